Context: an optimization exercise on an open-source flow, tuned for small area, a short achievable clock period and few clock cycles per item. The choices shown serve that exercise and are no tape-out recipe.
At most, simulation tests tie the RTL to the original design; equivalence was not proved.
Runs are listed by start time; runs that overlapped did not see each other's results, and the first one shown may already differ from the original design.
Not every run is shown, and edits may drop behaviour that the tests do not exercise.
For runs 2 to 4, only the layout was checked, not whether the RTL still works.
No activity file was given, so power comes from the tool's default toggle rates.

===== flow/design.v =====
module alu_multicycle #(
  parameter int WORD_SIZE = 32
) (
  input  logic                 clk,
  input  logic                 reset,
  input  logic                 start,
  input  logic [3:0]           alu_ctr,
  input  logic [WORD_SIZE-1:0] R2,
  input  logic [WORD_SIZE-1:0] R3,
  output logic [WORD_SIZE-1:0] alu_out,
  output logic [WORD_SIZE-1:0] hi_out,
  output logic                 zero,
  output logic                 div_zero,
  output logic                 busy,
  output logic                 done
);
  localparam int W   = WORD_SIZE;
  localparam int SHW = $clog2(W);
  localparam int CW  = $clog2(W) + 1;
  localparam logic [CW-1:0] CNT_ONE  = CW'(1);
  localparam logic [CW-1:0] CNT_FULL = CW'(W);
  localparam logic [3:0] OP_AND  = 4'b0000;
  localparam logic [3:0] OP_ADD  = 4'b0001;
  localparam logic [3:0] OP_SUB  = 4'b0010;
  localparam logic [3:0] OP_XOR  = 4'b0011;
  localparam logic [3:0] OP_NOR  = 4'b0100;
  localparam logic [3:0] OP_OR   = 4'b0101;
  localparam logic [3:0] OP_SLT  = 4'b0110;
  localparam logic [3:0] OP_SLTU = 4'b0111;
  localparam logic [3:0] OP_SLL  = 4'b1000;
  localparam logic [3:0] OP_SRL  = 4'b1001;
  localparam logic [3:0] OP_SRA  = 4'b1010;
  localparam logic [3:0] OP_MULU = 4'b1100;
  localparam logic [3:0] OP_DIVU = 4'b1101;
  typedef enum logic [1:0] {
    IDLE = 2'd0,
    MUL  = 2'd1,
    DIV  = 2'd2
  } state_t;
  state_t         state_q, state_d;
  logic [CW-1:0]  count_q, count_d;
  logic [2*W-1:0] mcand_q, mcand_d;
  logic [W-1:0]   mplier_q, mplier_d;
  logic [2*W-1:0] acc_q, acc_d;
  logic [W-1:0]   dvd_q, dvd_d;
  logic [W-1:0]   rem_q, rem_d;
  logic [W-1:0]   divisor_q, divisor_d;
  logic [W-1:0]   alu_out_q, alu_out_d;
  logic [W-1:0]   hi_out_q, hi_out_d;
  logic           zero_q, zero_d;
  logic           div_zero_q, div_zero_d;
  logic           done_q, done_d;
  logic [W-1:0]   single_res;
  logic [SHW-1:0] shamt;
  logic [2*W-1:0] mul_acc_nxt;
  logic [W:0]     div_rem_sh;
  logic [W:0]     div_diff;
  logic           div_qbit;
  logic [W-1:0]   div_rem_nxt;
  logic [W-1:0]   div_dvd_nxt;
  assign shamt = R3[SHW-1:0];
  always_comb begin
    single_res = '0;
    case (alu_ctr)
      OP_AND:  single_res = R2 & R3;
      OP_ADD:  single_res = R2 + R3;
      OP_SUB:  single_res = R2 - R3;
      OP_XOR:  single_res = R2 ^ R3;
      OP_NOR:  single_res = ~(R2 | R3);
      OP_OR:   single_res = R2 | R3;
      OP_SLT:  single_res = {{(W-1){1'b0}}, ($signed(R2) < $signed(R3))};
      OP_SLTU: single_res = {{(W-1){1'b0}}, (R2 < R3)};
      OP_SLL:  single_res = R2 << shamt;
      OP_SRL:  single_res = R2 >> shamt;
      OP_SRA:  single_res = $unsigned($signed(R2) >>> shamt);
      default: single_res = '0;
    endcase
  end
  always_comb begin
    mul_acc_nxt = mplier_q[0] ? (acc_q + mcand_q) : acc_q;
    div_rem_sh  = {rem_q, dvd_q[W-1]};
    div_diff    = div_rem_sh - {1'b0, divisor_q};
    div_qbit    = ~div_diff[W];
    div_rem_nxt = div_qbit ? div_diff[W-1:0] : div_rem_sh[W-1:0];
    div_dvd_nxt = {dvd_q[W-2:0], div_qbit};
  end
  always_comb begin
    state_d    = state_q;
    count_d    = count_q;
    mcand_d    = mcand_q;
    mplier_d   = mplier_q;
    acc_d      = acc_q;
    dvd_d      = dvd_q;
    rem_d      = rem_q;
    divisor_d  = divisor_q;
    alu_out_d  = alu_out_q;
    hi_out_d   = hi_out_q;
    zero_d     = zero_q;
    div_zero_d = div_zero_q;
    done_d     = 1'b0;
    case (state_q)
      IDLE: begin
        if (start) begin
          case (alu_ctr)
            OP_MULU: begin
              mcand_d  = {{W{1'b0}}, R2};
              mplier_d = R3;
              acc_d    = '0;
              count_d  = CNT_FULL;
              state_d  = MUL;
            end
            OP_DIVU: begin
              if (R3 == '0) begin
                alu_out_d  = '1;
                hi_out_d   = R2;
                zero_d     = 1'b0;
                div_zero_d = 1'b1;
                done_d     = 1'b1;
              end else begin
                dvd_d     = R2;
                divisor_d = R3;
                rem_d     = '0;
                count_d   = CNT_FULL;
                state_d   = DIV;
              end
            end
            default: begin
              alu_out_d  = single_res;
              hi_out_d   = '0;
              zero_d     = (single_res == '0);
              div_zero_d = 1'b0;
              done_d     = 1'b1;
            end
          endcase
        end
      end
      MUL: begin
        acc_d    = mul_acc_nxt;
        mcand_d  = mcand_q << 1;
        mplier_d = mplier_q >> 1;
        count_d  = count_q - CNT_ONE;
        if (count_q == CNT_ONE) begin
          alu_out_d  = mul_acc_nxt[W-1:0];
          hi_out_d   = mul_acc_nxt[2*W-1:W];
          zero_d     = (mul_acc_nxt[W-1:0] == '0);
          div_zero_d = 1'b0;
          done_d     = 1'b1;
          state_d    = IDLE;
        end
      end
      DIV: begin
        rem_d   = div_rem_nxt;
        dvd_d   = div_dvd_nxt;
        count_d = count_q - CNT_ONE;
        if (count_q == CNT_ONE) begin
          alu_out_d  = div_dvd_nxt;
          hi_out_d   = div_rem_nxt;
          zero_d     = (div_dvd_nxt == '0);
          div_zero_d = 1'b0;
          done_d     = 1'b1;
          state_d    = IDLE;
        end
      end
      default: state_d = IDLE;
    endcase
  end
  always_ff @(posedge clk) begin
    if (reset) begin
      state_q    <= IDLE;
      count_q    <= '0;
      mcand_q    <= '0;
      mplier_q   <= '0;
      acc_q      <= '0;
      dvd_q      <= '0;
      rem_q      <= '0;
      divisor_q  <= '0;
      alu_out_q  <= '0;
      hi_out_q   <= '0;
      zero_q     <= 1'b0;
      div_zero_q <= 1'b0;
      done_q     <= 1'b0;
    end else begin
      state_q    <= state_d;
      count_q    <= count_d;
      mcand_q    <= mcand_d;
      mplier_q   <= mplier_d;
      acc_q      <= acc_d;
      dvd_q      <= dvd_d;
      rem_q      <= rem_d;
      divisor_q  <= divisor_d;
      alu_out_q  <= alu_out_d;
      hi_out_q   <= hi_out_d;
      zero_q     <= zero_d;
      div_zero_q <= div_zero_d;
      done_q     <= done_d;
    end
  end
  assign alu_out  = alu_out_q;
  assign hi_out   = hi_out_q;
  assign zero     = zero_q;
  assign div_zero = div_zero_q;
  assign done     = done_q;
  assign busy     = (state_q != IDLE);
endmodule

===== flow/run.sh =====
#!/bin/bash
# synth_recipe.tcl (not shown) runs the flow's synth.tcl, then flattens the netlist and writes it again
# the make line also repeats each setting of config.mk as NAME=value (left out here)
make -C /OpenROAD-flow-scripts/flow DESIGN_CONFIG=/design/flow/config.mk WORK_HOME=/design/flow/orfs CLKGATE_MAP_FILE= SYNTH_SCRIPT=/design/flow/synth_recipe.tcl finish

===== flow/config.mk =====
export PLATFORM = sky130hd
export DESIGN_NAME = alu_multicycle
export DESIGN_NICKNAME = alu_multicycle
export VERILOG_FILES = /design/flow/design.v
export SDC_FILE = /design/flow/constraint.sdc
export NUM_CORES = 4
export LEC_CHECK = 0
export CAP_MARGIN = 20
export CORE_MARGIN = 2
export CORE_UTILIZATION = 40
export SLEW_MARGIN = 20

===== flow/constraint.sdc =====
create_clock -name core_clock -period 5.5 [get_ports {clk}]
set_input_delay 1.1000 -clock core_clock [delete_from_list [all_inputs] [get_ports {clk}]]
set_output_delay 1.1000 -clock core_clock [all_outputs]
set_load 0.01 [all_outputs]

==> impl_metrics.tcl, run 1 <==
set metrics [dict create \
    yosys.cell_types.count 100 \
    core_area_mm2 0.0772 \
    fin_crit_sh 0.899 \
    p_per_area_mw_per_mm2 241 \
    grt_start_max_net_pins 132 \
    crit_start "R2[10]" \
    num_rows 102 \
    ir_worst_vdd_mv 0.232 \
    post_cts_buffers 0 \
    slew_violations 0 \
    yosysMostFrequentCell "nor2_1" \
    h-tree-depth 2 \
    max_stage_delay_ns 0.59 \
    cp-start-kind "input pin" \
    crit_fanout 3 \
    end_kind "flip-flop" \
    remaining_drc_errors 0 \
    cts-resized-gates 0 \
    grt_pass1_wl_mm 219 \
    worst-path-stages 14 \
    die_w_um 283 \
    clk_path_buf_depth 3 \
    dpl.hpwl_mm 114 \
    r2r_end "hi_out_q[22]$_SDFFE_PP0P_" \
    r2r_cells 13 \
    syn_area_per_cell_um2 7.59 \
    maxCapViolCount 0 \
    cp_cell_sequence "clkdlybuf4s50_1 -> inv_1 -> ha_1 -> or3_1 -> nor4_2 -> o221ai_1 -> a2111oi_4 -> nor4_1 -> o41ai_2 -> a21oi_1 -> nor4_1 -> nand4_1 -> or3_1 -> o21ai_1" \
    clock.fmax_ghz 0.202 \
    clock-root-buffer "clkbuf_16" \
    post-synth-top-area-fraction 0.213 \
    yosysSeqAreaShare 0.213 \
    initial_core_util 0.403 \
    syn_area_mm2 0.0311 \
    tns_ns 0 \
    cts_tree "done" \
    rsz0062_at_grt "no" \
    hold_viol 0 \
    crit_required_ns 6.03 \
    p_total_mw 8.80 \
    synth_edf_count 0 \
    cts_buffers 43 \
    crit_slowest_cell "clkdlybuf4s50_1" \
    drt_iter0_drc 4408 \
    max_slew_margin 0.267 \
    synth_fp_nets 4378 \
    critPathKind "input pin to flip-flop" \
    p_leak_nw 14.3 \
    fin_crit_ns 4.94 \
    layout.nets 4524 \
    drive_above_1_share 0.127 \
    status "no timing/DRC/antenna violations" \
    netlist_top_cells_count "493 x nor2_1, 406 x a21oi_1, 345 x nand2_1" \
    vias_per_cell 6.50 \
    reg2reg_setup_slack_ns 0.63 \
    cts.clk_slew.worst_paths_ns 0.06 \
    gp_congestion 1.07 \
    ys_seq_elements 331 \
    grt-ovfl-total 0 \
    netlist_instances 4102 \
    tightest_slew_ns 1.10 \
    r2r-start "acc_q[0]$_SDFFE_PP0P_" \
    syn_to_final_growth_pct 17.3 \
    worstSetupEndpoint "zero_q$_SDFFE_PP0P_" \
    antenna_found_initial 10 \
    ys_async_sr_fraction 0 \
    path_buf_inv 2 \
    port_buffers 138 \
    final.setup_skew_ns 0.0354 \
    cts_sinks 331 \
    hp-start "alu_out_q[25]$_SDFFE_PP0P_" \
    drtAntennaViolNets 0 \
    grt_pass1_vias 32000 \
    yosysTopAreaCell "dfxtp_1" \
    insertion_delay_ns 0.63 \
    dr.pass1.iters 6 \
    cp_top_family "compound AO/OA/AOI/OAI gates" \
    fp.dieH_um 283 \
    setup_violations 0 \
    die_area_mm2 0.0801 \
    yosysWarnings 1 \
    ios 139 \
    drt-wirelength-per-cell_um 28.1 \
    routed_wl_mm 150 \
    synth-main-ff-cell "dfxtp_1" \
    vias 34600 \
    min_path_type "flip-flop to flip-flop" \
    arrival_ns 5.48 \
    whs_ns 0.451 \
    cts_hold_buf 0 \
    grtUsageTotal 0.359 \
    synth_area_leaders "dfxtp_1 21%, ha_1 8.1%, a21oi_1 6.5%" \
]
## worst min-delay path, delay by kind of cell, from the launching register on
kind | cells | cell delay [ns]
simple gates | 1 | 0.05
compound gates | 1 | 0.05
flops | 1 | 0.30
## kinds of logic after synthesis
kind of cell,Yosys count,synth area share
compound gates,1344,0.294
mux,263,0.116
buf+inv,510,0.0670
xor+xnor,70,0.0197
flops,331,0.213
simple gates,1379,0.207
fa+ha+maj,205,0.0834
## sequential cells by signal, summed over array words and instances, names as in the netlist, 2 cells and up
| register | flops |
|---|---|
| mplier_q | 32 |
| count_q | 6 |
| mcand_q | 64 |
| rem_q | 32 |
| acc_q | 64 |
| hi_out_q | 32 |
| divisor_q | 32 |
| alu_out_q | 32 |
| state_q | 2 |
| dvd_q | 32 |
## worst min-delay path by stage
stage	endpoint	slack [ns]	cells past startpoint
final	alu_out_q[25]$_SDFFE_PP0P_	0.45	2
after global routing	alu_out_q[25]$_SDFFE_PP0P_	0.48	2
after floorplan	acc_q[26]$_SDFFE_PP0P_	0.44	2
after detailed placement	alu_out_q[21]$_SDFFE_PP0P_	0.45	2
after CTS	alu_out_q[21]$_SDFFE_PP0P_	0.45	2
after global placement	alu_out_q[9]$_SDFFE_PP0P_	0.44	2
## cells in the final DEF (no fill, tap or decap), types with 22 or more instances in the layout
master and instances:
a211oi_1 145, nor2b_1 33, a221oi_1 51, a21o_1 80
a21oi_1 405, nor4_1 32, nor2_1 488, dfxtp_1 330
a22oi_1 42, mux2i_1 155, o21ai_0 146, or3_1 34
clkdlybuf4s50_1 132, nor3_1 79, clkbuf_16 43, nand3_1 117
a221o_1 29, mux4_2 65, o31ai_1 22, a311oi_1 44
nand2_1 345, buf_4 285, and3_1 37, nand4_1 46
xnor2_1 42, xor2_1 27, mux2_2 36, nand2b_1 56
o21a_1 28, o211ai_1 57, inv_1 169, o21bai_1 26
ha_1 198, a31oi_1 38
## where the power goes
group	switching [mW]	total (mW)	internal, mW
registers	0.114	2.63	2.51
clock network	1.29	3.06	1.77
logic	1.96	3.11	1.15
total	3.37	8.80	5.43
## metal layers
| layer | vias to the layer above | track usage | share of wire |
|---|---|---|---|
| met2 | 1977 | 0.541 | 0.43 |
| li1 | 15600 | - | - |
| met4 | 14 | 0.194 | 0.062 |
| met5 | - | 0 | 0.00060 |
| met1 | 16600 | 0.488 | 0.41 |
| met3 | 431 | 0.0599 | 0.096 |
## layout make-up
cell class                 count  area [um^2]
multi-input combinational   3261        22500
tap                         1040         1300
sequential                   331         6630
fill                        7834        40700
inverter                     172          646
timing repair buffer         439         3870
clock buffer                  54         1200
antenna                        1         2.50
clock inverter                26          327
## stage by stage
stage	instance area [um^2]	worst slack, ns	instances	utilization
finish	36500	0.557	5324	0.473
global route	36500	0.372	5324	0.473
CTS	36500	0.628	5323	0.473
detailed placement	35000	0.0328	5243	0.453
global placement	35000	-0.00786	5243	0.453
floorplan	31100	0.598	4102	-
Testbench counts, summed over its fixed seeds: cycles 42,688, ops 3,200.
==> run 2: changes to the inputs <==
==> flow/design.v (replaced) <==
module alu_multicycle #(
  parameter int WORD_SIZE = 32
) (
  input  logic                 clk,
  input  logic                 reset,
  input  logic                 start,
  input  logic [3:0]           alu_ctr,
  input  logic [WORD_SIZE-1:0] R2,
  input  logic [WORD_SIZE-1:0] R3,
  output logic [WORD_SIZE-1:0] alu_out,
  output logic [WORD_SIZE-1:0] hi_out,
  output logic                 zero,
  output logic                 div_zero,
  output logic                 busy,
  output logic                 done
);
  localparam int W = WORD_SIZE;
  localparam logic [3:0] OP_AND  = 4'b0000;
  localparam logic [3:0] OP_ADD  = 4'b0001;
  localparam logic [3:0] OP_SUB  = 4'b0010;
  localparam logic [3:0] OP_XOR  = 4'b0011;
  localparam logic [3:0] OP_NOR  = 4'b0100;
  localparam logic [3:0] OP_OR   = 4'b0101;
  localparam logic [3:0] OP_SLT  = 4'b0110;
  localparam logic [3:0] OP_SLTU = 4'b0111;
  localparam logic [3:0] OP_SLL  = 4'b1000;
  localparam logic [3:0] OP_SRL  = 4'b1001;
  localparam logic [3:0] OP_SRA  = 4'b1010;
  localparam logic [3:0] OP_MULU = 4'b1100;
  localparam logic [3:0] OP_DIVU = 4'b1101;
  localparam logic [1:0] S_IDLE = 2'd0;
  localparam logic [1:0] S_MUL  = 2'd1;
  localparam logic [1:0] S_DIV  = 2'd2;
  function automatic logic [5:0] lzc32(input logic [31:0] v);
    logic [5:0] r;
    logic [3:0] n;
    logic [1:0] z;
    logic [2:0] idx;
    r = 6'd32;
    for (int i = 0; i < 8; i++) begin
      n = v[4*i +: 4];
      z = n[3] ? 2'd0 : n[2] ? 2'd1 : n[1] ? 2'd2 : 2'd3;
      idx = 7 - i;
      if (|n) r = {1'b0, idx, z};
    end
    lzc32 = r;
  endfunction
  logic [1:0]   state_q;
  logic [4:0]   cnt_q;
  logic [W-1:0] h_q, l_q;    
  logic [W:0]   x_q;         
  logic [W-1:0] y_q;         
  logic [3:0]   dig_q;       
  logic         done_q, dz_q;
  logic accept;
  assign accept = start & (state_q == S_IDLE);
  logic [W:0]   sub_w;
  logic         ltu, lts;
  logic [W-1:0] single_res;
  logic [4:0]   shamt;
  assign sub_w = {1'b0, R2} - {1'b0, R3};
  assign ltu   = sub_w[W];
  assign lts   = (R2[W-1] ^ R3[W-1]) ? R2[W-1] : ltu;
  assign shamt = R3[4:0];
  always_comb begin
    case (alu_ctr)
      OP_AND:  single_res = R2 & R3;
      OP_ADD:  single_res = R2 + R3;
      OP_SUB:  single_res = sub_w[W-1:0];
      OP_XOR:  single_res = R2 ^ R3;
      OP_NOR:  single_res = ~(R2 | R3);
      OP_OR:   single_res = R2 | R3;
      OP_SLT:  single_res = {{(W-1){1'b0}}, lts};
      OP_SLTU: single_res = {{(W-1){1'b0}}, ltu};
      OP_SLL:  single_res = R2 << shamt;
      OP_SRL:  single_res = R2 >> shamt;
      OP_SRA:  single_res = $unsigned($signed(R2) >>> shamt);
      default: single_res = '0;
    endcase
  end
  logic [5:0] lz_a, lz_b;
  logic       mul_swap;           
  logic [W-1:0] mplier, mcand;
  logic [2:0] mtop;               
  logic [3:0] mdig;
  logic       mul_zero;
  logic [5:0] dshift_w;
  logic [4:0] dshift;             
  logic       div_short;          
  assign lz_a     = lzc32(R2);
  assign lz_b     = lzc32(R3);
  assign mul_swap = (lz_a[5:2] > lz_b[5:2]);
  assign mplier   = mul_swap ? R2 : R3;
  assign mcand    = mul_swap ? R3 : R2;
  assign mtop     = 3'd7 - (mul_swap ? lz_a[4:2] : lz_b[4:2]);
  assign mdig     = mplier[4*mtop +: 4];
  assign mul_zero = lz_a[5] | lz_b[5];
  assign dshift_w  = lz_b - lz_a;
  assign dshift    = dshift_w[4:0] | 5'd1;
  assign div_short = (lz_a >= lz_b);
  logic [W+3:0]   mul_pp;
  logic [W+4:0]   mul_lo;
  logic [W-5:0]   mul_hi;
  assign mul_pp = x_q[W-1:0] * dig_q;
  assign mul_lo = {1'b0, l_q, 4'b0000} + {1'b0, mul_pp};
  assign mul_hi = h_q[W-5:0] + {{(W-5){1'b0}}, mul_lo[W+4]};
  logic [W+1:0] div_d1, div_d2;
  logic         div_q1, div_q2;
  logic [W-1:0] div_r1, div_r2;
  assign div_d1 = {2'b00, h_q} - {1'b0, x_q};
  assign div_q1 = ~div_d1[W+1];
  assign div_r1 = div_q1 ? div_d1[W-1:0] : h_q;
  assign div_d2 = {2'b00, div_r1} - {2'b00, x_q[W:1]};
  assign div_q2 = ~div_d2[W+1];
  assign div_r2 = div_q2 ? div_d2[W-1:0] : div_r1;
  logic last;
  assign last = (cnt_q == 5'd0);
  always_ff @(posedge clk) begin
    if (reset) begin
      state_q <= S_IDLE;
      done_q  <= 1'b0;
    end else begin
      done_q <= 1'b0;
      case (state_q)
        S_IDLE: if (start) begin
          case (alu_ctr)
            OP_MULU: begin
              if (!mul_zero) state_q <= S_MUL;
              else done_q <= 1'b1;
            end
            OP_DIVU: begin
              if (!(lz_b[5] | div_short)) state_q <= S_DIV;
              else done_q <= 1'b1;
            end
            default: done_q <= 1'b1;
          endcase
        end
        S_MUL: if (last) begin
          state_q <= S_IDLE;
          done_q  <= 1'b1;
        end
        S_DIV: if (last) begin
          state_q <= S_IDLE;
          done_q  <= 1'b1;
        end
        default: state_q <= S_IDLE;
      endcase
    end
  end
  always_ff @(posedge clk) begin
    case (state_q)
      S_IDLE: if (start) begin
        dz_q <= 1'b0;
        case (alu_ctr)
          OP_MULU: begin
            h_q   <= '0;
            l_q   <= '0;
            x_q   <= {1'b0, mcand};
            y_q   <= mplier;
            dig_q <= mdig;
            cnt_q <= {2'b00, mtop};
          end
          OP_DIVU: begin
            if (lz_b[5]) begin
              l_q  <= '1;
              h_q  <= R2;
              dz_q <= 1'b1;
            end else if (div_short) begin
              l_q <= {{(W-1){1'b0}}, ~ltu};
              h_q <= ltu ? R2 : sub_w[W-1:0];
            end else begin
              l_q   <= '0;
              h_q   <= R2;
              x_q   <= {1'b0, R3} << dshift;
              cnt_q <= {1'b0, dshift[4:1]};
            end
          end
          default: begin
            l_q <= single_res;
            h_q <= '0;
          end
        endcase
      end
      S_MUL: begin
        {h_q, l_q} <= {mul_hi, mul_lo[W+3:0]};
        dig_q      <= y_q[4*(cnt_q[2:0] - 3'd1) +: 4];
        cnt_q      <= cnt_q - 5'd1;
      end
      S_DIV: begin
        h_q   <= div_r2;
        l_q   <= {l_q[W-3:0], div_q1, div_q2};
        x_q   <= x_q >> 2;
        cnt_q <= cnt_q - 5'd1;
      end
      default: ;
    endcase
  end
  assign alu_out  = l_q;
  assign hi_out   = h_q;
  assign zero     = (l_q == '0);
  assign div_zero = dz_q;
  assign done     = done_q;
  assign busy     = (state_q != S_IDLE);
endmodule
--- a/flow/config.mk
+++ b/flow/config.mk
@@ -5,7 +5,9 @@
 export SDC_FILE = /design/flow/constraint.sdc
 export NUM_CORES = 4
 export LEC_CHECK = 0
+export ABC_CLOCK_PERIOD_IN_PS = 3500
 export CAP_MARGIN = 20
 export CORE_MARGIN = 2
 export CORE_UTILIZATION = 40
+export SETUP_SLACK_MARGIN = 1.5
 export SLEW_MARGIN = 20
==> run 2 against run 1 <==
  * Now fails the layout checks on negative setup slack
  * Synthesized area fell by 7.0%
  * Sequential power fell by 46%
  * First-iteration DRC count rose by 10%
  * Routed wire length rose by 15%
==> impl_metrics.tcl, run 2 <==
set metrics [dict create \
    status "finished with violations" \
    so_faults "negative setup slack" \
    grtUsageMet2 0.689 \
    grt_pass1_wl_mm 243 \
    syn_to_final_growth_pct 49.0 \
    tightest_slew_ns 1.10 \
    fin_cells 5717 \
    layout.nets 5138 \
    cpMostUsedCell "fa_1" \
    cp_top_family "adder cells" \
    syn_area_per_cell_um2 7.64 \
    top_register "x_q" \
    synth-main-ff-cell "edfxtp_1" \
    max_stage_delay_ns 0.53 \
    pre_cts_ws_ns -0.894 \
    max_slew_margin 0.260 \
    ios 139 \
    synth_area_leaders "edfxtp_1 14%, ha_1 9.6%, fa_1 6.6%" \
    grtUsageTotal 0.448 \
    grt_start_max_net_pins 76 \
    slew_violations 0 \
    yosys.cell_types.count 100 \
    cts_hold_buf 0 \
    initial_core_util 0.404 \
    placed_cells 5517 \
    grt-busiest-layer "met2" \
    largest_reg_flops 33 \
    cp-start-kind "flip-flop" \
    clock-root-buffer "clkbuf_16" \
    drt_iter0_drc 4855 \
    dr.pass1.iters 8 \
    grt-ovfl-total 0 \
    crit_required_ns 5.74 \
    yosysWarnings 1 \
    power_frac_seq 0.158 \
    ys_async_sr_fraction 0 \
    combPwrFrac 0.695 \
    yosysTopAreaCell "edfxtp_1" \
    switching_share 0.470 \
    num_rows 98 \
    core_area_mm2 0.0716 \
    cts.clk_slew.worst_paths_ns 0.07 \
    fin_crit_ns 6.31 \
    netlist_top_cells_count "357 x a21oi_1, 338 x inv_1, 337 x nand2_1" \
    p_leak_nw 18.6 \
    cts_tree "done" \
    yosysSeqAreaShare 0.146 \
    clockPowerShare 0.147 \
    crit_slowest_cell "fa_1" \
    synth_adder_area_share 0.163 \
    syn_area_mm2 0.0289 \
    final.setup_skew_ns 0.0204 \
    die_w_um 273 \
    synth_fp_nets 4180 \
    synth_xor_area_frac 0.0384 \
    synthMuxAreaShare 0.0938 \
    port_buffers 138 \
    remaining_drc_errors 0 \
    drtAntennaViolNets 0 \
    clk_path_buf_depth 2 \
    ys_seq_elements 142 \
    h-tree-depth 4 \
    rsz0062_at_grt "yes" \
    end_kind "flip-flop" \
    antenna_found_initial 8 \
    arrival_ns 6.55 \
    ir_worst_vdd_mv 0.184 \
    vias_per_cell 6.42 \
    synth_edf_count 139 \
    tns_ns -14.79 \
    cts_sinks 142 \
    grt_pass1_vias 35100 \
    dpl.hpwl_mm 134 \
    critPathKind "flip-flop to flip-flop" \
    hold_viol 0 \
    drt-wirelength-per-cell_um 30.2 \
    cts_buffers 17 \
    p_per_area_mw_per_mm2 208 \
    maxCapViolCount 0 \
    gr-usage-met3 0.109 \
    fin_ws_ns -0.811 \
    mostFrequentLayoutCell "buf_4" \
    min_path_type "flip-flop to flip-flop" \
    fin_crit_sh 1.15 \
    yosysMostFrequentCell "a21oi_1" \
    routed_wl_mm 173 \
    nFillCells 6471 \
    synth_comb_area_leader "compound AO/OA/AOI/OAI gates" \
    yosys.area_share.simple 0.194 \
    p_switching_mw 4.22 \
    clock.fmax_ghz 0.158 \
    crit_fanout 7 \
    setup_violations 31 \
    drive_above_1_share 0.357 \
    netlist_instances 3790 \
    layout_common_cells "906 x buf_4, 317 x nand2_1, 316 x inv_1" \
    fp.dieH_um 273 \
    final_util 0.602 \
    synth_compound_area_frac 0.285 \
    path_buf_inv 5 \
    gr-usage-met1 0.553 \
    p_total_mw 8.99 \
    p_int_mw 4.76 \
    insertion_delay_ns 0.51 \
    die_area_mm2 0.0745 \
    gp_congestion 1.09 \
    post-synth-top-area-fraction 0.144 \
    vias 36700 \
]
[run 2: final timing paths]
check	from	end	slack, ns	cells after the start
hold reg to reg	cnt_q[4]$_SDFFCE_PP0P_	cnt_q[4]$_SDFFCE_PP0P_	0.69	2
hold / removal	cnt_q[4]$_SDFFCE_PP0P_	cnt_q[4]$_SDFFCE_PP0P_	0.69	2
setup / recovery	dig_q[3]$_DFFE_PP_	h_q[31]$_DFFE_PP_	-0.81	27
setup reg to reg	dig_q[3]$_DFFE_PP_	h_q[31]$_DFFE_PP_	-0.81	27
[run 2: worst min-delay path, stage by stage (launching register included)]
cell and delay, ns:
edfxtp_1 0.34, o21ai_0 0.08, a21oi_1 0.15
[run 2: timing repair]
action,4_1_cts,5_1_grt
pin swaps,162,150
cloned,7,4
setup endpoints to repair,178,172
setup buffers,99,52
resized for setup,413,252
[run 2: cell type report]
class                   count  area, um^2  area share
multi-input cells        3061       25600       0.593
diodes                      6        15.0    0.000348
repair buffers           1184       10200       0.236
clock buffers              17         425     0.00987
well taps                 950        1190      0.0276
inverters                 342        1300      0.0301
flip-flops and latches    142        4230      0.0982
clock inverters            15         189     0.00438
[run 2: stage by stage]
step / area (um^2) / hold WS (ns)
finish: 43100 / 0.687
global route: 43100 / 0.732
CTS: 41500 / 0.677
detailed placement: 38300 / 0.660
global placement: 38300 / 0.633
floorplan: 30200 / 0.576
[run 2: routing by layer]
layer	vias up	wire length [um]
li1	15800	-
met1	17600	63700
met2	2592	74300
met3	678	19600
met4	8	14900
met5	-	57
[run 2: power groups by stage]
stage                     Sequential (mW)  Combinational [mW]  Clock, mW
after global routing                 1.43                6.53       1.37
final                                1.42                6.24       1.32
after CTS                            1.42                5.71       1.32
after detailed placement             1.44                5.24          0
after global placement               1.44                5.24          0
after floorplan                      1.44                2.82          0
[run 2: cells by family (layout without fill, tap and decap cells)]
| logic type | count (synthesis) | after routing |
|---|---|---|
| DFF | 142 | 142 |
| xor gates and xnor gates | 127 | 127 |
| AOI/OAI and AO/OA | 1255 | 1256 |
| other | 0 | 6 |
| muxes | 182 | 182 |
| adders and majority gates | 319 | 319 |
| buffers and inverters | 588 | 1558 |
| and+or+nand+nor | 1177 | 1177 |
==> run 3: changes to the inputs <==
--- a/flow/config.mk
+++ b/flow/config.mk
@@ -5,9 +5,7 @@
 export SDC_FILE = /design/flow/constraint.sdc
 export NUM_CORES = 4
 export LEC_CHECK = 0
-export ABC_CLOCK_PERIOD_IN_PS = 3500
 export CAP_MARGIN = 20
 export CORE_MARGIN = 2
 export CORE_UTILIZATION = 40
-export SETUP_SLACK_MARGIN = 1.5
 export SLEW_MARGIN = 20
==> run 3 against run 2 <==
  * Still fails the layout checks on negative setup slack
  * Sequential cell count stayed put
  * Clock-buffer cell count did not move
  * Core utilization down 3.1 points
  * Power down 5.7%
  * Critical path type unchanged
  * Highest routed layer unchanged
==> impl_metrics.tcl, run 3 <==
set metrics [dict create \
    yosysSeqAreaShare 0.146 \
    p_switching_mw 3.93 \
    tightest_slew_ns 1.20 \
    netlist_instances 3790 \
    vias 36300 \
    final.setup_skew_ns 0.0202 \
    p_per_area_mw_per_mm2 207 \
    synth_compound_area_frac 0.285 \
    pre_cts_ws_ns -1.14 \
    end_kind "flip-flop" \
    synth_fp_nets 4180 \
    drive_above_1_share 0.304 \
    ios 139 \
    status "finished with violations" \
    cp-start-kind "flip-flop" \
    drt-wirelength-per-cell_um 28.9 \
    remaining_drc_errors 0 \
    cts_tree "done" \
    netlist_top_cells_count "357 x a21oi_1, 338 x inv_1, 337 x nand2_1" \
    syn_area_mm2 0.0289 \
    maxCapViolCount 0 \
    layout.nets 5113 \
    grt_pass1_vias 34200 \
    num_rows 98 \
    synth_adder_area_share 0.163 \
    clockPowerShare 0.148 \
    syn_area_per_cell_um2 7.64 \
    gp_congestion 1.13 \
    grtUsageTotal 0.428 \
    dpl.hpwl_mm 132 \
    synth-main-ff-cell "edfxtp_1" \
    drtAntennaViolNets 0 \
    insertion_delay_ns 0.48 \
    synth_xor_area_frac 0.0384 \
    dr.pass1.iters 9 \
    p_leak_nw 18.0 \
    cts.clk_slew.worst_paths_ns 0.07 \
    final_util 0.571 \
    core_area_mm2 0.0716 \
    cts_sinks 142 \
    initial_core_util 0.404 \
    clock-root-buffer "clkbuf_16" \
    yosys.area_share.simple 0.194 \
    largest_reg_flops 33 \
    post-synth-top-area-fraction 0.144 \
    crit_slowest_cell "fa_1" \
    synth_area_leaders "edfxtp_1 14%, ha_1 9.6%, fa_1 6.6%" \
    combPwrFrac 0.685 \
    p_int_mw 4.55 \
    yosysMostFrequentCell "a21oi_1" \
    arrival_ns 6.49 \
    fp.dieH_um 273 \
    clock.fmax_ghz 0.159 \
    max_slew_margin 0.191 \
    synth_edf_count 139 \
    layout_common_cells "961 x buf_4, 331 x nand2_1, 325 x inv_1" \
    placed_area_mm2 0.0382 \
    tns_ns -16.08 \
    grt_pass1_wl_mm 233 \
    setup_violations 33 \
    power_frac_seq 0.168 \
    final_area_mm2 0.0409 \
    hold_viol 0 \
    die_w_um 273 \
    whs_ns 0.669 \
    slew_violations 0 \
    mostFrequentLayoutCell "buf_4" \
    ir_worst_vdd_mv 0.234 \
    synth_comb_area_leader "compound AO/OA/AOI/OAI gates" \
    port_buffers 138 \
    cts_buffers 17 \
    crit_required_ns 5.70 \
    so_faults "negative setup slack" \
    vias_per_cell 6.38 \
    yosysTopAreaCell "edfxtp_1" \
    min_path_type "flip-flop to flip-flop" \
    grt_start_max_net_pins 62 \
    crit_fanout 5 \
    antenna_found_initial 8 \
    ys_async_sr_fraction 0 \
    fin_ws_ns -0.789 \
    die_area_mm2 0.0745 \
    fin_crit_ns 6.29 \
    p_total_mw 8.48 \
    switching_share 0.464 \
    yosys.cell_types.count 100 \
    h-tree-depth 4 \
    yosysWarnings 1 \
    drt_iter0_drc 5131 \
    grt-ovfl-total 0 \
    r2r_cells 28 \
    fin_crit_sh 1.14 \
    routed_wl_mm 164 \
    rsz0062_at_grt "yes" \
    critPathKind "flip-flop to flip-flop" \
    ys_seq_elements 142 \
    whs_path_depth 2 \
    top_register "x_q" \
    placed_cells 5590 \
    synthMuxAreaShare 0.0938 \
    clk_path_buf_depth 2 \
    max_stage_delay_ns 0.52 \
    syn_to_final_growth_pct 41.3 \
    fin_cells 5689 \
]
[run 3: layout make-up]
class | instances | area (um^2)
clock inverter | 15 | 173
antenna | 3 | 7.51
inverter | 342 | 1290
timing repair buffer | 1160 | 9530
fill | 6729 | 30700
clock buffer | 17 | 425
multi-input combinational | 3060 | 24000
tap | 950 | 1190
sequential | 142 | 4230
[run 3: worst paths after layout]
kind,start,endpoint,slack [ns]
max reg2reg,dig_q[1]$_DFFE_PP_,h_q[31]$_DFFE_PP_,-0.79
min,cnt_q[4]$_SDFFCE_PP0P_,cnt_q[4]$_SDFFCE_PP0P_,0.67
max,dig_q[1]$_DFFE_PP_,h_q[31]$_DFFE_PP_,-0.79
min reg2reg,cnt_q[4]$_SDFFCE_PP0P_,cnt_q[4]$_SDFFCE_PP0P_,0.67
[run 3: what timing repair did]
item,in CTS,in global routing
endpoints found under the setup margin,69,72
gates resized for setup,170,168
setup buffers,44,34
gates cloned,4,0
hold buffers,0,0
pin swaps,102,110
[run 3: cell families after synthesis]
group | Yosys count
buffers and inverters | 588
multiplexers | 182
XOR/XNOR | 127
adder cells (fa/ha/maj) | 319
AO/OA/AOI/OAI | 1255
AND/OR/NAND/NOR | 1177
flip-flops | 142
[run 3: power by group through the flow]
| stage | Sequential [mW] | Clock, mW | Combinational (mW) |
|---|---|---|---|
| 5_1_grt | 1.42 | 1.29 | 6.09 |
| 2_1_floorplan | 1.44 | 0 | 2.62 |
| 4_1_cts | 1.42 | 1.26 | 5.43 |
| 3_3_place_gp | 1.44 | 0 | 5.14 |
| 3_5_place_dp | 1.44 | 0 | 5.16 |
| 6_report | 1.42 | 1.25 | 5.81 |
[run 3: critical path, delay by kind of cell, from the launching register on]
kind            cells  cell delay (ns)
fa+ha+maj           5             1.94
compound gates     11             2.12
buf+inv             6             0.65
simple gates        4             0.56
xor+xnor            2             0.34
flops               1             0.38
[run 3: routing by layer]
layer,GRT usage,vias up,routed length (um)
li1,-,15800,-
met1,0.544,17400,62000
met2,0.650,2506,70300
met3,0.0990,616,19100
met4,0.277,12,13000
met5,0,-,81
==> run 4: changes to the inputs <==
==> flow/design.v (replaced) <==
module alu_multicycle #(
  parameter int WORD_SIZE = 32
) (
  input  logic                 clk,
  input  logic                 reset,
  input  logic                 start,
  input  logic [3:0]           alu_ctr,
  input  logic [WORD_SIZE-1:0] R2,
  input  logic [WORD_SIZE-1:0] R3,
  output logic [WORD_SIZE-1:0] alu_out,
  output logic [WORD_SIZE-1:0] hi_out,
  output logic                 zero,
  output logic                 div_zero,
  output logic                 busy,
  output logic                 done
);
  localparam int W = WORD_SIZE;
  localparam logic [3:0] OP_AND  = 4'b0000;
  localparam logic [3:0] OP_ADD  = 4'b0001;
  localparam logic [3:0] OP_SUB  = 4'b0010;
  localparam logic [3:0] OP_XOR  = 4'b0011;
  localparam logic [3:0] OP_NOR  = 4'b0100;
  localparam logic [3:0] OP_OR   = 4'b0101;
  localparam logic [3:0] OP_SLT  = 4'b0110;
  localparam logic [3:0] OP_SLTU = 4'b0111;
  localparam logic [3:0] OP_SLL  = 4'b1000;
  localparam logic [3:0] OP_SRL  = 4'b1001;
  localparam logic [3:0] OP_SRA  = 4'b1010;
  localparam logic [3:0] OP_MULU = 4'b1100;
  localparam logic [3:0] OP_DIVU = 4'b1101;
  localparam logic [1:0] S_IDLE = 2'd0;
  localparam logic [1:0] S_MUL  = 2'd1;
  localparam logic [1:0] S_DIV  = 2'd2;
  function automatic logic [5:0] lzc32(input logic [31:0] v);
    logic [15:0] v1; logic [15:0] p1;           
    logic [7:0]  v2; logic [15:0] p2;           
    logic [3:0]  v3; logic [11:0] p3;           
    logic [1:0]  v4; logic [7:0]  p4;           
    logic [4:0]  p5;
    for (int i = 0; i < 16; i++) begin
      v1[i] = v[2*i+1] | v[2*i];
      p1[i] = ~v[2*i+1];
    end
    for (int i = 0; i < 8; i++) begin
      v2[i] = v1[2*i+1] | v1[2*i];
      p2[2*i +: 2] = v1[2*i+1] ? {1'b0, p1[2*i+1]} : {1'b1, p1[2*i]};
    end
    for (int i = 0; i < 4; i++) begin
      v3[i] = v2[2*i+1] | v2[2*i];
      p3[3*i +: 3] = v2[2*i+1] ? {1'b0, p2[2*(2*i+1) +: 2]} : {1'b1, p2[2*(2*i) +: 2]};
    end
    for (int i = 0; i < 2; i++) begin
      v4[i] = v3[2*i+1] | v3[2*i];
      p4[4*i +: 4] = v3[2*i+1] ? {1'b0, p3[3*(2*i+1) +: 3]} : {1'b1, p3[3*(2*i) +: 3]};
    end
    p5 = v4[1] ? {1'b0, p4[7:4]} : {1'b1, p4[3:0]};
    lzc32 = (v4[1] | v4[0]) ? {1'b0, p5} : 6'd32;
  endfunction
  function automatic logic [40:0] add40(input logic [39:0] a, input logic [39:0] b, input logic cin);
    logic [39:0] g, p, gg, pp;
    logic [40:0] s;
    g  = a & b;
    p  = a ^ b;
    gg = g;
    pp = p;
    gg[0] = g[0] | (p[0] & cin);
    for (int l = 0; l < 6; l++) begin
      for (int i = 0; i < 40; i++) begin
        if (((i >> l) & 1) == 1) begin
          gg[i] = gg[i] | (pp[i] & gg[((i >> l) << l) - 1]);
          pp[i] = pp[i] & pp[((i >> l) << l) - 1];
        end
      end
    end
    s[0] = p[0] ^ cin;
    for (int i = 1; i < 40; i++) s[i] = p[i] ^ gg[i-1];
    s[40] = gg[39];
    add40 = s;
  endfunction
  function automatic logic [31:0] rev32(input logic [31:0] v);
    for (int i = 0; i < 32; i++) rev32[i] = v[31-i];
  endfunction
  logic [1:0]   state_q;
  logic [4:0]   cnt_q;
  logic [W-1:0] h_q, l_q;
  logic [W:0]   x_q;         
  logic [W-1:0] y_q;         
  logic [3:0]   dig_q;       
  logic         done_q, dz_q;
  logic [W:0]   sub_w;
  logic         ltu, lts;
  logic [W-1:0] single_res;
  logic [4:0]   shamt;
  logic         sh_left;
  logic [W-1:0] sh_in, sh_out, sh_res;
  logic        as_sub;
  logic [40:0] as_f;
  assign as_sub = (alu_ctr != OP_ADD);
  assign as_f   = add40({8'h00, R2}, {{8{as_sub}}, R3 ^ {W{as_sub}}}, as_sub);
  assign sub_w  = as_f[W:0];
  assign ltu   = sub_w[W];     
  assign lts   = (R2[W-1] ^ R3[W-1]) ? R2[W-1] : ltu;
  assign shamt = R3[4:0];
  assign sh_left = ~alu_ctr[0] & ~alu_ctr[1];
  assign sh_in   = sh_left ? rev32(R2) : R2;
  assign sh_out  = $unsigned($signed({alu_ctr[1] & R2[W-1], sh_in}) >>> shamt);
  assign sh_res  = sh_left ? rev32(sh_out) : sh_out;
  always_comb begin
    case (alu_ctr)
      OP_AND:  single_res = R2 & R3;
      OP_ADD:  single_res = as_f[W-1:0];
      OP_SUB:  single_res = sub_w[W-1:0];
      OP_XOR:  single_res = R2 ^ R3;
      OP_NOR:  single_res = ~(R2 | R3);
      OP_OR:   single_res = R2 | R3;
      OP_SLT:  single_res = {{(W-1){1'b0}}, lts};
      OP_SLTU: single_res = {{(W-1){1'b0}}, ltu};
      OP_SLL, OP_SRL, OP_SRA: single_res = sh_res;
      default: single_res = '0;
    endcase
  end
  logic [5:0]   lz_a, lz_b;
  logic         mul_swap;         
  logic [W-1:0] mcand;
  logic [2:0]   mlz;              
  logic         mul_zero;
  logic [5:0]   dshift_w;
  logic         div_short;        
  logic [W-1:0] mplier;
  logic [2:0]   mtop;             
  logic [3:0]   mdig;
  logic [W:0]   div_al;
  assign lz_a     = lzc32(R2);
  assign lz_b     = lzc32(R3);
  assign mul_swap = (lz_a[5:2] > lz_b[5:2]);
  assign mcand    = mul_swap ? R3 : R2;
  assign mlz      = mul_swap ? lz_a[4:2] : lz_b[4:2];
  assign mul_zero = lz_a[5] | lz_b[5];
  assign dshift_w  = lz_b - lz_a;
  assign div_short = (lz_a >= lz_b);
  assign mplier   = mul_swap ? R2 : R3;
  assign mtop     = ~mlz;
  assign mdig     = mplier[4*mtop +: 4];
  assign div_al   = {1'b0, R3} << (dshift_w[4:0] | 5'd1);
  logic [40:0]  mul_f;
  logic [3:0]   mul_d;
  logic [36:0]  mul_a0, mul_a1, mul_a2, mul_a3, mul_a4;
  logic [36:0]  mul_s1, mul_c1, mul_s2, mul_c2, mul_s3, mul_c3;
  logic [W+4:0] mul_lo;
  logic [W-5:0] mul_hi_inc;
  logic [W-1:0] mul_h;
  assign mul_d  = dig_q;
  assign mul_a0 = {1'b0, l_q, 4'b0000};
  assign mul_a1 = {37{mul_d[0]}} & {5'b0, x_q[W-1:0]};
  assign mul_a2 = {37{mul_d[1]}} & {4'b0, x_q[W-1:0], 1'b0};
  assign mul_a3 = {37{mul_d[2]}} & {3'b0, x_q[W-1:0], 2'b0};
  assign mul_a4 = {37{mul_d[3]}} & {2'b0, x_q[W-1:0], 3'b0};
  assign mul_s1 = mul_a0 ^ mul_a1 ^ mul_a2;
  assign mul_c1 = {(mul_a0[35:0] & mul_a1[35:0]) | (mul_a0[35:0] & mul_a2[35:0]) | (mul_a1[35:0] & mul_a2[35:0]), 1'b0};
  assign mul_s2 = mul_a3 ^ mul_a4 ^ mul_s1;
  assign mul_c2 = {(mul_a3[35:0] & mul_a4[35:0]) | (mul_a3[35:0] & mul_s1[35:0]) | (mul_a4[35:0] & mul_s1[35:0]), 1'b0};
  assign mul_s3 = mul_c1 ^ mul_c2 ^ mul_s2;
  assign mul_c3 = {(mul_c1[35:0] & mul_c2[35:0]) | (mul_c1[35:0] & mul_s2[35:0]) | (mul_c2[35:0] & mul_s2[35:0]), 1'b0};
  assign mul_f      = add40({3'b000, mul_s3}, {3'b000, mul_c3}, 1'b0);
  assign mul_lo     = mul_f[W+4:0];
  assign mul_hi_inc = h_q[W-5:0] + 1'b1;
  assign mul_h      = {mul_lo[W+4] ? mul_hi_inc : h_q[W-5:0], mul_lo[W+3:W]};
  logic [39:0] dv_a, dv_b, dv_c, dv_s, dv_cy;
  logic [40:0] div_f1, div_f2a, div_f2b;
  logic        div_q1, div_q2;
  logic [W-1:0] div_r2;
  assign dv_a    = {8'h00, h_q};
  assign dv_b    = {7'h7F, ~x_q};
  assign dv_c    = {8'hFF, ~x_q[W:1]};
  assign dv_s    = dv_a ^ dv_b ^ dv_c;
  assign dv_cy   = {(dv_a[38:0] & dv_b[38:0]) | (dv_a[38:0] & dv_c[38:0]) | (dv_b[38:0] & dv_c[38:0]), 1'b1};
  assign div_f1  = add40(dv_a, dv_b, 1'b1);
  assign div_f2a = add40(dv_a, dv_c, 1'b1);
  assign div_f2b = add40(dv_s, dv_cy, 1'b1);
  assign div_q1  = ~div_f1[39];
  assign div_q2  = div_q1 ? ~div_f2b[39] : ~div_f2a[39];
  always_comb begin
    case ({div_q1, div_q2})
      2'b00:   div_r2 = h_q;
      2'b01:   div_r2 = div_f2a[W-1:0];
      2'b10:   div_r2 = div_f1[W-1:0];
      default: div_r2 = div_f2b[W-1:0];
    endcase
  end
  logic last;
  assign last = (cnt_q == 5'd0);
  always_ff @(posedge clk) begin
    if (reset) begin
      state_q <= S_IDLE;
      done_q  <= 1'b0;
    end else begin
      done_q <= 1'b0;
      case (state_q)
        S_IDLE: if (start) begin
          case (alu_ctr)
            OP_MULU: begin
              if (!mul_zero) state_q <= S_MUL;
              else done_q <= 1'b1;
            end
            OP_DIVU: begin
              if (!(lz_b[5] | div_short)) state_q <= S_DIV;
              else done_q <= 1'b1;
            end
            default: done_q <= 1'b1;
          endcase
        end
        S_MUL, S_DIV: if (last) begin
          state_q <= S_IDLE;
          done_q  <= 1'b1;
        end
        default: state_q <= S_IDLE;
      endcase
    end
  end
  always_ff @(posedge clk) begin
    case (state_q)
      S_MUL: begin
        h_q   <= mul_h;
        l_q   <= mul_lo[W-1:0];
        dig_q <= y_q[4*(cnt_q[2:0] - 3'd1) +: 4];
        cnt_q <= cnt_q - 5'd1;
      end
      S_DIV: begin
        h_q   <= div_r2;
        l_q   <= {l_q[W-3:0], div_q1, div_q2};
        x_q   <= x_q >> 2;
        cnt_q <= cnt_q - 5'd1;
      end
      default: begin
        dz_q <= 1'b0;
        case (alu_ctr)
          OP_MULU: begin
            h_q   <= '0;
            l_q   <= '0;
            x_q   <= {1'b0, mcand};
            y_q   <= mplier;
            dig_q <= mdig;
            cnt_q <= {2'b00, mtop};
          end
          OP_DIVU: begin
            x_q   <= div_al;
            cnt_q <= {1'b0, dshift_w[4:1]};
            if (lz_b[5]) begin
              l_q  <= '1;
              h_q  <= R2;
              dz_q <= 1'b1;
            end else if (div_short) begin
              l_q <= {{(W-1){1'b0}}, ~ltu};
              h_q <= ltu ? R2 : sub_w[W-1:0];
            end else begin
              l_q <= '0;
              h_q <= R2;
            end
          end
          default: begin
            l_q <= single_res;
            h_q <= '0;
          end
        endcase
      end
    endcase
  end
  assign alu_out  = l_q;
  assign hi_out   = h_q;
  assign zero     = (l_q == '0);
  assign div_zero = dz_q;
  assign done     = done_q;
  assign busy     = (state_q != S_IDLE);
endmodule
--- a/flow/config.mk
+++ b/flow/config.mk
@@ -8,4 +8,5 @@
 export CAP_MARGIN = 20
 export CORE_MARGIN = 2
 export CORE_UTILIZATION = 40
+export GPL_TIMING_DRIVEN = 0
 export SLEW_MARGIN = 20
==> run 4 against run 3 <==
  * The layout still fails its checks (negative setup slack)
  * Clock-buffer cell count is 4 higher
  * Maximum frequency increased by 14%
  * Core utilization down 9.5 points
  * Sequential power rose by 12%
  * Sequential cell count unchanged
  * Die area is 9.0% lower
  * Non-clock buffer count shrank 778
  * Register-to-register slack improved by 0.80 ns
  * Synthesized cell count shrank 15%
  * Worst hold slack got worse by 0.14 ns
  * Critical path depth decreased by 8
  * Power grew 13%
  * Critical endpoint is now h_q[19]$_DFFE_PP_
==> impl_metrics.tcl, run 4 <==
set metrics [dict create \
    status "finished with violations" \
    so_faults "negative setup slack" \
    wl_met2_mm 55.5 \
    critPathKind "input pin to flip-flop" \
    hold_viol 0 \
    cts_hold_buf 0 \
    crit_start "R2[1]" \
    dr.pass1.iters 7 \
    end_kind "flip-flop" \
    placed_area_mm2 0.0289 \
    synth_edf_count 107 \
    final.setup_skew_ns 0.0254 \
    layout.nets 3916 \
    rsz0062_at_grt "yes" \
    syn_to_final_growth_pct 18.2 \
    final_util 0.476 \
    dpl.hpwl_mm 103 \
    netlist_instances 3224 \
    crit_required_ns 5.67 \
    reg2reg_setup_slack_ns 0.01 \
    fin_crit_ns 5.52 \
    fin_crit_sh 1.00 \
    max_slew_margin 0.170 \
    syn_area_per_cell_um2 8.16 \
    largest_reg_flops 33 \
    insertion_delay_ns 0.46 \
    remaining_drc_errors 0 \
    h-tree-depth 4 \
    synth_area_leaders "edfxtp_1 12%, ha_1 12%, fa_1 11%" \
    fp.dieH_um 260 \
    drive_above_1_share 0.130 \
    cp-start-kind "input pin" \
    cts_sinks 142 \
    drt-wirelength-per-cell_um 29.9 \
    post-synth-top-area-fraction 0.122 \
    wl_met3_mm 13.8 \
    ios 139 \
    ys_seq_elements 142 \
    clock-root-buffer "clkbuf_16" \
    grt_pass1_wl_mm 183 \
    arrival_ns 5.69 \
    top_register "x_q" \
    die_area_mm2 0.0678 \
    hp-start "state_q[1]$_SDFFE_PP0P_" \
    ir_worst_vdd_mv 0.234 \
    top_layer_used "met5" \
    syn_area_mm2 0.0263 \
    pre_cts_ws_ns -2.25 \
    antenna_found_initial 7 \
    cts.clk_slew.worst_paths_ns 0.07 \
    port_buffers 136 \
    core_area_mm2 0.0654 \
    cts_buffers 17 \
    grt_start_max_net_pins 26 \
    num_rows 94 \
    min_path_type "flip-flop to flip-flop" \
    yosys.cell_types.count 101 \
    die_w_um 260 \
    ys_async_sr_fraction 0 \
    cts_tree "done" \
    final_area_mm2 0.0311 \
    yosysSeqAreaShare 0.149 \
    grt-ovfl-total 0 \
    yosysTopAreaCell "edfxtp_1" \
    fin_ws_ns -0.0210 \
    whs_ns 0.527 \
    yosysWarnings 1 \
    clk_path_buf_depth 2 \
    grtUsageTotal 0.374 \
    vias_per_cell 6.40 \
    maxCapViolCount 0 \
    drtAntennaViolNets 0 \
    drt-met1-wl_mm 51.0 \
    slew_violations 0 \
    synth_fp_nets 3688 \
    routed_wl_mm 129 \
    mostFrequentLayoutCell "nand2_1" \
    yosysMostFrequentCell "nand2_1" \
    grt_pass1_vias 26100 \
    synth-main-ff-cell "edfxtp_1" \
    initial_core_util 0.402 \
    clock.fmax_ghz 0.181 \
    drt_iter0_drc 3854 \
    r2r-start "dig_q[1]$_DFFE_PP_" \
    setup_violations 5 \
    crit_fanout 10 \
    vias 27700 \
    layout_common_cells "323 x nand2_1, 301 x inv_1, 240 x a21oi_1" \
    p_leak_nw 13.1 \
    gp_congestion 1.11 \
    p_per_area_mw_per_mm2 309 \
    tightest_slew_ns 1.25 \
    netlist_top_cells_count "324 x nand2_1, 308 x inv_1, 261 x a21oi_1" \
]
-- run 4: changes by cell type after synthesis, sizes merged, moves of 32 or more --
| cell | delta |
|---|---|
| edfxtp | -32 |
| clkbuf | -63 |
| fa | +51 |
| nor2 | -98 |
| o21ai | -87 |
| a21o | -39 |
| a21oi | -93 |
| nor3 | -40 |
| mux2i | +35 |
| dfxtp | +32 |
-- run 4: cell type report --
class / count / area (um^2)
repair buffers: 214 / 2010
multi-input cells: 2596 / 21300
flip-flops and latches: 142 / 3910
well taps: 864 / 1080
fillers: 6594 / 34300
plain buffers: 168 / 968
clock inverters: 11 / 85.1
diodes: 2 / 5.00
inverters: 313 / 1190
clock buffers: 21 / 514
-- run 4: through the flow --
stage / instances / power [mW] / setup TNS, ns
after global routing: 4329 / 10.2 / -0.766
final: 4331 / 9.61 / -0.0585
after global placement: 4224 / 7.44 / -232.47
after detailed placement: 4231 / 7.44 / -173.88
after floorplan: 3224 / 5.44 / 0
after CTS: 4301 / 9.00 / 0
-- run 4: report_power, final --
part           switching, mW  internal (mW)  total [mW]
clock network          0.539          0.680        1.22
logic                   4.01           2.79        6.80
registers              0.285           1.30        1.59
-- run 4: kinds of logic after synthesis --
group / share of synthesized area
and+or+nand+nor: 0.173
AOI/OAI and AO/OA: 0.225
buffers and inverters: 0.0732
adders and majority gates: 0.229
muxes: 0.0927
xor gates and xnor gates: 0.0579
DFF: 0.149
-- run 4: path summary, 6_finish.rpt --
kind / end / depth (start not counted)
worst max-delay path: h_q[19]$_DFFE_PP_ / 20
worst min-delay path: state_q[1]$_SDFFE_PP0P_ / 2
worst max register to register: h_q[21]$_DFFE_PP_ / 20
worst min register to register: state_q[1]$_SDFFE_PP0P_ / 2
-- run 4: what timing repair did --
action                                  4_1_cts  5_1_grt
endpoints found under the setup margin      123       77
gates cloned                                  1        1
pin swaps                                    23       63
setup buffers                                40       26
endpoints found under the hold margin         0        0
resized for setup                           213      170
-- run 4: worst max-delay path, cell delays in order --
cell,delay [ns]
dlygate4sd2_1,0.67
inv_1,0.33
o21ai_0,0.49
a221oi_1,0.17
nor2b_1,0.16
o41a_1,0.19
inv_1,0.06
ha_1,0.26
nand2b_1,0.09
a21oi_1,0.07
o21bai_1,0.15
a21oi_1,0.10
o21ai_2,0.34
nand3_1,0.19
mux2i_4,0.34
buf_8,0.20
buf_6,0.15
nor3_1,0.06
a31oi_2,0.39
nand4_1,0.16
-- run 4: layer usage --
| layer | GRT usage | vias to the layer above |
|---|---|---|
| met5 | 0 | - |
| met4 | 0.209 | 8 |
| met3 | 0.0835 | 444 |
| met2 | 0.575 | 1821 |
| met1 | 0.486 | 13400 |
| li1 | - | 12100 |
==> run 5: changes to the inputs <==
--- a/flow/design.v
+++ b/flow/design.v
@@ -137,7 +137,7 @@
   assign mlz      = mul_swap ? lz_a[4:2] : lz_b[4:2];
   assign mul_zero = lz_a[5] | lz_b[5];
   assign dshift_w  = lz_b - lz_a;
-  assign div_short = (lz_a >= lz_b);
+  assign div_short = (lz_a > lz_b);
   assign mplier   = mul_swap ? R2 : R3;
   assign mtop     = ~mlz;
   assign mdig     = mplier[4*mtop +: 4];
@@ -245,17 +245,9 @@
           OP_DIVU: begin
             x_q   <= div_al;
             cnt_q <= {1'b0, dshift_w[4:1]};
-            if (lz_b[5]) begin
-              l_q  <= '1;
-              h_q  <= R2;
-              dz_q <= 1'b1;
-            end else if (div_short) begin
-              l_q <= {{(W-1){1'b0}}, ~ltu};
-              h_q <= ltu ? R2 : sub_w[W-1:0];
-            end else begin
-              l_q <= '0;
-              h_q <= R2;
-            end
+            h_q   <= R2;
+            l_q   <= {W{lz_b[5]}};
+            dz_q  <= lz_b[5];
           end
           default: begin
             l_q <= single_res;
--- a/flow/config.mk
+++ b/flow/config.mk
@@ -8,5 +8,5 @@
 export CAP_MARGIN = 20
 export CORE_MARGIN = 2
 export CORE_UTILIZATION = 40
-export GPL_TIMING_DRIVEN = 0
+export SETUP_SLACK_MARGIN = 0.3
 export SLEW_MARGIN = 20
==> run 5 against run 4 <==
  * The run now finishes clean
  * Clock power fell by 3%
  * Synthesized cell count is 5.5% lower
  * Maximum frequency increased by 5.6%
  * Power increased by 4.2%
  * Critical endpoint is now h_q[8]$_DFFE_PP_
  * Highest routed layer unchanged
==> impl_metrics.tcl, run 5 <==
set metrics [dict create \
    yosysSeqAreaShare 0.154 \
    min_path_type "flip-flop to flip-flop" \
    yosysTopAreaCell "edfxtp_1" \
    die_area_mm2 0.0654 \
    routed_wl_mm 126 \
    yosysMostFrequentCell "inv_1" \
    dr.pass1.iters 9 \
    nFillCells 5978 \
    grt_pass1_wl_mm 180 \
    vias 27200 \
    hold_path_end "state_q[0]$_SDFFE_PP0P_" \
    clk_path_buf_depth 2 \
    p_int_mw 5.12 \
    clockPowerShare 0.118 \
    drt_iter0_drc 3495 \
    grt_start_max_net_pins 65 \
    synth_area_leaders "edfxtp_1 13%, ha_1 12%, fa_1 12%" \
    die_w_um 256 \
    h-tree-depth 4 \
    cp-start-kind "flip-flop" \
    ys_seq_elements 142 \
    layout.nets 3979 \
    top_register "x_q" \
    syn_area_per_cell_um2 8.33 \
    remaining_drc_errors 0 \
    wl_met3_mm 13.8 \
    yosys.cell_types.count 91 \
    layout_common_cells "448 x buf_4, 278 x inv_1, 273 x nand2_1" \
    mostFrequentLayoutCell "buf_4" \
    status "no timing/DRC/antenna violations" \
    drtAntennaViolNets 0 \
    grt-ovfl-total 0 \
    fp.dieH_um 256 \
    synth_edf_count 107 \
    num_rows 92 \
    netlist_top_cells_count "290 x inv_1, 277 x nand2_1, 246 x ha_1" \
    fin_crit_ns 5.23 \
    seq_area_mm2 0.00391 \
    ios 139 \
    gp_congestion 1.03 \
    r2r_end "h_q[8]$_DFFE_PP_" \
    arrival_ns 5.49 \
    synth_fp_nets 3510 \
    p_switching_mw 4.90 \
    crit_required_ns 5.76 \
    top_layer_used "met5" \
    core_area_mm2 0.0629 \
    clock-root-buffer "clkbuf_16" \
    combPwrFrac 0.731 \
    whs_path_depth 2 \
    fin_crit_sh 0.950 \
    cts.clk_slew.worst_paths_ns 0.07 \
    switching_share 0.489 \
    ir_worst_vdd_mv 0.276 \
    hold_viol 0 \
    critPathKind "flip-flop to flip-flop" \
    reg2reg_setup_slack_ns 0.27 \
    slew_violations 0 \
    vias_per_cell 6.21 \
    whs_ns 0.537 \
    cts_tree "done" \
    setup_violations 0 \
    insertion_delay_ns 0.50 \
    dpl.hpwl_mm 102 \
    maxCapViolCount 0 \
    tns_ns 0 \
    syn_area_mm2 0.0254 \
    multiInputGateArea_mm2 0.0207 \
    p_leak_nw 14.2 \
    largest_reg_flops 33 \
    crit_fanout 5 \
    syn_to_final_growth_pct 28.8 \
    ys_async_sr_fraction 0 \
    wl_met2_mm 54.4 \
    cts_buffers 17 \
    power_frac_seq 0.151 \
    end_kind "flip-flop" \
    grt_pass1_vias 26000 \
    r2r-start "dig_q[0]$_DFFE_PP_" \
    drive_above_1_share 0.219 \
    grtUsageTotal 0.375 \
    max_slew_margin 0.161 \
    netlist_instances 3046 \
    tightest_slew_ns 1.24 \
    drt-met1-wl_mm 51.3 \
    p_per_area_mw_per_mm2 307 \
    post-synth-top-area-fraction 0.127 \
    r2r_cells 22 \
    initial_core_util 0.404 \
    port_buffers 138 \
    final.setup_skew_ns 0.0167 \
    hp-start "state_q[0]$_SDFFE_PP0P_" \
    antenna_found_initial 7 \
    rsz0062_at_grt "yes" \
    cts_hold_buf 0 \
    cts_sinks 142 \
    drt-wirelength-per-cell_um 28.8 \
    synth-main-ff-cell "edfxtp_1" \
    yosysWarnings 1 \
    clock.fmax_ghz 0.191 \
]
[run 5: cell types whose count changed after synthesis, moves of 11 or more]
cell     delta
a21oi_1    -24
mux2_2     -12
o21ai_1    +17
inv_1      -18
nor2_1     -41
a211o_1    -11
nand2_1    -47
a21o_1     +19
nor3_1     -12
[run 5: worst max-delay path by stage]
stage               slack [ns]               start  cells past startpoint                 to
detailed placement       -0.45              R2[14]                     22  x_q[29]$_DFFE_PP_
CTS                       0.25              R2[30]                     23  x_q[26]$_DFFE_PP_
finish                    0.27  dig_q[0]$_DFFE_PP_                     22   h_q[8]$_DFFE_PP_
floorplan                 0.32  dig_q[1]$_DFFE_PP_                     17  h_q[28]$_DFFE_PP_
global placement         -0.42              R3[19]                     20  x_q[26]$_DFFE_PP_
global route              0.13  dig_q[0]$_DFFE_PP_                     22  h_q[30]$_DFFE_PP_
[run 5: cell type report]
cell class              instances  share of cell area
repair buffers                620               0.164
clock inverters                14             0.00368
inverters                     294              0.0338
diodes                          6            0.000460
multi-input cells            2440               0.633
clock buffers                  17              0.0130
flip-flops and latches        142               0.120
well taps                     846              0.0324
[run 5: what timing repair did]
item,CTS,global route
pin swaps,29,86
resized for setup,64,142
setup buffers,22,11
setup endpoints to repair,53,68
endpoints found under the hold margin,0,0
gates cloned,2,4
[run 5: logic make-up after synthesis]
kind of cell	share of synthesized area
AND/OR/NAND/NOR	0.158
buffers and inverters	0.0709
AO/OA/AOI/OAI	0.224
XOR/XNOR	0.0615
flip-flops	0.154
multiplexers	0.0942
adder cells (fa/ha/maj)	0.237
[run 5: stage by stage]
step           utilization  cells  cell area [um^2]  setup slack (ns)  total power [mW]
6_report             0.520   4379             32700             0.273              10.0
2_1_floorplan            -   3046             25400             0.318              5.13
3_5_place_dp         0.489   4303             30700            -0.448              7.79
4_1_cts              0.507   4358             31900             0.254              9.42
5_1_grt              0.520   4373             32700             0.130              10.6
3_3_place_gp         0.489   4303             30700            -0.417              7.67
[run 5: layer usage]
| layer | global-route usage | up-vias |
|---|---|---|
| li1 | - | 11900 |
| met1 | 0.510 | 13300 |
| met2 | 0.564 | 1660 |
| met3 | 0.0890 | 321 |
| met4 | 0.170 | 2 |
| met5 | 0 | - |
[run 5: worst max-delay path, stage by stage (launching register included)]
cell	delay (ns)
edfxtp_1	0.37
buf_6	0.16
clkbuf_16	0.17
and2_1	0.16
fa_1	0.50
fa_1	0.54
inv_1	0.05
fa_1	0.52
inv_1	0.06
ha_4	0.28
and4_4	0.22
buf_4	0.12
nand2b_4	0.07
a211oi_2	0.19
buf_4	0.17
o211a_4	0.22
mux2i_1	0.09
buf_4	0.17
a21boi_4	0.29
buf_6	0.15
xnor2_1	0.10
o22ai_1	0.10
a211o_1	0.26
[run 5: power by group through the flow]
| stage | Sequential (mW) | Combinational [mW] | Clock (mW) |
|---|---|---|---|
| 2_1_floorplan | 1.49 | 3.64 | 0 |
| 3_3_place_gp | 1.54 | 6.13 | 0 |
| 3_5_place_dp | 1.54 | 6.25 | 0 |
| 4_1_cts | 1.50 | 6.73 | 1.19 |
| 5_1_grt | 1.52 | 7.89 | 1.23 |
| 6_report | 1.51 | 7.32 | 1.18 |
Testbench counts for the RTL of run 5, summed over its fixed seeds: cycles 6,700, ops 3,200.
==> run 6: changes to the inputs <==
--- a/flow/config.mk
+++ b/flow/config.mk
@@ -8,5 +8,5 @@
 export CAP_MARGIN = 20
 export CORE_MARGIN = 2
 export CORE_UTILIZATION = 40
-export SETUP_SLACK_MARGIN = 0.3
+export SETUP_SLACK_MARGIN = 0.8
 export SLEW_MARGIN = 20
==> run 6 against run 5 <==
  * Largest power group unchanged
  * Critical path depth is the same
  * Synthesized area is the same
  * Non-clock buffer count shrank 58
  * Sequential cell count is the same
==> impl_metrics.tcl, run 6 <==
set metrics [dict create \
    status "no timing/DRC/antenna violations" \
    ys_async_sr_fraction 0 \
    die_area_mm2 0.0654 \
    r2r-start "dig_q[0]$_DFFE_PP_" \
    reg2reg_setup_slack_ns 0.24 \
    synth-main-ff-cell "edfxtp_1" \
    syn_to_final_growth_pct 29.9 \
    drt_iter0_drc 3268 \
    grt_pass1_vias 26100 \
    mostFrequentLayoutCell "buf_4" \
    ios 139 \
    remaining_drc_errors 0 \
    yosysSeqAreaShare 0.154 \
    hold_path_end "state_q[0]$_SDFFE_PP0P_" \
    p_per_area_mw_per_mm2 299 \
    gp_congestion 1.01 \
    end_kind "flip-flop" \
    tightest_slew_ns 1.12 \
    crit_fanout 8 \
    switching_share 0.491 \
    critPathKind "flip-flop to flip-flop" \
    drive_above_1_share 0.230 \
    cp-start-kind "flip-flop" \
    p_int_mw 5.02 \
    routed_wl_mm 123 \
    r2r_cells 22 \
    clock.fmax_ghz 0.190 \
    port_buffers 138 \
    arrival_ns 5.43 \
    whs_ns 0.539 \
    synth_edf_count 107 \
    layout.nets 3922 \
    top_register "x_q" \
    rsz0062_at_grt "yes" \
    yosys.cell_types.count 91 \
    power_frac_seq 0.155 \
    dpl.hpwl_mm 95.6 \
    grtUsageTotal 0.364 \
    vias_per_cell 6.21 \
    largest_reg_flops 33 \
    drt-wirelength-per-cell_um 28.5 \
    cts_sinks 142 \
    clk_path_buf_depth 2 \
    cts_buffers 17 \
    grt-ovfl-total 0 \
    min_path_type "flip-flop to flip-flop" \
    synth_area_leaders "edfxtp_1 13%, ha_1 12%, fa_1 12%" \
    die_w_um 256 \
    fin_crit_sh 0.957 \
    num_rows 92 \
    cts.clk_slew.worst_paths_ns 0.08 \
    post-synth-top-area-fraction 0.127 \
    yosysTopAreaCell "edfxtp_1" \
    syn_area_mm2 0.0254 \
    slew_violations 0 \
    p_switching_mw 4.84 \
    netlist_top_cells_count "290 x inv_1, 277 x nand2_1, 246 x ha_1" \
    setup_violations 0 \
    ys_seq_elements 142 \
    r2r_end "h_q[10]$_DFFE_PP_" \
    dr.pass1.iters 8 \
    core_area_mm2 0.0629 \
    insertion_delay_ns 0.49 \
    layout_common_cells "375 x buf_4, 275 x inv_1, 271 x nand2_1" \
    max_slew_margin 0.250 \
    netlist_instances 3046 \
    combPwrFrac 0.721 \
    yosysWarnings 1 \
    yosysMostFrequentCell "inv_1" \
    maxCapViolCount 0 \
    whs_path_depth 2 \
    cts_tree "done" \
    ir_worst_vdd_mv 0.248 \
    fin_crit_ns 5.26 \
    syn_area_per_cell_um2 8.33 \
    grt_start_max_net_pins 57 \
    antenna_found_initial 3 \
    grt_pass1_wl_mm 176 \
    final.setup_skew_ns 0.0156 \
    crit_required_ns 5.67 \
    pre_cts_ws_ns -0.349 \
    h-tree-depth 4 \
    nFillCells 5974 \
    fp.dieH_um 256 \
    clockPowerShare 0.124 \
    clock-root-buffer "clkbuf_16" \
    hp-start "state_q[0]$_SDFFE_PP0P_" \
    p_leak_nw 14.4 \
    vias 26800 \
    hold_viol 0 \
    synth_fp_nets 3510 \
    crit_start "dig_q[0]$_DFFE_PP_" \
    fin_ws_ns 0.238 \
    initial_core_util 0.404 \
    drtAntennaViolNets 0 \
]
[run 6: changes by cell type in the layout (fill, tap and decap cells not counted), moves of 7 or more]
| cell | change |
|---|---|
| a21oi_1 | -18 |
| a21oi_2 | +16 |
| buf_4 | -73 |
| buf_6 | +11 |
| clkdlybuf4s50_1 | -48 |
| dlygate4sd2_1 | +19 |
| dlymetal6s2s_1 | +25 |
| inv_8 | +7 |
| nor2_1 | -9 |
| nor2_2 | +8 |
| nor4_1 | -9 |
| o21ai_0 | -11 |
[run 6: area by class of cell]
class	count	area [um^2]	area share
multi-input combinational	2441	21300	0.645
timing repair buffer	562	5030	0.153
sequential	142	3910	0.119
inverter	294	1110	0.0337
tap	846	1060	0.0321
clock buffer	17	425	0.0129
clock inverter	15	161	0.00490
antenna	2	5.00	0.000152
[run 6: kinds of logic (layout without fill, tap and decap cells)]
kind of cell,Yosys count,after routing,share of synthesized area
buffers and inverters,464,888,0.0709
flip-flops,142,142,0.154
adder cells (fa/ha/maj),393,393,0.237
AND/OR/NAND/NOR,827,827,0.158
multiplexers,173,173,0.0942
XOR/XNOR,178,178,0.0615
other,0,2,0
AO/OA/AOI/OAI,869,870,0.224
[run 6: power by group through the flow]
stage	clock [mW]	sequential [mW]	combinational, mW
6_report	1.22	1.53	7.11
5_1_grt	1.27	1.54	7.66
4_1_cts	1.23	1.52	6.35
3_5_place_dp	0	1.55	6.07
3_3_place_gp	0	1.55	5.97
2_1_floorplan	0	1.49	3.96
[run 6: timing repair]
item,in CTS,in global routing
setup buffers,50,30
endpoints found under the setup margin,82,92
resized for setup,144,198
hold buffers,0,0
hold endpoints to repair,0,0
gates cloned,4,3
pin swaps,48,97
[run 6: layer usage]
layer	up-vias	GRT usage	routed length [um]
met5	-	0	16
met4	2	0.217	8710
met3	346	0.0643	11200
met2	1498	0.570	54500
met1	13100	0.471	48500
li1	11800	-	-
[run 6: critical path, stage by stage (launching register included)]
cell and delay [ns]:
edfxtp_1 0.38, buf_6 0.15, buf_6 0.13, clkbuf_16 0.16, and2_4 0.14, fa_1 0.45, fa_1 0.49, inv_1 0.05
fa_1 0.49, inv_2 0.05, ha_4 0.27, o211a_1 0.17, o21ai_2 0.06, a31o_4 0.23, a211oi_4 0.27, buf_4 0.16
o211a_4 0.21, mux2i_4 0.30, a21boi_2 0.12, buf_4 0.16, and3_4 0.17, xnor2_1 0.16, o211ai_1 0.16
[run 6: stage by stage]
step	util	power (mW)	setup TNS (ns)	std cells	area, um^2
after detailed placement	0.482	7.62	-2.56	4198	30300
after CTS	0.507	9.10	0	4284	31900
final	0.524	9.86	0	4319	33000
after global routing	0.524	10.5	0	4317	33000
after global placement	0.482	7.51	-1.87	4198	30300
after floorplan	-	5.45	0	3046	25800
[run 6: worst max-delay path by stage]
stage	to	slack, ns	depth (start not counted)
floorplan	h_q[28]$_DFFE_PP_	0.67	17
global placement	dig_q[1]$_DFFE_PP_	-0.40	20
detailed placement	dig_q[1]$_DFFE_PP_	-0.35	16
CTS	h_q[9]$_DFFE_PP_	0.37	20
global route	h_q[10]$_DFFE_PP_	0.11	22
finish	h_q[10]$_DFFE_PP_	0.24	22
==> run 7: changes to the inputs <==
--- a/flow/design.v
+++ b/flow/design.v
@@ -85,7 +85,7 @@
   logic [W-1:0] h_q, l_q;
   logic [W:0]   x_q;         
   logic [W-1:0] y_q;         
-  logic [3:0]   dig_q;       
+  logic [4:0]   dig_q;       
   logic         done_q, dz_q;
   logic [W:0]   sub_w;
   logic         ltu, lts;
@@ -128,7 +128,8 @@
   logic         div_short;        
   logic [W-1:0] mplier;
   logic [2:0]   mtop;             
-  logic [3:0]   mdig;
+  logic [4:0]   mdig;
+  logic [W:0]   mplier_x, y_x;
   logic [W:0]   div_al;
   assign lz_a     = lzc32(R2);
   assign lz_b     = lzc32(R3);
@@ -140,31 +141,39 @@
   assign div_short = (lz_a > lz_b);
   assign mplier   = mul_swap ? R2 : R3;
   assign mtop     = ~mlz;
-  assign mdig     = mplier[4*mtop +: 4];
+  assign mplier_x = {mplier, 1'b0};
+  assign mdig     = mplier_x[4*mtop +: 5];
   assign div_al   = {1'b0, R3} << (dshift_w[4:0] | 5'd1);
   logic [40:0]  mul_f;
-  logic [3:0]   mul_d;
-  logic [36:0]  mul_a0, mul_a1, mul_a2, mul_a3, mul_a4;
-  logic [36:0]  mul_s1, mul_c1, mul_s2, mul_c2, mul_s3, mul_c3;
-  logic [W+4:0] mul_lo;
-  logic [W-5:0] mul_hi_inc;
-  logic [W-1:0] mul_h;
-  assign mul_d  = dig_q;
-  assign mul_a0 = {1'b0, l_q, 4'b0000};
-  assign mul_a1 = {37{mul_d[0]}} & {5'b0, x_q[W-1:0]};
-  assign mul_a2 = {37{mul_d[1]}} & {4'b0, x_q[W-1:0], 1'b0};
-  assign mul_a3 = {37{mul_d[2]}} & {3'b0, x_q[W-1:0], 2'b0};
-  assign mul_a4 = {37{mul_d[3]}} & {2'b0, x_q[W-1:0], 3'b0};
-  assign mul_s1 = mul_a0 ^ mul_a1 ^ mul_a2;
-  assign mul_c1 = {(mul_a0[35:0] & mul_a1[35:0]) | (mul_a0[35:0] & mul_a2[35:0]) | (mul_a1[35:0] & mul_a2[35:0]), 1'b0};
-  assign mul_s2 = mul_a3 ^ mul_a4 ^ mul_s1;
-  assign mul_c2 = {(mul_a3[35:0] & mul_a4[35:0]) | (mul_a3[35:0] & mul_s1[35:0]) | (mul_a4[35:0] & mul_s1[35:0]), 1'b0};
-  assign mul_s3 = mul_c1 ^ mul_c2 ^ mul_s2;
-  assign mul_c3 = {(mul_c1[35:0] & mul_c2[35:0]) | (mul_c1[35:0] & mul_s2[35:0]) | (mul_c2[35:0] & mul_s2[35:0]), 1'b0};
-  assign mul_f      = add40({3'b000, mul_s3}, {3'b000, mul_c3}, 1'b0);
-  assign mul_lo     = mul_f[W+4:0];
-  assign mul_hi_inc = h_q[W-5:0] + 1'b1;
-  assign mul_h      = {mul_lo[W+4] ? mul_hi_inc : h_q[W-5:0], mul_lo[W+3:W]};
+  logic [4:0]   mul_w;
+  logic         b1_neg, b1_one, b1_two, b0_neg, b0_one, b0_two;
+  logic [32:0]  b1_mag, b0_mag;
+  logic [39:0]  mul_r0, mul_r1, mul_r2, mul_s, mul_c;
+  logic [2:0]   mul_cy;
+  logic [W-6:0] mul_up, mul_up_inc, mul_up_dec;
+  logic [W-1:0] mul_h, mul_l;
+  assign mul_w  = dig_q;
+  assign y_x    = {y_q, 1'b0};
+  assign b1_neg = mul_w[4] & ~(mul_w[3] & mul_w[2]);
+  assign b1_one = mul_w[3] ^ mul_w[2];
+  assign b1_two = (mul_w[4] & ~mul_w[3] & ~mul_w[2]) | (~mul_w[4] & mul_w[3] & mul_w[2]);
+  assign b0_neg = mul_w[2] & ~(mul_w[1] & mul_w[0]);
+  assign b0_one = mul_w[1] ^ mul_w[0];
+  assign b0_two = (mul_w[2] & ~mul_w[1] & ~mul_w[0]) | (~mul_w[2] & mul_w[1] & mul_w[0]);
+  assign b1_mag = ({33{b1_one}} & {1'b0, x_q[W-1:0]}) | ({33{b1_two}} & {x_q[W-1:0], 1'b0});
+  assign b0_mag = ({33{b0_one}} & {1'b0, x_q[W-1:0]}) | ({33{b0_two}} & {x_q[W-1:0], 1'b0});
+  assign mul_r0 = {3'b000, h_q[0], l_q, 1'b0, b1_neg, 1'b0, b0_neg};
+  assign mul_r1 = {40{b0_neg}} ^ {7'b0, b0_mag};
+  assign mul_r2 = {{38{b1_neg}} ^ {5'b0, b1_mag}, 2'b00};
+  assign mul_s  = mul_r0 ^ mul_r1 ^ mul_r2;
+  assign mul_c  = {(mul_r0[38:0] & mul_r1[38:0]) | (mul_r0[38:0] & mul_r2[38:0]) | (mul_r1[38:0] & mul_r2[38:0]), 1'b0};
+  assign mul_f  = add40(mul_s, mul_c, 1'b0);
+  assign mul_cy     = mul_f[39:37];
+  assign mul_up     = h_q[W-5:1];
+  assign mul_up_inc = mul_up + 1'b1;
+  assign mul_up_dec = mul_up - 1'b1;
+  assign mul_h      = {mul_cy[2] ? mul_up_dec : mul_cy[0] ? mul_up_inc : mul_up, mul_f[36:32]};
+  assign mul_l      = mul_f[31:0];
   logic [39:0] dv_a, dv_b, dv_c, dv_s, dv_cy;
   logic [40:0] div_f1, div_f2a, div_f2b;
   logic        div_q1, div_q2;
@@ -221,8 +230,8 @@
     case (state_q)
       S_MUL: begin
         h_q   <= mul_h;
-        l_q   <= mul_lo[W-1:0];
-        dig_q <= y_q[4*(cnt_q[2:0] - 3'd1) +: 4];
+        l_q   <= mul_l;
+        dig_q <= y_x[4*(cnt_q[2:0] - 3'd1) +: 5];
         cnt_q <= cnt_q - 5'd1;
       end
       S_DIV: begin
@@ -236,7 +245,7 @@
         case (alu_ctr)
           OP_MULU: begin
             h_q   <= '0;
-            l_q   <= '0;
+            l_q   <= mdig[4] ? mcand : '0;
             x_q   <= {1'b0, mcand};
             y_q   <= mplier;
             dig_q <= mdig;
--- a/flow/config.mk
+++ b/flow/config.mk
@@ -8,5 +8,5 @@
 export CAP_MARGIN = 20
 export CORE_MARGIN = 2
 export CORE_UTILIZATION = 40
-export SETUP_SLACK_MARGIN = 0.8
+export SETUP_SLACK_MARGIN = 0.3
 export SLEW_MARGIN = 20
==> run 7 against run 6 <==
  * Still clean
  * Non-clock buffer count increased by 55
  * Maximum frequency increased by 1.2%
  * Combinational power grew 17%
  * Die area up 0.53%
  * Largest cell class unchanged
==> impl_metrics.tcl, run 7 <==
set metrics [dict create \
    grt_pass1_vias 26500 \
    final_util 0.521 \
    yosys.cell_types.count 89 \
    grt_start_max_net_pins 95 \
    die_area_mm2 0.0658 \
    placed_area_mm2 0.0308 \
    cts.clk_slew.worst_paths_ns 0.07 \
    dr.pass1.iters 7 \
    cts_buffers 17 \
    ys_async_sr_fraction 0 \
    yosysTopAreaCell "edfxtp_1" \
    max_slew_margin 0.239 \
    fin_crit_ns 5.20 \
    cts_hold_buf 0 \
    seq_area_mm2 0.00394 \
    yosysWarnings 1 \
    synth_edf_count 108 \
    p_leak_nw 14.2 \
    synth-main-ff-cell "edfxtp_1" \
    final_area_mm2 0.0328 \
    final.setup_skew_ns 0.0166 \
    drt_iter0_drc 3792 \
    netlist_instances 3239 \
    syn_to_final_growth_pct 28.8 \
    top_register "x_q" \
    end_kind "flip-flop" \
    yosysMostFrequentCell "a21oi_1" \
    cp-start-kind "input pin" \
    tightest_slew_ns 1.14 \
    min_path_type "flip-flop to flip-flop" \
    core_area_mm2 0.0631 \
    synth_fp_nets 3649 \
    status "no timing/DRC/antenna violations" \
    gp_congestion 1.02 \
    cts_tree "done" \
    ios 139 \
    layout.nets 4078 \
    drtAntennaViolNets 0 \
    nFillCells 6139 \
    hold_viol 0 \
    grt_pass1_wl_mm 180 \
    remaining_drc_errors 0 \
    largest_reg_flops 33 \
    fin_crit_sh 0.946 \
    p_per_area_mw_per_mm2 337 \
    drt-wirelength-per-cell_um 27.7 \
    crit_required_ns 5.87 \
    fp.dieH_um 256 \
    pre_cts_ws_ns -0.513 \
    port_buffers 138 \
    mostFrequentLayoutCell "buf_4" \
    synth_area_leaders "edfxtp_1 13%, ha_1 12%, fa_1 7.1%" \
    critPathKind "input pin to flip-flop" \
    post-synth-top-area-fraction 0.127 \
    clock-root-buffer "clkbuf_16" \
    vias_per_cell 6.27 \
    maxCapViolCount 0 \
    layout_common_cells "439 x buf_4, 275 x nor2_1, 267 x inv_1" \
    vias 28400 \
    syn_area_mm2 0.0255 \
    ys_seq_elements 143 \
    dpl.hpwl_mm 97.9 \
    rsz0062_at_grt "yes" \
    fin_ws_ns 0.300 \
    grtUsageTotal 0.367 \
    syn_area_per_cell_um2 7.87 \
    slew_violations 0 \
    h-tree-depth 4 \
    num_rows 92 \
    antenna_found_initial 4 \
    multiInputGateArea_mm2 0.0208 \
    die_w_um 256 \
    crit_fanout 8 \
    initial_core_util 0.404 \
    ir_worst_vdd_mv 0.248 \
    grt-ovfl-total 0 \
    setup_violations 0 \
    netlist_top_cells_count "286 x a21oi_1, 283 x nor2_1, 273 x inv_1" \
    yosysSeqAreaShare 0.155 \
    clock.fmax_ghz 0.192 \
    arrival_ns 5.57 \
    insertion_delay_ns 0.48 \
    drive_above_1_share 0.200 \
    routed_wl_mm 125 \
    antennaDiodeCount 0 \
    cts_sinks 143 \
    clk_path_buf_depth 2 \
]
## run 7: cell types whose count changed after synthesis, moves of 15 or more
cell	delta
nor2_1	+107
and2_1	-106
a22oi_1	+61
xnor2_1	+61
fa_1	-57
a21oi_1	+49
clkbuf_1	+44
o21ai_1	+23
o21ai_0	-22
nor3_1	+20
inv_1	-17
xor2_1	-16
nand2_1	-15
## run 7: layout make-up
class	instances	area share
Clock buffer	21	0.0141
Clock inverter	11	0.00316
Tap cell	846	0.0322
Multi-Input combinational cell	2609	0.632
Inverter	280	0.0321
Timing Repair Buffer	617	0.166
Sequential cell	143	0.120
## run 7: path summary, 6_finish.rpt
path                            depth (start not counted)                 endpoint  slack [ns]                     from
worst max-delay path                                   20          l_q[29]$_DFF_P_        0.30                   R2[19]
worst min-delay path                                    2  state_q[0]$_SDFFE_PP0P_        0.52  state_q[0]$_SDFFE_PP0P_
worst max register to register                         25         h_q[7]$_DFFE_PP_        0.40       dig_q[2]$_DFFE_PP_
worst min register to register                          2  state_q[0]$_SDFFE_PP0P_        0.52  state_q[0]$_SDFFE_PP0P_
## run 7: worst max-delay path, cell delays in order
cell	delay, ns
clkdlybuf4s50_1	0.49
inv_2	0.18
nand4_1	0.22
or4_4	0.64
inv_4	0.09
ha_4	0.20
and3_4	0.19
a22oi_2	0.40
buf_12	0.20
buf_4	0.12
nor2_1	0.04
a21oi_1	0.27
o22ai_1	0.14
a211oi_1	0.19
buf_4	0.18
or3_4	0.16
buf_12	0.12
clkbuf_16	0.15
o2111ai_1	0.15
o32a_1	0.32
## run 7: cells by family (layout without fill, tap and decap cells)
family	count (synthesis)	after routing	share of synthesized area
AO/OA/AOI/OAI	998	998	0.256
AND/OR/NAND/NOR	878	878	0.162
buffers and inverters	487	929	0.0720
adder cells (fa/ha/maj)	339	339	0.193
XOR/XNOR	223	223	0.0766
multiplexers	171	171	0.0868
flip-flops	143	143	0.155
## run 7: where the power goes
part / internal [mW] / total, mW / switching (mW)
registers: 1.31 / 1.57 / 0.260
logic: 3.61 / 8.30 / 4.69
clock network: 0.652 / 1.20 / 0.548
total: 5.57 / 11.1 / 5.50
## run 7: layer usage
metal / vias to the layer above / wire length [um] / GRT usage
li1: 12700 / - / -
met1: 13400 / 49600 / 0.490
met2: 1857 / 52300 / 0.545
met3: 370 / 14400 / 0.0853
met4: 6 / 8870 / 0.203
met5: - / 31 / 0
## run 7: timing repair
| action | 4_1_cts | 5_1_grt |
|---|---|---|
| setup endpoints to repair | 87 | 96 |
| setup buffers | 10 | 23 |
| pin swaps | 3 | 63 |
| gates cloned | 2 | 8 |
| gates resized for setup | 26 | 188 |
## run 7: metrics by stage
step | instances | hold slack, ns | total power, mW | setup TNS, ns
2_1_floorplan | 3239 | 0.472 | 6.09 | 0
3_3_place_gp | 4452 | 0.501 | 8.88 | -17.02
3_5_place_dp | 4452 | 0.510 | 8.90 | -21.64
4_1_cts | 4496 | 0.519 | 10.2 | 0
5_1_grt | 4527 | 0.553 | 11.7 | 0
6_report | 4527 | 0.522 | 11.1 | 0
Testbench counts for the RTL of run 7, summed over its fixed seeds: cycles 6,700, ops 3,200.
==> run 8: changes to the inputs <==
--- a/flow/config.mk
+++ b/flow/config.mk
@@ -7,6 +7,7 @@
 export LEC_CHECK = 0
 export CAP_MARGIN = 20
 export CORE_MARGIN = 2
-export CORE_UTILIZATION = 40
+export CORE_UTILIZATION = 50
+export GPL_TIMING_DRIVEN = 0
 export SETUP_SLACK_MARGIN = 0.3
 export SLEW_MARGIN = 20
==> run 8 against run 7 <==
  * Largest cell class unchanged
  * Die area is 20% lower
  * Sequential cell count stayed put
  * Power is 2.0% lower
  * Non-clock buffer count is 158 lower
  * Setup slack worse by 0.16 ns
  * Worst hold slack better by 0.0038 ns
  * Global-route usage is 13 points higher
  * Clock skew hardly changed
  * Combinational power is 3.0% lower
  * Still clean on timing, DRC and antenna
==> impl_metrics.tcl, run 8 <==
set metrics [dict create \
    worst-path-stages 21 \
    h-tree-depth 4 \
    grt_start_max_net_pins 33 \
    vias_per_cell 7.18 \
    yosysTopAreaCell "edfxtp_1" \
    top_register "x_q" \
    routed_wl_mm 138 \
    ios 139 \
    clock.fmax_ghz 0.187 \
    dpl.hpwl_mm 104 \
    cpMostUsedCell "buf_12" \
    drive_above_1_share 0.174 \
    cts_hold_buf 0 \
    dr.pass1.iters 9 \
    multiInputGateArea_mm2 0.0214 \
    ys_seq_elements 143 \
    critPathKind "input pin to flip-flop" \
    hold_viol 0 \
    end_kind "flip-flop" \
    p_per_area_mw_per_mm2 344 \
    final.setup_skew_ns 0.0162 \
    insertion_delay_ns 0.46 \
    fp.dieH_um 230 \
    path_buf_inv 8 \
    status "no timing/DRC/antenna violations" \
    yosysMostFrequentCell "a21oi_1" \
    antenna_found_initial 13 \
    vias 30200 \
    gp_congestion 1.15 \
    port_buffers 135 \
    final_area_mm2 0.0315 \
    ys_async_sr_fraction 0 \
    yosys.cell_types.count 89 \
    synth_edf_count 108 \
    seq_area_mm2 0.00394 \
    nFillCells 4426 \
    crit_slowest_cell "clkdlybuf4s15_2" \
    p_total_mw 10.9 \
    synth-main-ff-cell "edfxtp_1" \
    yosysWarnings 1 \
    grt_pass1_vias 28100 \
    setup_violations 0 \
    mostFrequentLayoutCell "nor2_1" \
    whs_ns 0.526 \
    ir_worst_vdd_mv 0.282 \
    cts_buffers 17 \
    layout.nets 3920 \
    syn_to_final_growth_pct 23.6 \
    crit_fanout 11 \
    cts_sinks 143 \
    yosysSeqAreaShare 0.155 \
    grt_pass1_wl_mm 193 \
    syn_area_mm2 0.0255 \
    pre_cts_ws_ns -2.23 \
    fin_crit_sh 0.974 \
    arrival_ns 5.72 \
    p_leak_nw 13.2 \
    syn_area_per_cell_um2 7.87 \
    die_w_um 230 \
    maxCapViolCount 0 \
    layout_common_cells "279 x nor2_1, 265 x inv_1, 256 x nand2_1" \
    drt-wirelength-per-cell_um 32.7 \
    max_slew_margin 0.202 \
    netlist_instances 3239 \
    core_area_mm2 0.0503 \
    grtUsageTotal 0.500 \
    die_area_mm2 0.0528 \
    post-synth-top-area-fraction 0.127 \
    grt-ovfl-total 0 \
    synth_area_leaders "edfxtp_1 13%, ha_1 12%, fa_1 7.1%" \
    remaining_drc_errors 0 \
    fin_ws_ns 0.140 \
    slew_violations 0 \
    tightest_slew_ns 1.18 \
    r2r_cells 14 \
    drtAntennaViolNets 0 \
    clk_path_buf_depth 2 \
    cts.clk_slew.worst_paths_ns 0.07 \
    rsz0062_at_grt "yes" \
    num_rows 82 \
    synth_fp_nets 3649 \
    placed_area_mm2 0.0278 \
    cp_top_family "buffers and inverters" \
    fin_crit_ns 5.36 \
    whs_path_depth 2 \
    clock-root-buffer "clkbuf_16" \
    initial_core_util 0.507 \
    min_path_type "flip-flop to flip-flop" \
    largest_reg_flops 33 \
    max_stage_delay_ns 0.58 \
    netlist_top_cells_count "286 x a21oi_1, 283 x nor2_1, 273 x inv_1" \
    cp-start-kind "input pin" \
    cts_tree "done" \
    cp_cell_sequence "clkdlybuf4s15_2 -> nor4_4 -> nand2_1 -> nor2_2 -> or4_4 -> inv_4 -> ha_4 -> and3_4 -> a22oi_2 -> buf_12 -> buf_8 -> clkbuf_8 -> a21oi_1 -> o22ai_2 -> a211oi_2 -> buf_4 -> or3_4 -> buf_12 -> buf_12 -> o32a_1 -> a31oi_2" \
    crit_required_ns 5.86 \
    drt_iter0_drc 4423 \
]
[run 8: cell type report]
class                           count  area share
Antenna cell                       15     0.00119
Buffer                            207      0.0479
Clock buffer                       24      0.0170
Clock inverter                      8     0.00202
Inverter                          280      0.0338
Multi-Input combinational cell   2609       0.678
Sequential cell                   143       0.125
Tap cell                          672      0.0267
Timing Repair Buffer              252      0.0686
[run 8: where the power goes]
| group | internal [mW] | switching, mW | leakage, nW |
|---|---|---|---|
| Combinational | 3.22 | 4.83 | 11.5 |
| Clock | 0.688 | 0.529 | 0.294 |
| Sequential | 1.31 | 0.269 | 1.38 |
| Total | 5.23 | 5.63 | 13.2 |
[run 8: worst paths after layout]
check,start,endpoint,slack (ns)
min,state_q[1]$_SDFFE_PP0P_,state_q[1]$_SDFFE_PP0P_,0.53
max,R2[3],l_q[9]$_DFF_P_,0.14
max reg2reg,x_q[8]$_DFFE_PP_,h_q[23]$_DFFE_PP_,0.33
min reg2reg,state_q[1]$_SDFFE_PP0P_,state_q[1]$_SDFFE_PP0P_,0.53
[run 8: worst register-to-register path, stage by stage, from the launching register on]
cell	delay [ns]
edfxtp_1	0.72
inv_1	0.28
ha_1	0.37
o21a_1	0.13
o21ai_1	0.11
or3_1	0.45
nor3_1	0.40
o21ai_2	0.10
buf_4	0.18
o32ai_4	0.70
nor2_1	0.20
buf_1	0.39
a221oi_1	0.52
nor2_1	0.07
a221o_1	0.31
[run 8: through the flow]
stage          instances  utilization  setup TNS (ns)
2_1_floorplan       3239            -               0
3_3_place_gp        4046        0.551         -191.52
3_5_place_dp        4051        0.553         -179.22
4_1_cts             4135        0.601               0
5_1_grt             4196        0.626               0
6_report            4210        0.627               0
[run 8: repair_timing]
action,4_1_cts,5_1_grt
setup endpoints to repair,166,131
gates cloned,1,1
resized for setup,496,310
pin swaps,39,68
setup buffers,51,59
[run 8: per-layer routing]
layer	vias up	share of wire	track usage	wire length [um]
li1	12500	-	-	-
met1	14300	0.35	0.605	47800
met2	2676	0.41	0.735	56600
met3	764	0.14	0.164	19600
met4	10	0.098	0.384	13500
met5	-	0.00050	0	69
[run 8: kinds of logic (layout without fill, tap and decap cells)]
kind of cell / after synthesis / after routing / share of synthesized area
compound gates: 998 / 998 / 0.256
xor+xnor: 223 / 223 / 0.0766
fa+ha+maj: 339 / 339 / 0.193
buf+inv: 487 / 771 / 0.0720
flops: 143 / 143 / 0.155
mux: 171 / 171 / 0.0868
other cells: 0 / 15 / 0
simple gates: 878 / 878 / 0.162
==> run 9: changes to the inputs <==
--- a/flow/config.mk
+++ b/flow/config.mk
@@ -7,7 +7,7 @@
 export LEC_CHECK = 0
 export CAP_MARGIN = 20
 export CORE_MARGIN = 2
-export CORE_UTILIZATION = 50
+export CORE_UTILIZATION = 40
 export GPL_TIMING_DRIVEN = 0
 export SETUP_SLACK_MARGIN = 0.3
 export SLEW_MARGIN = 20
==> run 9 against run 8 <==
  * Still clean on timing, DRC and antenna
  * Register-to-register slack better by 0.05 ns
  * Worst hold slack improved by 0.0022 ns
  * First-iteration DRC count fell by 12%
  * Routed wire length shrank 5.0%
  * Via count shrank 6.8%
  * Clock-buffer cell count shrank 6
  * Highest routed layer unchanged
==> impl_metrics.tcl, run 9 <==
set metrics [dict create \
    vias 28200 \
    dpl.hpwl_mm 102 \
    num_rows 92 \
    cts.clk_slew.worst_paths_ns 0.07 \
    antenna_found_initial 3 \
    synth_fp_nets 3649 \
    final_area_mm2 0.0318 \
    fin_crit_sh 0.955 \
    synth_area_leaders "edfxtp_1 13%, ha_1 12%, fa_1 7.1%" \
    maxCapViolCount 0 \
    tightest_slew_ns 1.15 \
    status "no timing/DRC/antenna violations" \
    grt-ovfl-total 0 \
    clock-root-buffer "clkbuf_16" \
    ios 139 \
    layout.nets 3914 \
    gp_congestion 1.04 \
    grt_start_max_net_pins 27 \
    yosysSeqAreaShare 0.155 \
    routed_wl_mm 131 \
    cts_buffers 17 \
    cts_tree "done" \
    port_buffers 135 \
    setup_violations 0 \
    yosysWarnings 1 \
    post-synth-top-area-fraction 0.127 \
    end_kind "flip-flop" \
    fin_cells 4364 \
    ys_async_sr_fraction 0 \
    cts_sinks 143 \
    placed_cells 4226 \
    clk_path_buf_depth 2 \
    p_per_area_mw_per_mm2 345 \
    fp.dieH_um 256 \
    die_area_mm2 0.0658 \
    placed_area_mm2 0.0280 \
    netlist_top_cells_count "286 x a21oi_1, 283 x nor2_1, 273 x inv_1" \
    insertion_delay_ns 0.50 \
    synth-main-ff-cell "edfxtp_1" \
    core_area_mm2 0.0631 \
    crit_fanout 10 \
    h-tree-depth 4 \
    max_slew_margin 0.232 \
    initial_core_util 0.404 \
    ir_worst_vdd_mv 0.308 \
    tns_ns 0 \
    synth_edf_count 108 \
    drtAntennaViolNets 0 \
    rsz0062_at_grt "yes" \
    yosysTopAreaCell "edfxtp_1" \
    min_path_type "flip-flop to flip-flop" \
    drt_iter0_drc 3911 \
    cp-start-kind "input pin" \
    drive_above_1_share 0.173 \
    ys_seq_elements 143 \
    die_w_um 256 \
    critPathKind "input pin to flip-flop" \
    grt_pass1_vias 26500 \
    p_leak_nw 13.2 \
    top_register "x_q" \
    grtUsageTotal 0.384 \
    crit_required_ns 5.72 \
    grt_pass1_wl_mm 185 \
    syn_area_per_cell_um2 7.87 \
    dr.pass1.iters 6 \
    netlist_instances 3239 \
    syn_area_mm2 0.0255 \
    syn_to_final_growth_pct 24.6 \
    yosys.cell_types.count 89 \
    vias_per_cell 6.45 \
    arrival_ns 5.47 \
    fin_crit_ns 5.25 \
    slew_violations 0 \
    layout_common_cells "277 x nor2_1, 266 x inv_1, 255 x nand2_1" \
    mostFrequentLayoutCell "nor2_1" \
    clock.fmax_ghz 0.190 \
    final.setup_skew_ns 0.0106 \
    remaining_drc_errors 0 \
    hold_viol 0 \
    yosysMostFrequentCell "a21oi_1" \
    drt-wirelength-per-cell_um 30.0 \
    largest_reg_flops 33 \
]
run 9: cell families after synthesis:
logic type / synth area share
simple gates: 0.162
buf+inv: 0.0720
mux: 0.0868
compound gates: 0.256
fa+ha+maj: 0.193
xor+xnor: 0.0766
flops: 0.155
run 9: timing repair:
item | 4_1_cts | 5_1_grt
hold buffers | 0 | 0
cloned | 0 | 0
resized for setup | 489 | 275
pin swaps | 48 | 74
setup buffers | 57 | 49
setup endpoints to repair | 167 | 119
run 9: worst paths after layout:
kind                            slack [ns]                       to                     from  cells past startpoint
worst max-delay path                  0.25        x_q[26]$_DFFE_PP_                   R3[17]                     19
worst min register to register        0.53  state_q[1]$_SDFFE_PP0P_  state_q[1]$_SDFFE_PP0P_                      2
worst max register to register        0.38         h_q[4]$_DFFE_PP_         h_q[2]$_DFFE_PP_                     14
worst min-delay path                  0.53  state_q[1]$_SDFFE_PP0P_  state_q[1]$_SDFFE_PP0P_                      2
run 9: through the flow:
step	setup slack [ns]	util	hold slack (ns)	power (mW)
floorplan	0.308	-	0.472	6.09
global placement	-2.76	0.443	0.498	8.41
detailed placement	-2.67	0.445	0.506	8.39
CTS	0.299	0.485	0.515	10.1
global route	0.230	0.504	0.546	11.5
finish	0.249	0.504	0.528	11.0
run 9: area by class of cell:
| type | count | area, um^2 |
|---|---|---|
| clock buffer | 18 | 450 |
| timing repair buffer | 247 | 2210 |
| multi-input combinational | 2609 | 21500 |
| antenna | 1 | 2.50 |
| tap | 846 | 1060 |
| clock inverter | 14 | 139 |
| inverter | 280 | 1070 |
| sequential | 143 | 3940 |
| fill | 6279 | 31300 |
| buffer | 206 | 1410 |
run 9: routing by layer:
layer / part of all wire / track usage
met5: 0.0014 / 0
met4: 0.085 / 0.267
met3: 0.11 / 0.0787
met2: 0.41 / 0.565
met1: 0.39 / 0.505
run 9: report_power, final:
| group | leakage [nW] | switching (mW) | internal [mW] |
|---|---|---|---|
| logic | 11.5 | 4.86 | 3.27 |
| registers | 1.38 | 0.294 | 1.31 |
| clock network | 0.295 | 0.584 | 0.628 |
| total | 13.2 | 5.74 | 5.22 |
run 9: worst max-delay path, cell delays in order:
cell           delay (ns)
dlygate4sd2_1        0.50
inv_1                0.37
o21ai_0              0.26
a221oi_1             0.11
o221a_2              0.31
mux2i_4              0.23
ha_1                 0.19
inv_1                0.07
fa_2                 0.48
xor2_4               0.22
buf_12               0.14
buf_4                0.14
buf_8                0.16
a21oi_4              0.18
mux2i_2              0.13
a211oi_2             0.32
a211oi_2             0.09
nor3_2               0.37
a21oi_1              0.07
==> run 10: changes to the inputs <==
--- a/flow/config.mk
+++ b/flow/config.mk
@@ -8,6 +8,7 @@
 export CAP_MARGIN = 20
 export CORE_MARGIN = 2
 export CORE_UTILIZATION = 40
+export CTS_BUF_LIST = sky130_fd_sc_hd__clkbuf_4 sky130_fd_sc_hd__clkbuf_8
 export GPL_TIMING_DRIVEN = 0
 export SETUP_SLACK_MARGIN = 0.3
 export SLEW_MARGIN = 20
==> run 10 against run 9 <==
  * Still clean on timing, DRC and antenna
  * Power down 3.6%
  * Worst hold slack worse by 0.0051 ns
  * First-iteration DRC count down 6.3%
  * Critical path depth unchanged
  * Clock-buffer cell count down 1
  * Final area down 1.2%
  * Combinational power down 1%
  * Via count about the same
  * Synthesized cell count unchanged
  * Cell count down 0.25%
  * Global-route usage down 0.081 points
  * Critical path type unchanged
  * Largest cell class unchanged
  * Largest power group unchanged
==> impl_metrics.tcl, run 10 <==
set metrics [dict create \
    status "no timing/DRC/antenna violations" \
    netlist_instances 3239 \
    clk_path_buf_depth 2 \
    whs_ns 0.523 \
    insertion_delay_ns 0.55 \
    netlist_top_cells_count "286 x a21oi_1, 283 x nor2_1, 273 x inv_1" \
    maxCapViolCount 0 \
    placed_area_mm2 0.0280 \
    cts.clk_slew.worst_paths_ns 0.09 \
    fin_crit_sh 0.956 \
    yosysSeqAreaShare 0.155 \
    p_leak_nw 13.0 \
    antennaDiodeCount 0 \
    clock-root-buffer "clkbuf_8" \
    syn_area_per_cell_um2 7.87 \
    mostFrequentLayoutCell "nor2_1" \
    layout.nets 3904 \
    antenna_found_initial 5 \
    yosysTopAreaCell "edfxtp_1" \
    post-synth-top-area-fraction 0.127 \
    drive_above_1_share 0.169 \
    h-tree-depth 4 \
    power_frac_seq 0.152 \
    syn_to_final_growth_pct 23.1 \
    grtUsageTotal 0.384 \
    grt_pass1_wl_mm 185 \
    arrival_ns 5.54 \
    tightest_slew_ns 1.19 \
    dr.pass1.iters 8 \
    p_per_area_mw_per_mm2 336 \
    cts_tree "done" \
    setup_violations 0 \
    drt_iter0_drc 3666 \
    r2r_cells 18 \
    grt_pass1_vias 26400 \
    yosys.cell_types.count 89 \
    crit_fanout 10 \
    switching_share 0.535 \
    crit_start "R2[19]" \
    r2r_end "h_q[26]$_DFFE_PP_" \
    clock.fmax_ghz 0.190 \
    num_rows 92 \
    max_slew_margin 0.206 \
    ir_worst_vdd_mv 0.302 \
    p_switching_mw 5.65 \
    clockPowerShare 0.087 \
    cts_sinks 143 \
    reg2reg_setup_slack_ns 0.38 \
    synth_fp_nets 3649 \
    vias 28200 \
    syn_area_mm2 0.0255 \
    grt-ovfl-total 0 \
    cts_buffers 17 \
    port_buffers 135 \
    p_total_mw 10.6 \
    drt-wirelength-per-cell_um 29.9 \
    p_int_mw 4.91 \
    yosysMostFrequentCell "a21oi_1" \
    synth_area_leaders "edfxtp_1 13%, ha_1 12%, fa_1 7.1%" \
    combPwrFrac 0.761 \
    ios 139 \
    nFillCells 6329 \
    tns_ns 0 \
    min_path_type "flip-flop to flip-flop" \
    routed_wl_mm 130 \
    worstSetupEndpoint "x_q[21]$_DFFE_PP_" \
    drtAntennaViolNets 0 \
    synth-main-ff-cell "edfxtp_1" \
    r2r-start "dig_q[2]$_DFFE_PP_" \
    die_w_um 256 \
    slew_violations 0 \
    vias_per_cell 6.47 \
    final.setup_skew_ns 0.0204 \
    remaining_drc_errors 0 \
    crit_required_ns 5.78 \
    yosysWarnings 1 \
    core_area_mm2 0.0631 \
    grt_start_max_net_pins 27 \
    top_register "x_q" \
    gp_congestion 1.04 \
    final_util 0.498 \
    layout_common_cells "278 x nor2_1, 264 x inv_1, 254 x nand2_1" \
    hold_viol 0 \
    fp.dieH_um 256 \
    end_kind "flip-flop" \
    largest_reg_flops 33 \
    rsz0062_at_grt "yes" \
    final_area_mm2 0.0314 \
    dpl.hpwl_mm 102 \
    ys_async_sr_fraction 0 \
    synth_edf_count 108 \
    die_area_mm2 0.0658 \
    initial_core_util 0.404 \
    critPathKind "input pin to flip-flop" \
    fin_crit_ns 5.26 \
    cp-start-kind "input pin" \
    ys_seq_elements 143 \
]
==> run 10: cell counts after synthesis <==
No cell type changed its count.
==> run 10: kinds of logic (layout without fill, tap and decap cells) <==
logic type,count (synthesis),count (layout),synth area share
xor+xnor,223,223,0.0766
fa+ha+maj,339,339,0.193
mux,171,171,0.0868
simple gates,878,878,0.162
buf+inv,487,755,0.0720
compound gates,998,998,0.256
flops,143,143,0.155
==> run 10: worst min-delay path by stage <==
stage               depth (start not counted)                      end                     from
floorplan                                   2  state_q[1]$_SDFFE_PP0P_  state_q[1]$_SDFFE_PP0P_
global placement                            2  state_q[0]$_SDFFE_PP0P_  state_q[0]$_SDFFE_PP0P_
detailed placement                          2  state_q[0]$_SDFFE_PP0P_  state_q[0]$_SDFFE_PP0P_
CTS                                         2  state_q[0]$_SDFFE_PP0P_  state_q[0]$_SDFFE_PP0P_
global route                                2  state_q[0]$_SDFFE_PP0P_  state_q[0]$_SDFFE_PP0P_
finish                                      2  state_q[0]$_SDFFE_PP0P_  state_q[0]$_SDFFE_PP0P_
==> run 10: critical path, cell delays in order <==
cell and delay (ns):
clkbuf_4 0.27, inv_1 0.21, nand4_1 0.31, or4_4 0.65, o221a_4 0.33, inv_1 0.07, ha_2 0.16, inv_2 0.05
fa_2 0.46, xor2_4 0.22, buf_12 0.15, buf_12 0.14, a21oi_1 0.20, nor2_1 0.10, a31oi_4 0.22, buf_4 0.19
o22ai_1 0.09, o21ai_1 0.43, o21ai_0 0.14
==> run 10: per-stage QoR <==
stage          worst slack, ns  instances
2_1_floorplan            0.308       3239
3_3_place_gp             -2.76       4220
3_5_place_dp             -2.67       4226
4_1_cts                  0.292       4298
5_1_grt                  0.225       4353
6_report                 0.243       4353
==> run 10: layout make-up <==
type | count | area [um^2] | area share
multi-input combinational | 2609 | 21300 | 0.680
buffer | 206 | 1420 | 0.0453
tap | 846 | 1060 | 0.0337
sequential | 143 | 3940 | 0.126
inverter | 280 | 1070 | 0.0339
clock inverter | 15 | 169 | 0.00538
clock buffer | 17 | 234 | 0.00745
timing repair buffer | 237 | 2160 | 0.0688
==> run 10: metal layers <==
| metal | global-route usage | part of all wire |
|---|---|---|
| met1 | 0.503 | 0.39 |
| met2 | 0.567 | 0.41 |
| met3 | 0.0790 | 0.11 |
| met4 | 0.260 | 0.086 |
| met5 | 0 | 0.00047 |
==> run 10: power by group through the flow <==
stage	Combinational, mW	Clock (mW)	Sequential, mW
after floorplan	4.58	0	1.51
after global placement	6.80	0	1.62
after detailed placement	6.79	0	1.61
after CTS	7.23	0.928	1.58
after global routing	8.55	0.970	1.60
final	8.04	0.920	1.60
==> run 10: timing repair <==
action                                  in CTS  in global routing
gates resized for setup                    443                295
cloned                                       0                  1
endpoints found under the setup margin     166                116
hold buffers                                 0                  0
pin swaps                                   37                 55
setup buffers                               41                 54

[what the ideal ports hide]
Ports are ideal in the flow. The routed layouts listed here were re-timed in OpenROAD.
Step 1: set_driving_cell puts a clkbuf_16 on clk and a buf_2 on each other input, an assumption about the parent block.
Step 2 moves the port delays by t, midway between the first and last clock arrival at a register: inputs arrive t later, outputs are due t later. That takes back most of the time a late clock gives input paths.
Slacks: ideal / step 1 / step 2; pairs: ideal / step 1.
run	t (ns)	setup WS [ns]	worst slew at a driven data input, ns
run 1	0.683	0.557 / 0.600 / -0.083	0.07
run 2	0.567	-0.811 / -0.811 / -0.811	0.12
run 3	0.528	-0.789 / -0.789 / -0.789	0.05
run 4	0.504	-0.021 / -0.007 / -0.511	0.05
run 5	0.551	0.273 / 0.273 / -0.220	0.06
run 6	0.552	0.238 / 0.238 / 0.238	0.09
run 7	0.539	0.300 / 0.333 / -0.206	0.05
run 8	0.523	0.140 / 0.186 / -0.337	0.04
run 9	0.556	0.249 / 0.297 / -0.260	0.04
run 10	0.605	0.243 / 0.283 / -0.322	0.04
With both steps, setup timing fails in 6 of these runs, where it was met with ideal ports. The setup slack of run 1, which loses most, moves by +0.043 ns with the drivers and by -0.640 ns with both steps.
